From an optimization exercise on the open Yosys and OpenROAD flow, aimed at small area and a short achievable clock period; shortcuts taken in it are not production practice.
RTL that was checked went through simulation tests only; none was proved equivalent to the original.
The runs stand in the order in which they began. Some may have run side by side, so a run need not build on the results above it, and the first need not be the original design.
Some runs may be left out. An edit can pass the tests and still lose a function that they never use.
Function not checked in runs 2 to 6 and 10: the RTL went through the layout flow alone.

<file path="design/flow/run.sh">
#!/bin/bash
# synth_recipe.tcl (not shown) runs the flow's synth.tcl, then flattens the netlist and writes it again
# the make line also repeats each setting of config.mk as NAME=value (left out here)
make -C /OpenROAD-flow-scripts/flow DESIGN_CONFIG=/design/flow/config.mk WORK_HOME=/design/flow/orfs CLKGATE_MAP_FILE= SYNTH_SCRIPT=/design/flow/synth_recipe.tcl finish
</file>
<file path="design/flow/config.mk">
export PLATFORM = sky130hd
export DESIGN_NAME = datapath_cw_sequencer
export DESIGN_NICKNAME = datapath_cw_sequencer
export VERILOG_FILES = /design/flow/design.v
export SDC_FILE = /design/flow/constraint.sdc
export NUM_CORES = 4
export LEC_CHECK = 0
export CAP_MARGIN = 20
export CORE_MARGIN = 2
export CORE_UTILIZATION = 40
export PLACE_DENSITY = 0.6
export SLEW_MARGIN = 20
</file>
<file path="design/flow/constraint.sdc">
create_clock -name core_clock -period 5.0 [get_ports {clock}]
set_input_delay 1.0000 -clock core_clock [delete_from_list [all_inputs] [get_ports {clock}]]
set_output_delay 1.0000 -clock core_clock [all_outputs]
set_load 0.01 [all_outputs]
</file>
<file path="design/flow/design.v">
module datapath_cw_sequencer #(
  parameter int unsigned DEPTH       = 16,
  parameter int unsigned HOLD_CYCLES = 2,
  parameter logic [24:0] NOP_CW      = 25'd0
) (
  input  logic        clock,
  input  logic        reset,
  input  logic        push_valid,
  output logic        push_ready,
  input  logic [24:0] push_cw,
  input  logic [63:0] push_const,
  input  logic [1:0]  push_op,
  input  logic        go,
  input  logic [3:0]  status,
  output logic [24:0] ControlWord,
  output logic [63:0] constant,
  output logic        busy,
  output logic        done,
  output logic [15:0] issue_count
);
  localparam int unsigned AW = $clog2(DEPTH);
  localparam int unsigned HW = $clog2(HOLD_CYCLES + 1);
  localparam logic [1:0] OpNormal = 2'b00;
  localparam logic [1:0] OpHold   = 2'b01;
  localparam logic [1:0] OpSkip   = 2'b10;
  localparam logic [1:0] OpHalt   = 2'b11;
  typedef enum logic [1:0] {StIdle, StRun, StHold, StSkip} state_e;
  logic [24:0] mem_cw    [DEPTH];
  logic [63:0] mem_const [DEPTH];
  logic [1:0]  mem_op    [DEPTH];
  logic [AW:0] wr_ptr_q, rd_ptr_q;
  logic        full, empty, push_en, pop;
  state_e      state_q, state_d;
  logic [24:0] cw_q, cw_d;
  logic [63:0] const_q, const_d;
  logic        done_q, done_d;
  logic [15:0] cnt_q, cnt_d;
  logic [HW-1:0] hcnt_q, hcnt_d;
  logic        issued_q, issued_d;
  logic [3:0]  status_q;
  logic        take;
  logic [24:0] head_cw;
  logic [63:0] head_const;
  logic [1:0]  head_op;
  assign empty      = (wr_ptr_q == rd_ptr_q);
  assign full       = (wr_ptr_q[AW] != rd_ptr_q[AW]) && (wr_ptr_q[AW-1:0] == rd_ptr_q[AW-1:0]);
  assign push_ready = !full;
  assign push_en    = push_valid && !full;
  assign head_cw    = mem_cw[rd_ptr_q[AW-1:0]];
  assign head_const = mem_const[rd_ptr_q[AW-1:0]];
  assign head_op    = mem_op[rd_ptr_q[AW-1:0]];
  logic [2:0] skip_sel_q, skip_sel_d;
  logic       skip_cond;
  assign skip_cond = status_q[skip_sel_q[1:0]] ^ skip_sel_q[2];
  always_comb begin
    state_d  = state_q;
    cw_d     = NOP_CW;
    const_d  = const_q;
    done_d   = 1'b0;
    cnt_d    = cnt_q;
    hcnt_d   = hcnt_q;
    issued_d = 1'b0;
    pop      = 1'b0;
    take     = 1'b0;
    skip_sel_d = skip_sel_q;
    case (state_q)
      StIdle: begin
        if (go) begin
          if (empty) done_d = 1'b1;
          else       take   = 1'b1;
        end
      end
      StRun: take = 1'b1;
      StHold: begin
        if (hcnt_q == '0) take   = 1'b1;
        else              hcnt_d = hcnt_q - 1'b1;
      end
      StSkip: begin
        if (skip_cond) begin
          if (empty) begin
            state_d = StIdle;
            done_d  = 1'b1;
          end else begin
            pop     = 1'b1;
            state_d = StRun;
          end
        end else begin
          take = 1'b1;
        end
      end
      default: state_d = StIdle;
    endcase
    if (take) begin
      if (empty) begin
        state_d = StIdle;
        done_d  = 1'b1;
      end else begin
        pop = 1'b1;
        unique case (head_op)
          OpNormal, OpHold: begin
            cw_d     = head_cw;
            const_d  = head_const;
            cnt_d    = cnt_q + 16'd1;
            issued_d = 1'b1;
            state_d  = (head_op == OpHold) ? StHold : StRun;
            hcnt_d   = HW'(HOLD_CYCLES);
          end
          OpSkip: begin
            state_d    = StSkip;
            skip_sel_d = head_const[2:0];
          end
          OpHalt: begin
            state_d = StIdle;
            done_d  = 1'b1;
          end
          default: state_d = StIdle;
        endcase
      end
    end
  end
  always_ff @(posedge clock) begin
    if (push_en) begin
      mem_cw[wr_ptr_q[AW-1:0]]    <= push_cw;
      mem_const[wr_ptr_q[AW-1:0]] <= push_const;
      mem_op[wr_ptr_q[AW-1:0]]    <= push_op;
    end
  end
  always_ff @(posedge clock) begin
    if (reset) begin
      wr_ptr_q <= '0;
      rd_ptr_q <= '0;
      state_q  <= StIdle;
      cw_q     <= NOP_CW;
      const_q  <= '0;
      done_q   <= 1'b0;
      cnt_q    <= '0;
      hcnt_q   <= '0;
      issued_q <= 1'b0;
      status_q <= '0;
    end else begin
      if (push_en) wr_ptr_q <= wr_ptr_q + (AW+1)'(1);
      if (pop)     rd_ptr_q <= rd_ptr_q + (AW+1)'(1);
      state_q  <= state_d;
      cw_q     <= cw_d;
      const_q  <= const_d;
      done_q   <= done_d;
      cnt_q    <= cnt_d;
      hcnt_q   <= hcnt_d;
      issued_q <= issued_d;
      if (issued_q) status_q <= status;
    end
  end
  always_ff @(posedge clock) begin
    if (reset) skip_sel_q <= '0;
    else       skip_sel_q <= skip_sel_d;
  end
  assign ControlWord = cw_q;
  assign constant    = const_q;
  assign done        = done_q;
  assign issue_count = cnt_q;
  assign busy        = (state_q == StRun) || (state_q == StHold) || (state_q == StSkip);
endmodule
</file>
==> qor.yml, run 1 <==
global_route:
  overflow: 0
  grt_max_degree: 133
  grt_pass1_vias: 30063
  grt_pass1_wl_um: 210900
  antenna_found_initial: 20
  grt_usage_pct: 19.23
clock_network:
  cts.htree.levels: 4
  clk_path_buf_depth: 3
  cts_tree: "done"
  cts-resized-gates: 0
  clkSinkCount: 1588
  numCtsBuffers: 157
  cts_root_buf: "clkbuf_16"
  clkTransAtPathRegs_ns: 0.06
  holdBufCountCts: 0
  clock_latency_ns: 0.78
  cts_setup_buffers: 0
finish:
  fin_area_um2: 69750
  fin_nets: 3040
  areaGrowthSynthToFinish_pct: 16.84
  drive_gt1_share_pct: 25.68
  fin_cells: 4992
timing:
  min_period_ns: 4.031
  setup_viol: 0
  tightestPinTransition_ns: 1.036
  rsz0062_at_grt: "false"
  hold_violations: 0
  post-route-period-util_pct: 80.62
  fin_ws_ns: 0.9691
  slew_headroom_pct: 30.60
  fin_skew_ns: 0.02308
  slew_viol_final: 0
  fmax_ghz: 0.2481
floorplanning:
  rows: 141
  die-area_um2: 152400
  fp.dieH_um: 390.3
  ios: 207
  die_w_um: 390.3
  start_util_pct: 40.33
  core_area_um2: 148000
synth:
  synth_area_um2: 59700
  synthesis.nets: 2772
  ys_seq_area_share_pct: 77.66
  syn_area_per_cell_um2: 22.45
  synth-edff-count: 1456
  ys.flop_type: "edfxtp_1"
  ys_ff_latch: 1588
  yosys_warnings: 1
  yosysUniqueCellTypes: 53
  synth_cells: 2659
  postSynth.asyncResetShare_pct: 0
route:
  avgRoutedWirePerCell_um: 29.46
  firstDrtPassIters: 5
  wirelength_um: 147000
  vias: 29017
  drtAntennaViolNets: 0
  via_per_inst: 5.813
  drt_iter0_markers: 2749
  drc: 0
setup_path:
  required_ns: 4.00
  arrival_ns: 3.03
  slowest_delay_ns: 0.72
  critPathTopFamily: "simple AND/OR/NAND/NOR gates"
  worst-path-max-fanout: 11
  end_kind: "output port"
  critical_path_class: "reg2out"
  cp_slowest_cell: "dfxtp_1"
  start_kind: "flip-flop"
  cp_cell_sequence: "xnor2_1 > nand4_1 > nand2b_1 > clkdlybuf4s50_1"
  worst-path-buf-inv: 1
placed_design:
  hpwl_um: 74150
  pre_cts_ws_ns: 1.361
  placed_cells: 4698
  place.gp.congestion: 0.7397
  port-buffer-count: 206
  place_area_um2: 64530
worst_hold_path:
  holdCritPathClass: "reg2reg"
outcome:
  status: "finished clean"
flow_run:
  maxCapViolCount: 0
worst reg2reg max path: stages (launching register included):
cell      delay [ns]
dfxtp_4         0.49
buf_12          0.58
buf_4           0.89
mux4_2          0.62
a221oi_1        0.53
nor4_1          0.11
a31o_2          0.23
kinds of logic (layout without fill, tap and decap cells):
kind of cell,count (synthesis),in the layout,share of synthesized area (%)
buf+inv,181,579,1.320
flops,1588,1588,77.66
other cells,0,5,0
xor+xnor,9,9,0.1320
compound gates,253,253,3.525
fa+ha+maj,14,14,0.2934
mux,415,415,15.15
simple gates,199,199,1.918
registers in the layout (all words and copies together) (netlist names), named ones only:
signal,flops
mem_const,1024
mem_cw,400
const_q,64
mem_op,32
cw_q,25
cnt_q,16
rd_ptr_q,5
wr_ptr_q,5
status_q,4
skip_sel_q,3
hcnt_q,2
state_q,2
done_q,1
issued_q,1
synthesized netlist by cell type, drive strengths merged (9+ instances only):
cell type  instances  area (µm²)
o21ai             10       50.04
a31o              62       543.0
nor2b             33       206.5
nor4              62       387.9
o31ai             13       97.59
nand2             18       67.56
nand3              9       45.04
inv               12       45.04
ha                14       175.2
clkbuf            94       352.8
buf               75       390.4
a22o              68       595.6
a21oi             20       103.9
mux2i             19       193.9
a221oi            62       549.3
mux4             390        8783
nor2              29       108.9
or4               12       90.09
edfxtp          1456       43720
dfxtp            132        2643
metal layers:
layer	share of wire, %	routed length (µm)	GRT usage [%]
met3	7.1	10460	3.840
met1	41	60630	26.24
met2	49	72520	31.49
met5	0.10	149	0
met4	2.2	3281	5.504
final timing paths:
| kind | start | to | slack, ns | cells past startpoint |
|---|---|---|---|---|
| hold / removal | const_q[47] | const_q[47] | 0.49 | 1 |
| setup / recovery | wr_ptr_q[3] | push_ready | 0.97 | 4 |
| setup reg to reg | flip-flop | const_q[60] | 1.44 | 6 |
| hold reg to reg | const_q[47] | const_q[47] | 0.49 | 1 |
cells in the final DEF (no fill, tap or decap), types with 18 or more instances in the layout:
cell type        synthesis  routed
edfxtp_1              1456    1456
a221oi_1                61      61
a22o_1                  68      68
nor4_1                  62      62
a21oi_1                 19      19
nand2_1                 18      18
clkdlybuf4s50_1          0     205
mux4_2                 390     390
clkbuf_1                94      47
buf_4                    9      42
nor2b_1                 33      31
buf_12                   0      31
clkinv_2                 0      21
clkbuf_16                0     159
mux2i_1                 18      18
dfxtp_1                132     128
a31o_2                  58      58
layout make-up:
class,count,area [µm²]
Clock buffer,220,4348
Timing Repair Buffer,278,2988
Clock inverter,69,859.6
Tap cell,1930,2415
Sequential cell,1588,46370
Antenna cell,5,12.51
Fill cell,11831,78260
Inverter,12,46.29
Multi-Input combinational cell,890,12710
metrics by stage:
stage	TNS, ns	util, %	hold slack [ns]
finish	0	47.13	0.4857
global route	0	47.12	0.5000
CTS	0	47.12	0.4855
detailed placement	0	43.60	0.4722
global placement	0	43.60	0.4635
floorplan	-775.98	-	0.4587
Power of run 1 is not shown: the default activity estimate is doubtful for this run.
==> run 2, diff against run 1 <==
--- a/design/flow/design.v
+++ b/design/flow/design.v
@@ -22,2 +22,3 @@
   localparam int unsigned HW = $clog2(HOLD_CYCLES + 1);
+  localparam int unsigned EW = 91;
   localparam logic [1:0] OpNormal = 2'b00;
@@ -27,7 +28,7 @@
   typedef enum logic [1:0] {StIdle, StRun, StHold, StSkip} state_e;
-  logic [24:0] mem_cw    [DEPTH];
-  logic [63:0] mem_const [DEPTH];
-  logic [1:0]  mem_op    [DEPTH];
-  logic [AW:0] wr_ptr_q, rd_ptr_q;
-  logic        full, empty, push_en, pop;
+  logic [EW-1:0] mem [DEPTH];
+  logic [AW-1:0] wr_ptr_q, rd_ptr_q;
+  logic [AW:0]   count_q, count_d;
+  logic        empty, push_en, pop;
+  logic        ready_q, busy_q;
   state_e      state_q, state_d;
@@ -41,2 +42,4 @@
   logic        take;
+  logic [DEPTH-1:0] rd_sel, wr_sel;
+  logic [EW-1:0] head;
   logic [24:0] head_cw;
@@ -44,9 +47,15 @@
   logic [1:0]  head_op;
-  assign empty      = (wr_ptr_q == rd_ptr_q);
-  assign full       = (wr_ptr_q[AW] != rd_ptr_q[AW]) && (wr_ptr_q[AW-1:0] == rd_ptr_q[AW-1:0]);
-  assign push_ready = !full;
-  assign push_en    = push_valid && !full;
-  assign head_cw    = mem_cw[rd_ptr_q[AW-1:0]];
-  assign head_const = mem_const[rd_ptr_q[AW-1:0]];
-  assign head_op    = mem_op[rd_ptr_q[AW-1:0]];
+  assign empty      = (count_q == '0);
+  assign push_ready = ready_q;
+  assign push_en    = push_valid && ready_q;
+  assign count_d    = count_q + (AW+1)'(push_en) - (AW+1)'(pop);
+  always_comb begin
+    for (int i = 0; i < DEPTH; i++) begin
+      rd_sel[i] = (rd_ptr_q == AW'(i));
+      wr_sel[i] = (wr_ptr_q == AW'(i));
+    end
+    head = '0;
+    for (int i = 0; i < DEPTH; i++) head = head | (mem[i] & {EW{rd_sel[i]}});
+  end
+  assign {head_op, head_const, head_cw} = head;
   logic [2:0] skip_sel_q, skip_sel_d;
@@ -121,7 +130,4 @@
   always_ff @(posedge clock) begin
-    if (push_en) begin
-      mem_cw[wr_ptr_q[AW-1:0]]    <= push_cw;
-      mem_const[wr_ptr_q[AW-1:0]] <= push_const;
-      mem_op[wr_ptr_q[AW-1:0]]    <= push_op;
-    end
+    for (int i = 0; i < DEPTH; i++)
+      if (push_en && wr_sel[i]) mem[i] <= {push_op, push_const, push_cw};
   end
@@ -131,2 +137,5 @@
       rd_ptr_q <= '0;
+      count_q  <= '0;
+      ready_q  <= 1'b1;
+      busy_q   <= 1'b0;
       state_q  <= StIdle;
@@ -139,5 +148,9 @@
       status_q <= '0;
+      skip_sel_q <= '0;
     end else begin
-      if (push_en) wr_ptr_q <= wr_ptr_q + (AW+1)'(1);
-      if (pop)     rd_ptr_q <= rd_ptr_q + (AW+1)'(1);
+      if (push_en) wr_ptr_q <= wr_ptr_q + AW'(1);
+      if (pop)     rd_ptr_q <= rd_ptr_q + AW'(1);
+      count_q  <= count_d;
+      ready_q  <= (count_d != (AW+1)'(DEPTH));
+      busy_q   <= (state_d != StIdle);
       state_q  <= state_d;
@@ -149,8 +162,5 @@
       issued_q <= issued_d;
+      skip_sel_q <= skip_sel_d;
       if (issued_q) status_q <= status;
     end
-  end
-  always_ff @(posedge clock) begin
-    if (reset) skip_sel_q <= '0;
-    else       skip_sel_q <= skip_sel_d;
   end
@@ -160,3 +170,3 @@
   assign issue_count = cnt_q;
-  assign busy        = (state_q == StRun) || (state_q == StHold) || (state_q == StSkip);
+  assign busy        = busy_q;
 endmodule
--- a/design/flow/config.mk
+++ b/design/flow/config.mk
@@ -11,2 +11,3 @@
 export PLACE_DENSITY = 0.6
+export SETUP_SLACK_MARGIN = 2.6
 export SLEW_MARGIN = 20
==> qor.yml, run 2 <==
synth:
  syn_area_per_cell_um2: 17.28
  synth_area_leader_cell: "edfxtp_1"
  ys_ff_latch: 1589
  synth_area_um2: 58650
  ys_seq_area_share_pct: 79.09
  synth_compound_area_share_pct: 12.40
  yosys_warnings: 2
  synth_comb_area_leader: "compound AO/OA/AOI/OAI gates"
  synthMuxAreaShare_pct: 1.997
  yosys-top-cells-area: "edfxtp_1, dfxtp_1, a22oi_1"
  yosys-top-cells-count: "edfxtp_1, a22oi_1, clkbuf_1, nand2_1, dfxtp_1"
  synth_cells: 3394
  synth.most_common_cell: "edfxtp_1"
  postSynth.asyncResetShare_pct: 0
  yosysTopAreaCellShare_pct: 74.55
  yosysUniqueCellTypes: 74
  synth_fa_ha_area_share_pct: 0.5035
  synth-xor-area-share_pct: 0.1792
  synthesis.nets: 3516
  synth_simple_gate_area_share_pct: 3.981
  synth-edff-count: 1456
  ys.flop_type: "edfxtp_1"
clock_network:
  clkSinkCount: 1589
  clock_latency_ns: 0.79
  clkTransAtPathRegs_ns: 0.06
  cts.htree.levels: 4
  cts_tree: "done"
  holdBufCountCts: 0
  cts_root_buf: "clkbuf_16"
  clk_path_buf_depth: 3
  numCtsBuffers: 160
route:
  vias: 37201
  via_per_inst: 6.297
  drt_iter0_markers: 6012
  drc: 0
  avgRoutedWirePerCell_um: 35.06
  wirelength_um: 207100
  firstDrtPassIters: 9
  drtAntennaViolNets: 0
timing:
  fin_ws_ns: 1.787
  fin_skew_ns: 0.03658
  timing.setup.tns_ns: 0
  min_period_ns: 3.213
  hold_slack_ns: 0.4806
  tightestPinTransition_ns: 1.045
  hold_violations: 0
  post-route-period-util_pct: 64.26
  rsz0062_at_grt: "true"
  slew_viol_final: 0
  fmax_ghz: 0.3112
  slew_headroom_pct: 30.34
  setup_viol: 0
finish:
  largest_reg_flops: 1456
  areaGrowthSynthToFinish_pct: 24.47
  drive_gt1_share_pct: 25.90
  final_cell_mix: "edfxtp_1, a22oi_1, clkbuf_16, buf_4, nand2_1"
  fin_nets: 3970
  layout_commonest_cell: "edfxtp_1"
  fin_util_pct: 50.15
setup_path:
  worst-path-buf-inv: 7
  critical_path_class: "reg2reg"
  critPathTopFamily: "buffers and inverters"
  end_kind: "flip-flop"
  cpMostUsedCell: "buf_12"
  cp_slowest_cell: "mux4_2"
  slowest_delay_ns: 0.53
  worst-path-max-fanout: 7
  cp_cell_sequence: "buf_6 > ha_4 > buf_8 > a221oi_1 > mux4_2 > nand2_4 > inv_2 > ha_4 > nor3_4 > o31a_4 > buf_12 > buf_12 > buf_12 > buf_16 > nor2_1 > a211oi_2"
  start_kind: "flip-flop"
  required_ns: 5.68
  arrival_ns: 3.90
placed_design:
  place.gp.congestion: 0.7759
  hpwl_um: 97000
  port-buffer-count: 206
  pre_cts_ws_ns: 0.9221
global_route:
  grt_usage_pct: 26.51
  grt_pass1_vias: 35280
  met2_usage_pct: 41.61
  grt_busiest_layer: "met2"
  overflow: 0
  met3_usage_pct: 6.782
  grt_pass1_wl_um: 279700
  antenna_found_initial: 28
  grt_max_degree: 92
  met1_usage_pct: 35.97
floorplanning:
  fp.dieH_um: 386.9
  die_w_um: 386.9
  ios: 207
  core_area_um2: 145600
  rows: 140
  die-area_um2: 149700
  start_util_pct: 40.29
outcome:
  status: "finished clean"
worst_hold_path:
  holdCritPathClass: "reg2reg"
flow_run:
  maxCapViolCount: 0
-- run 2: changes by cell type after synthesis, sizes merged, moves of 67 or more --
cell	before	now
nand2	18	151
a222oi	0	90
a22oi	0	291
o21ai	10	77
nor2	29	114
mux4	390	5
-- run 2: worst paths after layout --
path / from / to / slack, ns / depth (start not counted)
worst max-delay path: rd_ptr_q[1] / const_q[19] / 1.79 / 16
worst min-delay path: cnt_q[9] / cnt_q[9] / 0.48 / 2
worst max register to register: rd_ptr_q[1] / const_q[19] / 1.79 / 16
worst min register to register: cnt_q[9] / cnt_q[9] / 0.48 / 2
-- run 2: metal layers --
metal,vias up,wire [µm],share of wire (%)
met2,2568,95480,46
met1,19274,77900,38
met5,-,148,0.071
met4,22,7329,3.5
met3,407,26270,13
li1,14930,-,-
-- run 2: worst min-delay path, delay by kind of cell, from the launching register on --
family / cells / cell delay (ns)
DFF: 1 / 0.33
AOI/OAI and AO/OA: 2 / 0.11
-- run 2: area by class of cell --
cell class,instances,area [µm²]
Antenna cell,10,25.02
Clock buffer,224,4503
Clock inverter,71,660.6
Fill cell,11687,72560
Inverter,28,117.6
Multi-Input combinational cell,1542,12390
Sequential cell,1589,46580
Tap cell,1917,2399
Timing Repair Buffer,527,6330
-- run 2: logic make-up after synthesis --
kind of cell | count (synthesis)
fa+ha+maj | 23
mux | 104
flops | 1589
buf+inv | 264
simple gates | 477
xor+xnor | 12
compound gates | 925
-- run 2: timing repair --
item                                    4_1_cts  5_1_grt
pin swaps                                    97       24
endpoints found under the hold margin         0        0
gates resized for setup                     720       99
cloned                                       30       13
setup buffers                               115       47
endpoints found under the setup margin      982      735
-- run 2: through the flow --
| step | area, µm² | instances |
|---|---|---|
| 4_1_cts | 71820 | 5837 |
| 5_1_grt | 72980 | 5901 |
| 6_report | 73000 | 5908 |
| 2_1_floorplan | 58870 | 3394 |
| 3_5_place_dp | 63740 | 5397 |
| 3_3_place_gp | 63710 | 5396 |
Power of run 2 is not shown: the default activity estimate is doubtful for this run.
==> run 3, diff against run 2 <==
--- a/design/flow/config.mk
+++ b/design/flow/config.mk
@@ -9,4 +9,6 @@
 export CORE_MARGIN = 2
-export CORE_UTILIZATION = 40
-export PLACE_DENSITY = 0.6
+export CORE_UTILIZATION = 60
+export CTS_CLUSTER_DIAMETER = 60
+export CTS_CLUSTER_SIZE = 30
+export PLACE_DENSITY = 0.75
 export SETUP_SLACK_MARGIN = 2.6
==> qor.yml, run 3 <==
timing:
  hold_violations: 0
  tightestPinTransition_ns: 1.224
  slew_headroom_pct: 18.30
  slew_viol_final: 0
  fin_skew_ns: 0.04127
  post-route-period-util_pct: 64.26
  min_period_ns: 3.213
  timing.setup.tns_ns: 0
  fmax_ghz: 0.3112
  rsz0062_at_grt: "true"
  setup_viol: 0
synth:
  yosys_warnings: 2
  yosysTopAreaCellShare_pct: 74.55
  synth_cells: 3394
  postSynth.asyncResetShare_pct: 0
  synth.most_common_cell: "edfxtp_1"
  yosys-top-cells-count: "edfxtp_1, a22oi_1, clkbuf_1, nand2_1, dfxtp_1"
  ys.flop_type: "edfxtp_1"
  yosys-top-cells-area: "edfxtp_1, dfxtp_1, a22oi_1"
  ys_seq_area_share_pct: 79.09
  synth_area_um2: 58650
  synth_area_leader_cell: "edfxtp_1"
  ys_ff_latch: 1589
  syn_area_per_cell_um2: 17.28
  synthesis.nets: 3516
  synth-edff-count: 1456
  yosysUniqueCellTypes: 74
setup_path:
  r2r_slack_ns: 1.79
  arrival_ns: 3.85
  start_kind: "flip-flop"
  critPathTopFamily: "buffers and inverters"
  slowest_delay_ns: 0.41
  worst-path-buf-inv: 6
  end_kind: "flip-flop"
  critical_path_class: "reg2reg"
  cp_slowest_cell: "dfxtp_4"
  worst-path-max-fanout: 7
  cp_cell_sequence: "inv_4 > ha_4 > buf_4 > buf_4 > and3b_2 > a22oi_1 > nand4_1 > buf_6 > ha_4 > nor3_4 > o31a_2 > buf_12 > nand2_8 > buf_12 > a31oi_4"
  required_ns: 5.64
global_route:
  antenna_found_initial: 24
  grt_usage_pct: 37.55
  grt_max_degree: 92
  grt_pass1_wl_um: 263100
  overflow: 0
  grt_pass1_vias: 35883
finish:
  nFillCells: 5417
  layout_commonest_cell: "edfxtp_1"
  areaGrowthSynthToFinish_pct: 19.29
  drive_gt1_share_pct: 21.42
  area.sequential_um2: 46480
  final_cell_mix: "edfxtp_1, a22oi_1, nand2_1, buf_4, clkbuf_16"
  largest_reg_flops: 1456
  fin_nets: 3867
  multi_input_area_um2: 12620
placed_design:
  hpwl_um: 88680
  place.gp.congestion: 0.8186
  port-buffer-count: 206
route:
  vias: 37703
  drtAntennaViolNets: 0
  avgRoutedWirePerCell_um: 37.81
  drt_iter0_markers: 7634
  drc: 0
  via_per_inst: 7.370
  wirelength_um: 193500
  firstDrtPassIters: 10
clock_network:
  clkTransAtPathRegs_ns: 0.11
  clkSinkCount: 1589
  cts.htree.levels: 3
  cts_root_buf: "clkbuf_16"
  clock_latency_ns: 0.74
  cts_tree: "done"
  clk_path_buf_depth: 3
  numCtsBuffers: 91
  holdBufCountCts: 0
floorplanning:
  start_util_pct: 60.56
  ios: 207
  die-area_um2: 100300
  fp.dieH_um: 316.6
  rows: 114
  die_w_um: 316.6
  core_area_um2: 96850
outcome:
  status: "finished clean"
flow_run:
  maxCapViolCount: 0
worst_hold_path:
  holdCritPathClass: "reg2reg"
==> run 3: changes by cell type in the layout (fill, tap and decap cells not counted), moves of 21 or more <==
cell and change:
buf_2 -46, dfxtp_1 +38, clkbuf_1 -40, clkinv_1 -21
clkbuf_16 -79, buf_4 -30, clkinv_2 -23, clkdlybuf4s15_2 -44
dlygate4sd2_1 +87
==> run 3: what timing repair did <==
item	4_1_cts	5_1_grt
gates cloned	24	8
resized for setup	475	96
setup buffers	124	33
setup endpoints to repair	895	663
pin swaps	107	41
==> run 3: cell families after synthesis <==
logic type	share of synthesized area (%)
xor gates and xnor gates	0.1792
adders and majority gates	0.5035
buffers and inverters	1.847
DFF	79.09
and+or+nand+nor	3.981
muxes	1.997
AOI/OAI and AO/OA	12.40
==> run 3: path summary, 6_finish.rpt <==
| check | depth (start not counted) | startpoint | endpoint |
|---|---|---|---|
| setup / recovery | 15 | rd_ptr_q[0] | cw_q[2] |
| hold / removal | 2 | cnt_q[5] | cnt_q[5] |
| setup reg to reg | 15 | rd_ptr_q[0] | cw_q[2] |
| hold reg to reg | 2 | cnt_q[5] | cnt_q[5] |
==> run 3: metrics by stage <==
| step | hold slack [ns] | setup WS (ns) | util, % | std cells | instance area (µm²) |
|---|---|---|---|---|---|
| floorplan | 0.4672 | 0.9565 | - | 3394 | 58870 |
| global placement | 0.4604 | 0.8850 | 64.77 | 4739 | 62730 |
| detailed placement | 0.4814 | 0.7885 | 64.78 | 4739 | 62740 |
| CTS | 0.4814 | 1.979 | 71.37 | 5058 | 69130 |
| global route | 0.5072 | 1.768 | 72.22 | 5109 | 69940 |
| finish | 0.4892 | 1.787 | 72.24 | 5116 | 69960 |
==> run 3: final cells by class <==
class	instances	share of cell area [%]
flip-flops and latches	1589	66.44
multi-input cells	1546	18.03
repair buffers	489	8.166
clock buffers	100	3.378
well taps	1276	2.282
clock inverters	71	1.458
inverters	28	0.1842
diodes	17	0.06081
==> run 3: metal layers <==
layer / up-vias / GRT usage, % / share of wire (%)
li1: 14696 / - / -
met1: 18651 / 50.06 / 32
met2: 3635 / 56.25 / 45
met3: 711 / 11.45 / 17
met4: 10 / 19.80 / 6.1
met5: - / 0 / 0.057
==> run 3: worst register-to-register path: cells and delay by family, from the launching register on <==
kind	cells	cell delay, ns
buffers and inverters	6	0.97
and+or+nand+nor	4	0.74
AOI/OAI and AO/OA	3	0.67
DFF	1	0.41
adders and majority gates	2	0.37
Power of run 3 is not shown: the default activity estimate is doubtful for this run.
==> run 4, diff against run 3 <==
==> design/flow/design.v (replaced) <==
module datapath_cw_sequencer #(
  parameter int unsigned DEPTH       = 16,
  parameter int unsigned HOLD_CYCLES = 2,
  parameter logic [24:0] NOP_CW      = 25'd0
) (
  input  logic        clock,
  input  logic        reset,
  input  logic        push_valid,
  output logic        push_ready,
  input  logic [24:0] push_cw,
  input  logic [63:0] push_const,
  input  logic [1:0]  push_op,
  input  logic        go,
  input  logic [3:0]  status,
  output logic [24:0] ControlWord,
  output logic [63:0] constant,
  output logic        busy,
  output logic        done,
  output logic [15:0] issue_count
);
  localparam int unsigned CW = $clog2(DEPTH + 1);
  localparam int unsigned HW = $clog2(HOLD_CYCLES + 1);
  localparam int unsigned DW = 89;
  localparam logic [1:0] OpNormal = 2'b00;
  localparam logic [1:0] OpHold   = 2'b01;
  localparam logic [1:0] OpSkip   = 2'b10;
  localparam logic [1:0] OpHalt   = 2'b11;
  typedef enum logic [1:0] {StIdle, StRun, StHold, StSkip} state_e;
  logic [DW-1:0] mem_data [DEPTH];
  logic [1:0]    mem_op   [DEPTH];
  logic [DEPTH-1:0] wr_oh_q, rd_oh_q, rd_oh_nx;
  logic [CW-1:0]    count_q, count_d;
  logic             empty_q, ready_q, busy_q;
  logic [1:0]       head_op_q, head_op_d, next_op;
  logic             push_en, pop;
  state_e        state_q, state_d;
  logic [24:0]   cw_q, cw_d;
  logic [63:0]   const_q, const_d;
  logic          done_q, done_d;
  logic [15:0]   cnt_q;
  logic [HW-1:0] hcnt_q, hcnt_d;
  logic          issued_q, issue;
  logic [3:0]    status_q;
  logic [2:0]    skip_sel_q, skip_sel_d;
  logic          skip_cond, take;
  logic [DW-1:0] head_data;
  logic [24:0]   head_cw;
  logic [63:0]   head_const;
  assign push_ready = ready_q;
  assign push_en    = push_valid && ready_q;
  assign rd_oh_nx   = {rd_oh_q[DEPTH-2:0], rd_oh_q[DEPTH-1]};
  always_comb begin
    head_data = '0;
    next_op   = '0;
    for (int i = 0; i < DEPTH; i++) begin
      head_data = head_data | (mem_data[i] & {DW{rd_oh_q[i]}});
      next_op   = next_op   | (mem_op[i]   & {2{rd_oh_nx[i]}});
    end
  end
  assign {head_const, head_cw} = head_data;
  assign skip_cond = status_q[skip_sel_q[1:0]] ^ skip_sel_q[2];
  always_comb begin
    state_d    = state_q;
    done_d     = 1'b0;
    hcnt_d     = hcnt_q;
    pop        = 1'b0;
    take       = 1'b0;
    issue      = 1'b0;
    skip_sel_d = skip_sel_q;
    case (state_q)
      StIdle: begin
        if (go) begin
          if (empty_q) done_d = 1'b1;
          else         take   = 1'b1;
        end
      end
      StRun: take = 1'b1;
      StHold: begin
        if (hcnt_q == '0) take   = 1'b1;
        else              hcnt_d = hcnt_q - 1'b1;
      end
      default: begin  
        if (skip_cond) begin
          if (empty_q) begin
            state_d = StIdle;
            done_d  = 1'b1;
          end else begin
            pop     = 1'b1;
            state_d = StRun;
          end
        end else begin
          take = 1'b1;
        end
      end
    endcase
    if (take) begin
      if (empty_q) begin
        state_d = StIdle;
        done_d  = 1'b1;
      end else begin
        pop = 1'b1;
        case (head_op_q)
          OpNormal: begin
            issue   = 1'b1;
            state_d = StRun;
            hcnt_d  = HW'(HOLD_CYCLES);
          end
          OpHold: begin
            issue   = 1'b1;
            state_d = StHold;
            hcnt_d  = HW'(HOLD_CYCLES);
          end
          OpSkip: begin
            state_d    = StSkip;
            skip_sel_d = head_const[2:0];
          end
          default: begin  
            state_d = StIdle;
            done_d  = 1'b1;
          end
        endcase
      end
    end
    cw_d    = issue ? head_cw : NOP_CW;
    const_d = issue ? head_const : const_q;
    count_d = count_q + CW'(push_en) - CW'(pop);
    if (pop) head_op_d = (count_q == CW'(1)) ? push_op : next_op;
    else     head_op_d = empty_q ? push_op : head_op_q;
  end
  always_ff @(posedge clock) begin
    for (int i = 0; i < DEPTH; i++) begin
      if (push_en && wr_oh_q[i]) begin
        mem_data[i] <= {push_const, push_cw};
        mem_op[i]   <= push_op;
      end
    end
  end
  always_ff @(posedge clock) begin
    if (reset) begin
      wr_oh_q    <= DEPTH'(1);
      rd_oh_q    <= DEPTH'(1);
      count_q    <= '0;
      empty_q    <= 1'b1;
      ready_q    <= 1'b1;
      busy_q     <= 1'b0;
      head_op_q  <= '0;
      state_q    <= StIdle;
      cw_q       <= NOP_CW;
      const_q    <= '0;
      done_q     <= 1'b0;
      cnt_q      <= '0;
      hcnt_q     <= '0;
      issued_q   <= 1'b0;
      status_q   <= '0;
      skip_sel_q <= '0;
    end else begin
      if (push_en) wr_oh_q <= {wr_oh_q[DEPTH-2:0], wr_oh_q[DEPTH-1]};
      if (pop)     rd_oh_q <= rd_oh_nx;
      count_q    <= count_d;
      empty_q    <= (count_d == '0);
      ready_q    <= (count_d != CW'(DEPTH));
      busy_q     <= (state_d != StIdle);
      head_op_q  <= head_op_d;
      state_q    <= state_d;
      cw_q       <= cw_d;
      const_q    <= const_d;
      done_q     <= done_d;
      if (issue) cnt_q <= cnt_q + 16'd1;
      hcnt_q     <= hcnt_d;
      issued_q   <= issue;
      skip_sel_q <= skip_sel_d;
      if (issued_q) status_q <= status;
    end
  end
  assign ControlWord = cw_q;
  assign constant    = const_q;
  assign done        = done_q;
  assign issue_count = cnt_q;
  assign busy        = busy_q;
endmodule
--- a/design/flow/config.mk
+++ b/design/flow/config.mk
@@ -9,7 +9,8 @@
 export CORE_MARGIN = 2
-export CORE_UTILIZATION = 60
+export CORE_UTILIZATION = 55
 export CTS_CLUSTER_DIAMETER = 60
 export CTS_CLUSTER_SIZE = 30
-export PLACE_DENSITY = 0.75
+export PLACE_DENSITY = 0.7
 export SETUP_SLACK_MARGIN = 2.6
 export SLEW_MARGIN = 20
+export TNS_END_PERCENT = 10
==> qor.yml, run 4 <==
synth:
  synth.most_common_cell: "edfxtp_1"
  ys_ff_latch: 1616
  yosysTopAreaCellShare_pct: 76.40
  synth_cells: 3194
  synth_area_um2: 57230
  yosys-top-cells-count: "edfxtp_1, a22oi_1, a221oi_1, a22o_1, dfxtp_1"
  yosys-top-cells-area: "edfxtp_1, dfxtp_1, a22oi_1"
  ys.flop_type: "edfxtp_1"
  postSynth.asyncResetShare_pct: 0
  synth_area_leader_cell: "edfxtp_1"
  synth-edff-count: 1456
  syn_area_per_cell_um2: 17.92
  ys_seq_area_share_pct: 81.99
  yosysUniqueCellTypes: 46
  yosys_warnings: 3
  synthesis.nets: 3309
clock_network:
  cts.htree.levels: 3
  holdBufCountCts: 0
  clkSinkCount: 1616
  cts_tree: "done"
  clk_path_buf_depth: 3
  clock_latency_ns: 0.73
  clkTransAtPathRegs_ns: 0.10
  cts_root_buf: "clkbuf_16"
  numCtsBuffers: 91
timing:
  slew_headroom_pct: 23.22
  post-route-period-util_pct: 57.65
  timing.setup.tns_ns: 0
  fmax_ghz: 0.3469
  tightestPinTransition_ns: 1.152
  hold_violations: 0
  setup_viol: 0
  rsz0062_at_grt: "true"
  fin_skew_ns: 0.04931
  min_period_ns: 2.883
  fin_ws_ns: 2.117
  slew_viol_final: 0
  hold_slack_ns: 0.4681
global_route:
  met2_usage_pct: 49.58
  grt_busiest_layer: "met2"
  antenna_found_initial: 16
  grt_pass1_vias: 33396
  grt_pass1_wl_um: 239300
  grt_max_degree: 92
  overflow: 0
  grt_usage_pct: 31.21
  met3_usage_pct: 6.382
  met1_usage_pct: 44.24
floorplanning:
  core_area_um2: 103300
  die-area_um2: 106700
  fp.dieH_um: 326.6
  ios: 207
  rows: 118
  start_util_pct: 55.38
  die_w_um: 326.6
finish:
  largest_reg_flops: 1424
  fin_nets: 3578
  drive_gt1_share_pct: 14.12
  fin_util_pct: 65.02
  final_cell_mix: "edfxtp_1, a22oi_1, a221oi_1, a22o_1, clkdlybuf4s50_1"
  nFillCells: 6772
  areaGrowthSynthToFinish_pct: 17.42
  layout_commonest_cell: "edfxtp_1"
route:
  avgRoutedWirePerCell_um: 34.24
  via_per_inst: 6.941
  drtAntennaViolNets: 0
  drc: 0
  vias: 34205
  wirelength_um: 168700
  firstDrtPassIters: 6
  drt_iter0_markers: 5033
placed_design:
  pre_cts_ws_ns: 0.9155
  place.gp.congestion: 0.7947
  hpwl_um: 76780
  port-buffer-count: 206
setup_path:
  cpMostUsedCell: "buf_12"
  required_ns: 5.66
  end_kind: "flip-flop"
  worst-path-max-fanout: 7
  arrival_ns: 3.54
  slowest_delay_ns: 0.53
  cp_slowest_cell: "or4_4"
  start_kind: "flip-flop"
  cp_cell_sequence: "inv_2 > ha_4 > or3b_4 > a21o_4 > buf_12 > buf_12 > or4_4 > buf_4 > or4_1 > a21oi_1"
  critical_path_class: "reg2reg"
outcome:
  status: "finished clean"
flow_run:
  maxCapViolCount: 0
worst_hold_path:
  holdCritPathClass: "reg2reg"
## run 4: layer usage
| metal | vias up | routed length (µm) |
|---|---|---|
| li1 | 13745 | - |
| met1 | 17489 | 61390 |
| met2 | 2602 | 80280 |
| met3 | 347 | 22000 |
| met4 | 22 | 4901 |
| met5 | - | 145 |
## run 4: worst paths after layout
path | end | cells after the start | slack (ns) | from
worst min register to register | wr_oh_q[10] | 2 | 0.47 | wr_oh_q[10]
worst max register to register | cnt_q[9] | 10 | 2.12 | state_q[0]
worst min-delay path | wr_oh_q[10] | 2 | 0.47 | wr_oh_q[10]
worst max-delay path | cnt_q[9] | 10 | 2.12 | state_q[0]
## run 4: logic make-up (layout without fill, tap and decap cells)
logic type,count (synthesis),after routing,synth area share (%)
xor+xnor,6,6,0.09182
mux,31,31,0.5509
simple gates,479,483,4.086
flops,1616,1616,81.99
other cells,0,6,0
fa+ha+maj,16,16,0.3629
compound gates,812,812,11.37
buf+inv,234,578,1.546
## run 4: stage by stage
stage	cell area, µm²	instances
2_1_floorplan	57420	3194
3_3_place_gp	61390	4656
3_5_place_dp	61420	4657
4_1_cts	66900	4906
5_1_grt	67190	4923
6_report	67200	4928
## run 4: timing repair
item | in CTS | in global routing
setup endpoints to repair | 1161 | 1444
gates resized for setup | 197 | 28
pin swaps | 87 | 15
cloned | 19 | 4
endpoints found under the hold margin | 0 | 0
setup buffers | 58 | 12
## run 4: final cells by class
| class | instances | area [µm²] | share of cell area (%) |
|---|---|---|---|
| Antenna cell | 6 | 15.01 | 0.02234 |
| Clock buffer | 96 | 2296 | 3.416 |
| Clock inverter | 76 | 1146 | 1.705 |
| Inverter | 34 | 196.4 | 0.2923 |
| Multi-Input combinational cell | 1348 | 10370 | 15.43 |
| Sequential cell | 1616 | 46990 | 69.93 |
| Tap cell | 1380 | 1727 | 2.569 |
| Timing Repair Buffer | 368 | 4436 | 6.600 |
| Timing Repair inverter | 4 | 25.02 | 0.03724 |
## run 4: critical path: cells and delay by family (launching register included)
| family | cells | cell delay [ns] |
|---|---|---|
| and+or+nand+nor | 3 | 1.37 |
| buffers and inverters | 4 | 0.54 |
| AOI/OAI and AO/OA | 2 | 0.44 |
| DFF | 1 | 0.34 |
| adders and majority gates | 1 | 0.13 |
Power of run 4 is not shown: the default activity estimate is doubtful for this run.
==> run 5, diff against run 4 <==
--- a/design/flow/design.v
+++ b/design/flow/design.v
@@ -131,3 +131,3 @@
     for (int i = 0; i < DEPTH; i++) begin
-      if (push_en && wr_oh_q[i]) begin
+      if (ready_q && wr_oh_q[i]) begin
         mem_data[i] <= {push_const, push_cw};
==> qor.yml, run 5 <==
outcome:
  status: "finished clean"
setup_path:
  rr_endpoint: "ready_q"
  worst-path-max-fanout: 3
  required_ns: 5.57
  reg2reg_depth: 15
  r2r_slack_ns: 2.20
  arrival_ns: 3.37
  r2r-start: "state_q[0]"
  critical_path_class: "reg2reg"
  start_kind: "flip-flop"
  end_kind: "flip-flop"
global_route:
  antenna_found_initial: 20
  grt_max_degree: 92
  grt_pass1_wl_um: 232400
  grt_usage_pct: 30.27
  grt_pass1_vias: 32817
  overflow: 0
finish:
  drive_gt1_share_pct: 13.00
  areaGrowthSynthToFinish_pct: 16.64
  final_cell_mix: "edfxtp_1, a22oi_1, a221oi_1, a22o_1, clkdlybuf4s50_1"
  largest_reg_flops: 1424
  fin_nets: 3534
  layout_commonest_cell: "edfxtp_1"
route:
  avgRoutedWirePerCell_um: 33.36
  met3RoutedLength_um: 19720
  firstDrtPassIters: 6
  vias: 33628
  drtAntennaViolNets: 0
  via_per_inst: 6.867
  drc: 0
  wirelength_um: 163400
  maxUsedRoutingLayer: "met5"
  drt_iter0_markers: 5081
  dr_wl_met2_um: 79130
  wl_met1_um: 59250
synth:
  synth_area_um2: 57280
  ys_ff_latch: 1616
  yosysUniqueCellTypes: 45
  yosys-top-cells-area: "edfxtp_1, dfxtp_1, a22oi_1"
  synthesis.nets: 3312
  ys_seq_area_share_pct: 81.93
  postSynth.asyncResetShare_pct: 0
  synth.most_common_cell: "edfxtp_1"
  yosys_warnings: 3
  yosys-top-cells-count: "edfxtp_1, a22oi_1, a221oi_1, a22o_1, dfxtp_1"
  syn_area_per_cell_um2: 17.92
  synth_cells: 3197
  synth-edff-count: 1456
  ys.flop_type: "edfxtp_1"
  yosysTopAreaCellShare_pct: 76.33
  synth_area_leader_cell: "edfxtp_1"
clock_network:
  clk_path_buf_depth: 3
  holdBufCountCts: 0
  clock_latency_ns: 0.73
  cts_tree: "done"
  clkSinkCount: 1616
  clkTransAtPathRegs_ns: 0.08
  cts.htree.levels: 3
  cts_root_buf: "clkbuf_16"
  numCtsBuffers: 103
timing:
  min_period_ns: 2.797
  fin_skew_ns: 0.03829
  tightestPinTransition_ns: 1.159
  hold_violations: 0
  slew_headroom_pct: 22.74
  timing.setup.tns_ns: 0
  rsz0062_at_grt: "true"
  slew_viol_final: 0
  post-route-period-util_pct: 55.94
  fmax_ghz: 0.3575
  setup_viol: 0
placed_design:
  place.gp.congestion: 0.7788
  port-buffer-count: 206
  hpwl_um: 73630
flow_run:
  maxCapViolCount: 0
worst_hold_path:
  whs_path_depth: 2
  holdCritPathClass: "reg2reg"
  worstHoldStart: "wr_oh_q[11]"
  hold-path-endpoint: "wr_oh_q[12]"
floorplanning:
  fp.dieH_um: 326.7
  start_util_pct: 55.42
  rows: 118
  die-area_um2: 106700
  die_w_um: 326.7
  core_area_um2: 103300
  ios: 207
-- run 5: how the worst max path moves through the flow --
stage                           to  cells after the start       start
floorplan           mem_data[2][0]                      2     ready_q
global placement           ready_q                     13  push_valid
detailed placement         ready_q                     13  push_valid
CTS                        ready_q                     15  state_q[1]
global route               ready_q                     15  state_q[0]
finish                     ready_q                     15  state_q[0]
-- run 5: logic make-up after synthesis --
logic type,after synthesis,share of synthesized area [%]
flip-flops,1616,81.93
AO/OA/AOI/OAI,811,11.34
AND/OR/NAND/NOR,497,4.273
buffers and inverters,220,1.453
multiplexers,31,0.5505
adder cells (fa/ha/maj),16,0.3626
XOR/XNOR,6,0.09175
-- run 5: worst max-delay path, stage by stage (launching register included) --
cell and delay, ns:
dfxtp_2 0.35, inv_2 0.08, ha_4 0.13, or3b_4 0.39, a21o_4 0.25, clkinv_4 0.05
ha_4 0.19, inv_2 0.06, ha_4 0.13, inv_2 0.03, fa_2 0.34, nor2b_2 0.15
o21bai_2 0.10, nand3_1 0.10, nor3b_4 0.22, nand4_1 0.11
-- run 5: layout make-up --
class / count / area, µm²
diodes: 9 / 22.52
clock buffers: 115 / 2716
clock inverters: 79 / 1142
fillers: 6804 / 36540
inverters: 19 / 81.33
multi-input cells: 1364 / 10310
flip-flops and latches: 1616 / 47020
well taps: 1380 / 1727
repair buffers: 315 / 3794
-- run 5: per-layer routing --
layer	track usage, %	vias up
met5	0	-
met4	9.394	22
met3	5.860	346
met2	49.63	2336
met1	41.42	17209
li1	-	13715
-- run 5: through the flow --
stage          std cells  util, %  setup slack, ns  hold slack, ns  area, µm²
2_1_floorplan       3197        -            1.728          0.4404      57340
3_3_place_gp        4635    59.23            1.121          0.4567      61220
3_5_place_dp        4635    59.23           0.9662          0.4728      61220
4_1_cts             4871    63.93            2.249          0.4771      66070
5_1_grt             4894    64.64            2.102          0.4997      66800
6_report            4897    64.65            2.203          0.4797      66810
-- run 5: repair_timing --
| item | CTS | global route |
|---|---|---|
| pin swaps | 40 | 57 |
| setup buffers | 31 | 13 |
| resized for setup | 112 | 102 |
| setup endpoints to repair | 801 | 590 |
| gates cloned | 11 | 4 |
Power of run 5 is not shown: the default activity estimate is doubtful for this run.
==> run 6, diff against run 5 <==
==> design/flow/flow/run.sh (new file) <==
#!/bin/bash
set -euo pipefail
bash standard.sh MATCH_CELL_FOOTPRINT=0 "BUFFER_PORTS_ARGS=-buffer_cell sky130_fd_sc_hd__buf_2" finish > flow_make.log 2>&1
==> design/flow/standard.sh (new file) <==
#!/bin/bash
# synth_recipe.tcl (not shown) runs the flow's synth.tcl, then flattens the netlist and writes it again
# the make line also repeats each setting of config.mk as NAME=value (left out here)
make -C /OpenROAD-flow-scripts/flow DESIGN_CONFIG=/design/flow/config.mk WORK_HOME=/design/flow/orfs CLKGATE_MAP_FILE= SYNTH_SCRIPT=/design/flow/synth_recipe.tcl "${@:-finish}"
removed: design/flow/run.sh
==> qor.yml, run 6 <==
synth:
  ys_ff_latch: 1616
  synthMuxAreaShare_pct: 0.5505
  yosys-top-cells-count: "edfxtp_1, a22oi_1, a221oi_1, a22o_1, dfxtp_1"
  yosys-top-cells-area: "edfxtp_1, dfxtp_1, a22oi_1"
  synthesis.nets: 3312
  synth_simple_gate_area_share_pct: 4.273
  ys.flop_type: "edfxtp_1"
  syn_area_per_cell_um2: 17.92
  postSynth.asyncResetShare_pct: 0
  ys_seq_area_share_pct: 81.93
  yosys_warnings: 3
  synth_area_leader_cell: "edfxtp_1"
  synth_cells: 3197
  synth_area_um2: 57280
  yosysTopAreaCellShare_pct: 76.33
  yosysUniqueCellTypes: 45
  synth_compound_area_share_pct: 11.34
  synth.most_common_cell: "edfxtp_1"
  synth-edff-count: 1456
  synth_fa_ha_area_share_pct: 0.3626
  synth_comb_area_leader: "compound AO/OA/AOI/OAI gates"
  synth-xor-area-share_pct: 0.09175
clock_network:
  clock_latency_ns: 0.73
  cts_root_buf: "clkbuf_16"
  cts_tree: "done"
  clkTransAtPathRegs_ns: 0.09
  clk_path_buf_depth: 3
  holdBufCountCts: 0
  clkSinkCount: 1616
  numCtsBuffers: 104
  cts.htree.levels: 3
timing:
  fin_skew_ns: 0.05348
  rsz0062_at_grt: "true"
  slew_headroom_pct: 19.33
  fin_ws_ns: 2.165
  fmax_ghz: 0.3527
  timing.setup.tns_ns: 0
  tightestPinTransition_ns: 1.210
  slew_viol_final: 0
  min_period_ns: 2.835
  setup_viol: 0
  post-route-period-util_pct: 56.71
  hold_violations: 0
placed_design:
  pre_cts_ws_ns: 0.9908
  port-buffer-count: 206
  placed_cells: 4639
  hpwl_um: 73970
  place.gp.congestion: 0.7935
floorplanning:
  start_util_pct: 55.42
  ios: 207
  core_area_um2: 103300
  die_w_um: 326.7
  rows: 118
  fp.dieH_um: 326.7
  die-area_um2: 106700
finish:
  fin_util_pct: 63.26
  final_cell_mix: "edfxtp_1, a22oi_1, a221oi_1, a22o_1, buf_2"
  area.sequential_um2: 47000
  nFillCells: 7005
  fin_cells: 4900
  drive_gt1_share_pct: 18.13
  fin_nets: 3533
  multi_input_area_um2: 10190
  areaGrowthSynthToFinish_pct: 14.15
  largest_reg_flops: 1424
  layout_commonest_cell: "edfxtp_1"
setup_path:
  critical_path_class: "reg2reg"
  cp_slowest_cell: "or4_4"
  cpMostUsedCell: "buf_12"
  start_kind: "flip-flop"
  arrival_ns: 3.39
  cp_cell_sequence: "inv_4 > ha_4 > or3b_4 > a21o_4 > buf_6 > buf_12 > buf_12 > buf_12 > or4_4 > buf_12 > o21ai_0 > a21oi_1"
  end_kind: "flip-flop"
  required_ns: 5.56
  worst-path-max-fanout: 6
  slowest_delay_ns: 0.49
global_route:
  antenna_found_initial: 26
  grt_pass1_vias: 32884
  overflow: 0
  grt_pass1_wl_um: 228900
  grt_usage_pct: 29.68
  grt_max_degree: 92
worst_hold_path:
  holdCritPathClass: "reg2reg"
route:
  drtAntennaViolNets: 0
  drt_iter0_markers: 5015
  via_per_inst: 6.863
  firstDrtPassIters: 5
  avgRoutedWirePerCell_um: 33.02
  wirelength_um: 161800
  drc: 0
  vias: 33628
outcome:
  status: "finished clean"
flow_run:
  maxCapViolCount: 0
-- run 6: changes by cell type in the layout (fill, tap and decap cells not counted), moves of 7 or more --
cell             change
buf_12              -17
buf_16               -8
buf_2              +205
buf_4               +15
clkdlybuf4s50_1    -187
dfxtp_1             +19
dfxtp_2             -19
dlygate4sd2_1        -7
dlymetal6s2s_1      -11
inv_6                +7
nor3_1              +15
nor3_4              -13
-- run 6: logic make-up (layout without fill, tap and decap cells) --
kind of cell               count (synthesis)  count (layout)
AOI/OAI and AO/OA                        811             812
xor gates and xnor gates                   6               6
adders and majority gates                 16              16
buffers and inverters                    220             527
DFF                                     1616            1616
muxes                                     31              31
other                                      0              12
and+or+nand+nor                          497             500
-- run 6: layout make-up --
cell class / instances / share of cell area (%)
multi-input cells: 1365 / 15.59
repair buffers: 312 / 3.640
clock inverters: 87 / 1.939
clock buffers: 109 / 4.139
diodes: 12 / 0.04593
well taps: 1380 / 2.641
flip-flops and latches: 1616 / 71.88
inverters: 19 / 0.1282
-- run 6: critical path: cells and delay by family, from the launching register on --
| family | cells | cell delay, ns |
|---|---|---|
| fa+ha+maj | 1 | 0.12 |
| flops | 1 | 0.38 |
| buf+inv | 6 | 0.75 |
| simple gates | 2 | 0.87 |
| compound gates | 3 | 0.56 |
-- run 6: path summary, 6_finish.rpt --
kind / startpoint / end / slack (ns) / depth (start not counted)
max: state_q[0] / cnt_q[3] / 2.16 / 12
min: wr_oh_q[13] / wr_oh_q[13] / 0.48 / 2
max reg2reg: state_q[0] / cnt_q[3] / 2.16 / 12
min reg2reg: wr_oh_q[13] / wr_oh_q[13] / 0.48 / 2
-- run 6: per-stage QoR --
stage	hold WS (ns)	cell area [µm²]
2_1_floorplan	0.4404	57330
3_3_place_gp	0.4541	60060
3_5_place_dp	0.4670	60060
4_1_cts	0.4742	64760
5_1_grt	0.4851	65360
6_report	0.4807	65380
-- run 6: repair_timing --
item                                    4_1_cts  5_1_grt
setup buffers                                31       10
endpoints found under the setup margin      716      194
gates resized for setup                      69       84
pin swaps                                    41       27
cloned                                        6        5
-- run 6: layer usage --
metal / track usage (%) / up-vias / part of all wire, %
met5: 0 / - / 0.083
met4: 8.337 / 22 / 2.9
met3: 6.097 / 325 / 12
met2: 48.29 / 2371 / 48
met1: 41.11 / 17211 / 36
li1: - / 13699 / -
Power of run 6 is not shown: the default activity estimate is doubtful for this run.
==> run 7, diff against run 6 <==
--- a/design/flow/design.v
+++ b/design/flow/design.v
@@ -31,3 +31,5 @@
   logic [DEPTH-1:0] wr_oh_q, rd_oh_q, rd_oh_nx;
-  logic [CW-1:0]    count_q, count_d;
+  logic [CW-1:0]    count_q, count_d, count_inc, count_dec;
+  logic             count_is1, count_is15, empty_d, ready_d;
+  logic [15:0]      cnt_inc;
   logic             empty_q, ready_q, busy_q;
@@ -51,2 +53,7 @@
   assign rd_oh_nx   = {rd_oh_q[DEPTH-2:0], rd_oh_q[DEPTH-1]};
+  assign count_inc  = count_q + CW'(1);
+  assign count_dec  = count_q - CW'(1);
+  assign count_is1  = (count_q == CW'(1));
+  assign count_is15 = (count_q == CW'(DEPTH - 1));
+  assign cnt_inc    = cnt_q + 16'd1;
   always_comb begin
@@ -60,3 +67,5 @@
   assign {head_const, head_cw} = head_data;
-  assign skip_cond = status_q[skip_sel_q[1:0]] ^ skip_sel_q[2];
+  logic auto_q, skst_q, skc_q, iss_ok_q, drop;
+  logic [3:0] status_d;
+  assign skip_cond = skc_q;
   always_comb begin
@@ -66,32 +75,7 @@
     pop        = 1'b0;
-    take       = 1'b0;
-    issue      = 1'b0;
     skip_sel_d = skip_sel_q;
-    case (state_q)
-      StIdle: begin
-        if (go) begin
-          if (empty_q) done_d = 1'b1;
-          else         take   = 1'b1;
-        end
-      end
-      StRun: take = 1'b1;
-      StHold: begin
-        if (hcnt_q == '0) take   = 1'b1;
-        else              hcnt_d = hcnt_q - 1'b1;
-      end
-      default: begin  
-        if (skip_cond) begin
-          if (empty_q) begin
-            state_d = StIdle;
-            done_d  = 1'b1;
-          end else begin
-            pop     = 1'b1;
-            state_d = StRun;
-          end
-        end else begin
-          take = 1'b1;
-        end
-      end
-    endcase
-    if (take) begin
+    take  = auto_q | (!busy_q & go) | (skst_q & !skip_cond);
+    drop  = skst_q & skip_cond;
+    issue = take & iss_ok_q;
+    if (take || drop) begin
       if (empty_q) begin
@@ -101,28 +85,39 @@
         pop = 1'b1;
-        case (head_op_q)
-          OpNormal: begin
-            issue   = 1'b1;
-            state_d = StRun;
-            hcnt_d  = HW'(HOLD_CYCLES);
-          end
-          OpHold: begin
-            issue   = 1'b1;
-            state_d = StHold;
-            hcnt_d  = HW'(HOLD_CYCLES);
-          end
-          OpSkip: begin
-            state_d    = StSkip;
-            skip_sel_d = head_const[2:0];
-          end
-          default: begin  
-            state_d = StIdle;
-            done_d  = 1'b1;
-          end
-        endcase
+        if (drop) begin
+          state_d = StRun;
+        end else begin
+          case (head_op_q)
+            OpNormal: begin
+              state_d = StRun;
+              hcnt_d  = HW'(HOLD_CYCLES);
+            end
+            OpHold: begin
+              state_d = StHold;
+              hcnt_d  = HW'(HOLD_CYCLES);
+            end
+            OpSkip: begin
+              state_d    = StSkip;
+              skip_sel_d = head_const[2:0];
+            end
+            default: begin  
+              state_d = StIdle;
+              done_d  = 1'b1;
+            end
+          endcase
+        end
       end
+    end else if (state_q == StHold) begin
+      hcnt_d = hcnt_q - 1'b1;
     end
+    status_d = issued_q ? status : status_q;
     cw_d    = issue ? head_cw : NOP_CW;
     const_d = issue ? head_const : const_q;
-    count_d = count_q + CW'(push_en) - CW'(pop);
-    if (pop) head_op_d = (count_q == CW'(1)) ? push_op : next_op;
+    unique case ({push_en, pop})
+      2'b10:   count_d = count_inc;
+      2'b01:   count_d = count_dec;
+      default: count_d = count_q;
+    endcase
+    empty_d = (push_en == pop) ? empty_q : (pop && count_is1);
+    ready_d = (push_en == pop) ? ready_q : (pop || !count_is15);
+    if (pop) head_op_d = count_is1 ? push_op : next_op;
     else     head_op_d = empty_q ? push_op : head_op_q;
@@ -155,2 +150,6 @@
       skip_sel_q <= '0;
+      auto_q     <= 1'b0;
+      skst_q     <= 1'b0;
+      skc_q      <= 1'b0;
+      iss_ok_q   <= 1'b0;
     end else begin
@@ -159,4 +158,4 @@
       count_q    <= count_d;
-      empty_q    <= (count_d == '0);
-      ready_q    <= (count_d != CW'(DEPTH));
+      empty_q    <= empty_d;
+      ready_q    <= ready_d;
       busy_q     <= (state_d != StIdle);
@@ -167,3 +166,3 @@
       done_q     <= done_d;
-      if (issue) cnt_q <= cnt_q + 16'd1;
+      if (issue) cnt_q <= cnt_inc;
       hcnt_q     <= hcnt_d;
@@ -171,3 +170,7 @@
       skip_sel_q <= skip_sel_d;
-      if (issued_q) status_q <= status;
+      status_q   <= status_d;
+      auto_q     <= (state_d == StRun) || (state_d == StHold && hcnt_d == '0);
+      skst_q     <= (state_d == StSkip);
+      skc_q      <= status_d[skip_sel_d[1:0]] ^ skip_sel_d[2];
+      iss_ok_q   <= !empty_d && !head_op_d[1];
     end
==> design/flow/flow/run.sh (replaced) <==
#!/bin/bash
set -euo pipefail
bash standard.sh MATCH_CELL_FOOTPRINT=0 "BUFFER_PORTS_ARGS=-buffer_cell sky130_fd_sc_hd__buf_2" \
  "CTS_ARGS=-sink_clustering_enable -repair_clock_nets -sink_clustering_size 30 -sink_clustering_max_diameter 60 -dont_use_dummy_load" \
  finish > flow_make.log 2>&1
--- a/design/flow/config.mk
+++ b/design/flow/config.mk
@@ -9,7 +9,7 @@
 export CORE_MARGIN = 2
-export CORE_UTILIZATION = 55
+export CORE_UTILIZATION = 65
 export CTS_CLUSTER_DIAMETER = 60
 export CTS_CLUSTER_SIZE = 30
-export PLACE_DENSITY = 0.7
-export SETUP_SLACK_MARGIN = 2.6
+export PLACE_DENSITY = 0.8
+export SETUP_SLACK_MARGIN = 2.8
 export SLEW_MARGIN = 20
==> qor.yml, run 7 <==
outcome:
  status: "finished clean"
synth:
  ys_ff_latch: 1620
  synth_simple_gate_area_share_pct: 4.008
  yosys-top-cells-area: "edfxtp_1, dfxtp_1, a22oi_1"
  yosysTopAreaCellShare_pct: 76.54
  synth_cells: 3179
  yosys-top-cells-count: "edfxtp_1, a22oi_1, a221oi_1, a22o_1, dfxtp_1"
  synth-edff-count: 1456
  syn_area_per_cell_um2: 17.97
  synthesis.nets: 3288
  synth_compound_area_share_pct: 11.60
  yosys_warnings: 3
  postSynth.asyncResetShare_pct: 0
  synthMuxAreaShare_pct: 0.2212
  synth.most_common_cell: "edfxtp_1"
  ys.flop_type: "edfxtp_1"
  synth_area_um2: 57120
  yosysUniqueCellTypes: 44
  ys_seq_area_share_pct: 82.29
  synth_fa_ha_area_share_pct: 0.2190
  synth-xor-area-share_pct: 0.2300
  synth_comb_area_leader: "compound AO/OA/AOI/OAI gates"
  synth_area_leader_cell: "edfxtp_1"
timing:
  slew_viol_final: 0
  slew_headroom_pct: 28.27
  rsz0062_at_grt: "true"
  fin_skew_ns: 0.05414
  fin_ws_ns: 2.586
  fmax_ghz: 0.4142
  min_period_ns: 2.414
  post-route-period-util_pct: 48.28
  timing.setup.tns_ns: 0
  setup_viol: 0
  tightestPinTransition_ns: 1.076
  hold_violations: 0
clock_network:
  cts_tree: "done"
  clkTransAtPathRegs_ns: 0.08
  holdBufCountCts: 0
  clock_latency_ns: 0.67
  clkSinkCount: 1620
  clk_path_buf_depth: 3
  cts_root_buf: "clkbuf_16"
  numCtsBuffers: 84
  cts.htree.levels: 3
route:
  wirelength_um: 162500
  via_per_inst: 7.519
  drt_iter0_markers: 6257
  drc: 0
  avgRoutedWirePerCell_um: 35.79
  drtAntennaViolNets: 0
  firstDrtPassIters: 8
  vias: 34137
global_route:
  grt_usage_pct: 35.55
  antenna_found_initial: 28
  grt_max_degree: 92
  grt_pass1_wl_um: 227900
  grt_pass1_vias: 33139
  overflow: 0
floorplanning:
  die-area_um2: 90270
  ios: 207
  core_area_um2: 86890
  die_w_um: 300.4
  rows: 108
  fp.dieH_um: 300.4
  start_util_pct: 65.74
setup_path:
  critical_path_class: "reg2reg"
  r2r_slack_ns: 2.59
  worst-path-max-fanout: 51
  start_kind: "flip-flop"
  slowest_delay_ns: 0.75
  r2r-start: "ready_q"
  arrival_ns: 2.67
  rr_endpoint: "mem_data[6][22]"
  crit_start: "ready_q"
  end_kind: "flip-flop"
  cp_slowest_cell: "and2_4"
  cp_cell_sequence: "buf_4 > and2_4 > buf_12"
  reg2reg_depth: 3
  required_ns: 5.25
flow_run:
  maxCapViolCount: 0
finish:
  area.sequential_um2: 47080
  layout_commonest_cell: "edfxtp_1"
  multi_input_area_um2: 9402
  fin_cells: 4540
  areaGrowthSynthToFinish_pct: 9.495
  largest_reg_flops: 1424
  drive_gt1_share_pct: 13.17
  nFillCells: 4859
  final_cell_mix: "edfxtp_1, a22oi_1, buf_2, a22o_1, a221oi_1"
  fin_nets: 3475
placed_design:
  placed_cells: 4383
  hpwl_um: 71470
  place.gp.congestion: 0.7968
  port-buffer-count: 206
  pre_cts_ws_ns: 1.631
worst_hold_path:
  worstHoldStart: "wr_oh_q[14]"
  holdCritPathClass: "reg2reg"
  hold-path-endpoint: "wr_oh_q[15]"
  whs_path_depth: 2
-- run 7: cell types whose count changed after synthesis, moves of 14 or more --
cell      previous run  this run
a21oi_1             34        48
a221oi_1           218       178
a22o_1             217       178
a22oi_1            294       372
buf_1               38        69
clkbuf_1           158       134
mux2i_1             27        10
nand2_1             42        76
nand3_1            128        63
nand4_1             10        74
nor3_1             131        70
o22ai_1              0        29
-- run 7: critical path, delay by kind of cell (launching register included) --
family	cells	cell delay (ns)
buffers and inverters	2	0.60
AND/OR/NAND/NOR	1	0.75
flip-flops	1	0.48
-- run 7: worst max path at each step --
stage                                  to  slack (ns)  depth (start not counted)
final                     mem_data[6][22]        2.59                          3
after global routing                skc_q        2.52                          7
after CTS                    constant[63]        2.68                          1
after detailed placement       count_q[2]        1.63                          6
after global placement         count_q[2]        1.71                          6
after floorplan           mem_data[11][0]        1.93                          1
-- run 7: area by class of cell --
type	count	share of cell area, %
sequential	1620	75.28
timing repair buffer	302	3.831
multi-input combinational	1346	15.03
antenna	21	0.08402
clock buffer	84	3.361
tap	1155	2.311
inverter	11	0.09202
timing repair inverter	1	0.01400
-- run 7: timing repair --
action,4_1_cts,5_1_grt
pin swaps,5,3
setup buffers,34,14
endpoints found under the hold margin,0,0
setup endpoints to repair,842,624
gates cloned,3,1
resized for setup,50,24
-- run 7: cells by family after synthesis --
logic type / Yosys count
DFF: 1620
AOI/OAI and AO/OA: 850
and+or+nand+nor: 457
buffers and inverters: 215
xor gates and xnor gates: 15
muxes: 12
adders and majority gates: 10
-- run 7: layer usage --
| metal | global-route usage [%] | share of wire, % | vias to the layer above |
|---|---|---|---|
| met3 | 9.307 | 15 | 626 |
| met1 | 46.94 | 32 | 16897 |
| met4 | 17.69 | 5.7 | 26 |
| met5 | 0 | 0.11 | - |
| met2 | 55.67 | 46 | 3155 |
| li1 | - | - | 13433 |
-- run 7: through the flow --
| stage | area (µm²) | utilization [%] | hold slack [ns] |
|---|---|---|---|
| floorplan | 57140 | - | 0.4145 |
| global placement | 59460 | 68.43 | 0.4308 |
| detailed placement | 59460 | 68.43 | 0.4541 |
| CTS | 62240 | 71.64 | 0.4570 |
| global route | 62520 | 71.95 | 0.4712 |
| finish | 62550 | 71.98 | 0.4540 |
Power of run 7 is not shown: the default activity estimate is doubtful for this run.
==> run 8, diff against run 7 <==
==> design/flow/flow/run.sh (replaced) <==
#!/bin/bash
set -euo pipefail
bash standard.sh MATCH_CELL_FOOTPRINT=0 "BUFFER_PORTS_ARGS=-buffer_cell sky130_fd_sc_hd__buf_2" finish > flow_make.log 2>&1
--- a/design/flow/config.mk
+++ b/design/flow/config.mk
@@ -9,7 +9,7 @@
 export CORE_MARGIN = 2
-export CORE_UTILIZATION = 65
+export CORE_UTILIZATION = 55
 export CTS_CLUSTER_DIAMETER = 60
 export CTS_CLUSTER_SIZE = 30
-export PLACE_DENSITY = 0.8
-export SETUP_SLACK_MARGIN = 2.8
+export PLACE_DENSITY = 0.7
+export SETUP_SLACK_MARGIN = 2.6
 export SLEW_MARGIN = 20
==> qor.yml, run 8 <==
outcome:
  status: "finished clean"
synth:
  yosys-top-cells-area: "edfxtp_1, dfxtp_1, a22oi_1"
  ys.flop_type: "edfxtp_1"
  synthesis.nets: 3288
  yosysUniqueCellTypes: 44
  yosysTopAreaCellShare_pct: 76.54
  ys_seq_area_share_pct: 82.29
  synth_cells: 3179
  synth-edff-count: 1456
  synth.most_common_cell: "edfxtp_1"
  synth_area_leader_cell: "edfxtp_1"
  syn_area_per_cell_um2: 17.97
  yosys-top-cells-count: "edfxtp_1, a22oi_1, a221oi_1, a22o_1, dfxtp_1"
  synth_area_um2: 57120
  yosys_warnings: 3
  postSynth.asyncResetShare_pct: 0
  ys_ff_latch: 1620
setup_path:
  slowest_delay_ns: 0.51
  arrival_ns: 1.44
  worst-path-max-fanout: 2
  worst-path-buf-inv: 1
  critical_path_class: "reg2out"
  critPathTopFamily: "flip-flops"
  required_ns: 4.00
  end_kind: "output port"
  cp_slowest_cell: "dfxtp_1"
  start_kind: "flip-flop"
  cp_cell_sequence: "buf_2"
route:
  firstDrtPassIters: 8
  via_per_inst: 6.856
  drt_iter0_markers: 5669
  drtAntennaViolNets: 0
  vias: 33327
  wirelength_um: 161900
  drc: 0
  avgRoutedWirePerCell_um: 33.31
finish:
  fin_nets: 3488
  multi_input_area_um2: 9369
  drive_gt1_share_pct: 15.40
  layout_commonest_cell: "edfxtp_1"
  areaGrowthSynthToFinish_pct: 12.45
  fin_area_um2: 64230
  nFillCells: 7026
  largest_reg_flops: 1424
  final_cell_mix: "edfxtp_1, a22oi_1, buf_2, a22o_1, a221oi_1"
  area.sequential_um2: 47070
global_route:
  met2_usage_pct: 47.06
  grt_max_degree: 92
  antenna_found_initial: 26
  grt_pass1_wl_um: 226300
  grt_usage_pct: 29.55
  grt_pass1_vias: 31764
  grt_busiest_layer: "met2"
  met3_usage_pct: 6.649
  met1_usage_pct: 41.30
  overflow: 0
clock_network:
  clkTransAtPathRegs_ns: 0.09
  numCtsBuffers: 101
  cts.htree.levels: 3
  clock_latency_ns: 0.73
  cts_tree: "done"
  clk_path_buf_depth: 3
  clkSinkCount: 1620
  holdBufCountCts: 0
  cts_root_buf: "clkbuf_16"
placed_design:
  hpwl_um: 73130
  place.gp.congestion: 0.7826
  port-buffer-count: 206
  place_area_um2: 59790
floorplanning:
  rows: 118
  start_util_pct: 55.35
  die_w_um: 326.3
  ios: 207
  core_area_um2: 103200
  fp.dieH_um: 326.3
  die-area_um2: 106500
timing:
  fin_skew_ns: 0.04701
  slew_viol_final: 0
  tightestPinTransition_ns: 1.106
  hold_violations: 0
  setup_viol: 0
  slew_headroom_pct: 26.28
  timing.setup.tns_ns: 0
  rsz0062_at_grt: "true"
  fmax_ghz: 0.4092
  min_period_ns: 2.444
  hold_slack_ns: 0.4549
  post-route-period-util_pct: 48.87
flow_run:
  maxCapViolCount: 0
worst_hold_path:
  holdCritPathClass: "reg2reg"
==> run 8: path summary, 6_finish.rpt <==
kind               start      endpoint  slack (ns)  cells past startpoint
max          const_q[53]  constant[53]        2.56                      1
max reg2reg   rd_oh_q[7]      cw_q[22]        2.62                      5
min           wr_oh_q[4]    wr_oh_q[5]        0.45                      2
min reg2reg   wr_oh_q[4]    wr_oh_q[5]        0.45                      2
==> run 8: metal layers <==
metal,wire (µm),vias to the layer above
met5,174,-
met4,4757,28
met3,21070,319
met2,76690,2334
met1,59240,17048
li1,-,13598
==> run 8: repair_timing <==
| action | 4_1_cts | 5_1_grt |
|---|---|---|
| pin swaps | 0 | 3 |
| gates resized for setup | 34 | 10 |
| setup buffers | 18 | 23 |
| endpoints found under the setup margin | 596 | 22 |
==> run 8: cell families (layout without fill, tap and decap cells) <==
group	after synthesis	count (layout)	synth area share, %
other cells	0	13	0
fa+ha+maj	10	10	0.2190
simple gates	457	457	4.008
flops	1620	1620	82.29
buf+inv	215	504	1.430
xor+xnor	15	15	0.2300
compound gates	850	850	11.60
mux	12	12	0.2212
==> run 8: tightest hold or removal path: cells and delay by family, from the launching register on <==
kind / cells / cell delay [ns]
compound gates: 1 / 0.05
flops: 1 / 0.33
simple gates: 1 / 0.06
==> run 8: layout make-up <==
class | instances | share of cell area [%]
diodes | 13 | 0.05065
clock buffers | 109 | 4.046
clock inverters | 83 | 1.728
inverters | 11 | 0.07792
multi-input cells | 1344 | 14.59
flip-flops and latches | 1620 | 73.28
well taps | 1380 | 2.688
repair buffers | 301 | 3.541
==> run 8: metrics by stage <==
| stage | instances | setup slack, ns | util [%] |
|---|---|---|---|
| floorplan | 3179 | 1.733 | - |
| global placement | 4615 | 1.710 | 57.94 |
| detailed placement | 4615 | 1.598 | 57.94 |
| CTS | 4825 | 2.562 | 61.92 |
| global route | 4855 | 2.511 | 62.22 |
| finish | 4861 | 2.556 | 62.24 |
Power of run 8 is not shown: the default activity estimate is doubtful for this run.
==> run 9, diff against run 8 <==
--- a/design/flow/design.v
+++ b/design/flow/design.v
@@ -30,3 +30,3 @@
   logic [1:0]    mem_op   [DEPTH];
-  logic [DEPTH-1:0] wr_oh_q, rd_oh_q, rd_oh_nx;
+  logic [DEPTH-1:0] wen_q, wr_oh, wr_oh_d, rd_oh_q, rd_oh_nx;
   logic [CW-1:0]    count_q, count_d, count_inc, count_dec;
@@ -53,2 +53,4 @@
   assign rd_oh_nx   = {rd_oh_q[DEPTH-2:0], rd_oh_q[DEPTH-1]};
+  assign wr_oh      = ready_q ? wen_q : rd_oh_q;
+  assign wr_oh_d    = push_en ? {wr_oh[DEPTH-2:0], wr_oh[DEPTH-1]} : wr_oh;
   assign count_inc  = count_q + CW'(1);
@@ -126,3 +128,3 @@
     for (int i = 0; i < DEPTH; i++) begin
-      if (ready_q && wr_oh_q[i]) begin
+      if (wen_q[i]) begin
         mem_data[i] <= {push_const, push_cw};
@@ -134,3 +136,3 @@
     if (reset) begin
-      wr_oh_q    <= DEPTH'(1);
+      wen_q      <= DEPTH'(1);
       rd_oh_q    <= DEPTH'(1);
@@ -155,3 +157,3 @@
     end else begin
-      if (push_en) wr_oh_q <= {wr_oh_q[DEPTH-2:0], wr_oh_q[DEPTH-1]};
+      wen_q      <= ready_d ? wr_oh_d : '0;
       if (pop)     rd_oh_q <= rd_oh_nx;
==> design/flow/flow/run.sh (replaced) <==
#!/bin/bash
set -euo pipefail
bash standard.sh MATCH_CELL_FOOTPRINT=0 "BUFFER_PORTS_ARGS=-buffer_cell sky130_fd_sc_hd__buf_2" \
  "CTS_ARGS=-sink_clustering_enable -repair_clock_nets -sink_clustering_size 30 -sink_clustering_max_diameter 60 -dont_use_dummy_load" \
  finish > flow_make.log 2>&1
--- a/design/flow/config.mk
+++ b/design/flow/config.mk
@@ -9,8 +9,8 @@
 export CORE_MARGIN = 2
-export CORE_UTILIZATION = 55
+export CORE_UTILIZATION = 60
 export CTS_CLUSTER_DIAMETER = 60
 export CTS_CLUSTER_SIZE = 30
-export PLACE_DENSITY = 0.7
-export SETUP_SLACK_MARGIN = 2.6
+export PLACE_DENSITY = 0.75
+export SETUP_SLACK_MARGIN = 2.75
 export SLEW_MARGIN = 20
-export TNS_END_PERCENT = 10
+export TNS_END_PERCENT = 100
==> qor.yml, run 9 <==
route:
  dr_wl_met2_um: 75960
  drt_iter0_markers: 5168
  vias: 33307
  wl_met1_um: 55750
  wirelength_um: 158600
  firstDrtPassIters: 6
  via_per_inst: 7.203
  avgRoutedWirePerCell_um: 34.30
  met3RoutedLength_um: 20160
  drc: 0
  drtAntennaViolNets: 0
  maxUsedRoutingLayer: "met5"
finish:
  drive_gt1_share_pct: 14.75
  final_cell_mix: "edfxtp_1, a22oi_1, buf_2, a22o_1, a221oi_1"
  areaGrowthSynthToFinish_pct: 9.924
  layout_commonest_cell: "edfxtp_1"
  fin_cells: 4624
  fin_area_um2: 62840
  largest_reg_flops: 1424
  fin_nets: 3461
setup_path:
  required_ns: 5.53
  arrival_ns: 2.87
  rr_endpoint: "skc_q"
  r2r-start: "rd_oh_q[6]"
  critPathTopFamily: "compound AO/OA/AOI/OAI gates"
  end_kind: "flip-flop"
  start_kind: "flip-flop"
  r2r_slack_ns: 2.67
  worstSetupPathDepth: 7
  worst-path-buf-inv: 1
  reg2reg_depth: 7
  crit_start: "rd_oh_q[6]"
  worst-path-max-fanout: 30
  crit_end: "skc_q"
  cpMostUsedCell: "nor2_1"
  slowest_delay_ns: 0.50
  cp_slowest_cell: "dfxtp_4"
  critical_path_class: "reg2reg"
  cp_cell_sequence: "buf_8 > a221oi_1 > and4_2 > nor2_1 > a21oi_1 > nor2_1 > mux2_1"
global_route:
  grt_pass1_wl_um: 223200
  grt_max_degree: 93
  overflow: 0
  grt_pass1_vias: 32471
  grt_usage_pct: 31.79
  antenna_found_initial: 22
clock_network:
  numCtsBuffers: 87
  clk_path_buf_depth: 3
  cts_root_buf: "clkbuf_16"
  clkTransAtPathRegs_ns: 0.09
  holdBufCountCts: 0
  clock_latency_ns: 0.71
  cts.htree.levels: 3
  cts_tree: "done"
  clkSinkCount: 1620
synth:
  yosysTopAreaCellShare_pct: 76.49
  synth-edff-count: 1456
  synth_area_um2: 57160
  synth_cells: 3159
  yosys_warnings: 3
  ys.flop_type: "edfxtp_1"
  ys_ff_latch: 1620
  yosysUniqueCellTypes: 46
  yosys-top-cells-count: "edfxtp_1, a22oi_1, a221oi_1, a22o_1, dfxtp_1"
  syn_area_per_cell_um2: 18.10
  synth_area_leader_cell: "edfxtp_1"
  yosys-top-cells-area: "edfxtp_1, dfxtp_1, a22oi_1"
  postSynth.asyncResetShare_pct: 0
  synth.most_common_cell: "edfxtp_1"
  synthesis.nets: 3268
  ys_seq_area_share_pct: 82.23
timing:
  hold_slack_ns: 0.4935
  slew_headroom_pct: 18.63
  hold_violations: 0
  fin_skew_ns: 0.07832
  post-route-period-util_pct: 46.64
  fmax_ghz: 0.4288
  slew_viol_final: 0
  tightestPinTransition_ns: 1.221
  timing.setup.tns_ns: 0
  setup_viol: 0
  rsz0062_at_grt: "true"
  min_period_ns: 2.332
floorplanning:
  ios: 207
  die-area_um2: 97760
  rows: 113
  die_w_um: 312.7
  core_area_um2: 94730
  start_util_pct: 60.34
  fp.dieH_um: 312.7
outcome:
  status: "finished clean"
placed_design:
  place.gp.congestion: 0.7877
  placed_cells: 4480
  place_area_um2: 59760
  hpwl_um: 72850
  port-buffer-count: 206
flow_run:
  maxCapViolCount: 0
worst_hold_path:
  holdCritPathClass: "reg2reg"
run 9: worst min-delay path by stage:
stage                           end  cells after the start  slack (ns)      start
after floorplan           hcnt_q[1]                      1        0.41  hcnt_q[1]
after global placement    hcnt_q[1]                      1        0.43  hcnt_q[1]
after detailed placement  hcnt_q[1]                      1        0.47  hcnt_q[1]
after CTS                 hcnt_q[1]                      1        0.49  hcnt_q[1]
after global routing      hcnt_q[1]                      1        0.50  hcnt_q[1]
final                      cnt_q[1]                      2        0.49   cnt_q[1]
run 9: layout make-up:
| class | instances | area, µm² |
|---|---|---|
| fill | 6044 | 31890 |
| timing repair inverter | 1 | 8.758 |
| clock buffer | 87 | 2177 |
| antenna | 9 | 22.52 |
| sequential | 1620 | 47170 |
| timing repair buffer | 309 | 2345 |
| inverter | 10 | 50.05 |
| tap | 1265 | 1583 |
| multi-input combinational | 1323 | 9477 |
run 9: logic make-up (layout without fill, tap and decap cells):
kind of cell,after synthesis,count (layout),synth area share [%]
muxes,27,27,0.4837
other,0,9,0
DFF,1620,1620,82.23
adders and majority gates,10,10,0.2189
xor gates and xnor gates,15,15,0.2298
buffers and inverters,217,407,1.445
and+or+nand+nor,408,409,3.574
AOI/OAI and AO/OA,862,862,11.82
run 9: metal layers:
metal / track usage [%] / vias up
met2: 51.81 / 2575
met3: 6.054 / 432
met5: 0 / -
met4: 11.82 / 24
met1: 43.29 / 16852
li1: - / 13424
run 9: worst min-delay path, delay by kind of cell, from the launching register on:
| family | cells | cell delay [ns] |
|---|---|---|
| DFF | 1 | 0.35 |
| AOI/OAI and AO/OA | 1 | 0.06 |
| and+or+nand+nor | 1 | 0.06 |
run 9: repair_timing:
action | CTS | global route
cloned | 1 | 1
resized for setup | 57 | 28
setup buffers | 35 | 10
pin swaps | 3 | 0
hold endpoints to repair | 0 | 0
endpoints found under the setup margin | 136 | 37
run 9: per-stage QoR:
step           util (%)  setup slack, ns
3_3_place_gp      63.05            1.686
6_report          66.33            2.668
4_1_cts           66.04            2.748
5_1_grt           66.32            2.637
3_5_place_dp      63.08            1.690
2_1_floorplan         -            1.927
Power of run 9 is not shown: the default activity estimate is doubtful for this run.
==> run 10, diff against run 9 <==
--- a/design/flow/design.v
+++ b/design/flow/design.v
@@ -30,3 +30,3 @@
   logic [1:0]    mem_op   [DEPTH];
-  logic [DEPTH-1:0] wen_q, wr_oh, wr_oh_d, rd_oh_q, rd_oh_nx;
+  logic [DEPTH-1:0] wen_q, wr_oh, rd_oh_q, rd_oh_nx;
   logic [CW-1:0]    count_q, count_d, count_inc, count_dec;
@@ -36,2 +36,4 @@
   logic [1:0]       head_op_q, head_op_d, next_op;
+  logic [2:0]       head_sel_q, head_sel_d, next_sel;   
+  logic [DEPTH-1:0] wen_d;
   logic             push_en, pop;
@@ -54,3 +56,2 @@
   assign wr_oh      = ready_q ? wen_q : rd_oh_q;
-  assign wr_oh_d    = push_en ? {wr_oh[DEPTH-2:0], wr_oh[DEPTH-1]} : wr_oh;
   assign count_inc  = count_q + CW'(1);
@@ -63,2 +64,3 @@
     next_op   = '0;
+    next_sel  = '0;
     for (int i = 0; i < DEPTH; i++) begin
@@ -66,2 +68,3 @@
       next_op   = next_op   | (mem_op[i]   & {2{rd_oh_nx[i]}});
+      next_sel  = next_sel  | (mem_data[i][27:25] & {3{rd_oh_nx[i]}});
     end
@@ -101,3 +104,3 @@
               state_d    = StSkip;
-              skip_sel_d = head_const[2:0];
+              skip_sel_d = head_sel_q;
             end
@@ -125,2 +128,10 @@
     else     head_op_d = empty_q ? push_op : head_op_q;
+    if (pop) head_sel_d = count_is1 ? push_const[2:0] : next_sel;
+    else     head_sel_d = empty_q ? push_const[2:0] : head_sel_q;
+    unique case ({push_en, pop})
+      2'b00:   wen_d = wen_q;
+      2'b01:   wen_d = wr_oh;
+      2'b10:   wen_d = count_is15 ? '0 : {wen_q[DEPTH-2:0], wen_q[DEPTH-1]};
+      default: wen_d = {wen_q[DEPTH-2:0], wen_q[DEPTH-1]};
+    endcase
   end
@@ -143,2 +154,3 @@
       head_op_q  <= '0;
+      head_sel_q <= '0;
       state_q    <= StIdle;
@@ -157,3 +169,3 @@
     end else begin
-      wen_q      <= ready_d ? wr_oh_d : '0;
+      wen_q      <= wen_d;
       if (pop)     rd_oh_q <= rd_oh_nx;
@@ -164,2 +176,3 @@
       head_op_q  <= head_op_d;
+      head_sel_q <= head_sel_d;
       state_q    <= state_d;
==> qor.yml, run 10 <==
clock_network:
  numCtsBuffers: 92
  holdBufCountCts: 0
  clkTransAtPathRegs_ns: 0.10
  cts_root_buf: "clkbuf_16"
  clk_path_buf_depth: 3
  clock_latency_ns: 0.69
  cts.htree.levels: 3
  cts_tree: "done"
  clkSinkCount: 1623
finish:
  layout_commonest_cell: "edfxtp_1"
  fin_nets: 3488
  final_cell_mix: "edfxtp_1, a22oi_1, a22o_1, a221oi_1, buf_2"
  largest_reg_flops: 1424
  areaGrowthSynthToFinish_pct: 9.387
  fin_cells: 4652
  drive_gt1_share_pct: 13.95
global_route:
  grt_pass1_vias: 33358
  antenna_found_initial: 22
  grt_max_degree: 93
  grt_usage_pct: 31.94
  grt_pass1_wl_um: 226400
  overflow: 0
synth:
  yosys-top-cells-area: "edfxtp_1, dfxtp_1, a22oi_1"
  synth.most_common_cell: "edfxtp_1"
  ys_ff_latch: 1623
  ys.flop_type: "edfxtp_1"
  yosysTopAreaCellShare_pct: 75.86
  syn_area_per_cell_um2: 17.88
  postSynth.asyncResetShare_pct: 0
  synth-edff-count: 1456
  yosysUniqueCellTypes: 51
  yosys-top-cells-count: "edfxtp_1, a22oi_1, a221oi_1, a22o_1, clkbuf_1"
  synthesis.nets: 3333
  synth_area_leader_cell: "edfxtp_1"
  synth_cells: 3223
  yosys_warnings: 3
  ys_seq_area_share_pct: 81.66
  synth_area_um2: 57640
setup_path:
  slowest_delay_ns: 0.58
  worst-path-max-fanout: 27
  start_kind: "flip-flop"
  cp_cell_sequence: "buf_6 > a22o_1 > a221oi_1 > nand4_1 > a22oi_1 > nand2_1 > nor2_1"
  worst-path-buf-inv: 1
  end_kind: "flip-flop"
  cp_slowest_cell: "dfxtp_4"
  required_ns: 5.60
  critPathTopFamily: "compound AO/OA/AOI/OAI gates"
  critical_path_class: "reg2reg"
  arrival_ns: 2.91
route:
  firstDrtPassIters: 6
  drtAntennaViolNets: 0
  wirelength_um: 162800
  drt_iter0_markers: 5379
  avgRoutedWirePerCell_um: 34.99
  vias: 34256
  via_per_inst: 7.364
  drc: 0
timing:
  min_period_ns: 2.311
  slew_headroom_pct: 21.31
  fmax_ghz: 0.4327
  post-route-period-util_pct: 46.23
  fin_skew_ns: 0.09137
  slew_viol_final: 0
  hold_violations: 0
  setup_viol: 0
  tightestPinTransition_ns: 1.180
  rsz0062_at_grt: "true"
  timing.setup.tns_ns: 0
placed_design:
  port-buffer-count: 206
  place.gp.congestion: 0.7941
  placed_cells: 4525
  hpwl_um: 74810
floorplanning:
  die-area_um2: 98560
  ios: 207
  fp.dieH_um: 313.9
  die_w_um: 313.9
  start_util_pct: 60.57
  rows: 113
  core_area_um2: 95150
worst_hold_path:
  holdCritPathClass: "reg2reg"
outcome:
  status: "finished clean"
flow_run:
  maxCapViolCount: 0
==> run 10: cell types whose count changed after synthesis, moves of 8 or more <==
cell and change:
buf_1 -12, a22o_1 +18, nor3_1 -20, a221oi_1 +18, mux2i_1 -14, clkbuf_1 +27, nand3_1 +8, o22ai_1 +12
==> run 10: final timing paths <==
kind | startpoint | end | slack, ns | cells after the start
worst max-delay path | rd_oh_q[13] | iss_ok_q | 2.69 | 7
worst min-delay path | head_sel_q[2] | head_sel_q[2] | 0.49 | 2
worst max register to register | rd_oh_q[13] | iss_ok_q | 2.69 | 7
worst min register to register | head_sel_q[2] | head_sel_q[2] | 0.49 | 2
==> run 10: kinds of logic (layout without fill, tap and decap cells) <==
group,count (synthesis),in the layout,synth area share [%]
flip-flops,1623,1623,81.66
buffers and inverters,240,390,1.578
multiplexers,14,14,0.2952
other,0,11,0
XOR/XNOR,15,15,0.2279
adder cells (fa/ha/maj),11,11,0.2388
AO/OA/AOI/OAI,921,924,12.55
AND/OR/NAND/NOR,399,399,3.449
==> run 10: area by class of cell <==
cell class | instances | area, µm²
inverters | 15 | 58.81
clock buffers | 92 | 2302
well taps | 1265 | 1583
repair buffers | 283 | 2028
flip-flops and latches | 1623 | 47250
fillers | 6068 | 32110
multi-input cells | 1363 | 9801
diodes | 11 | 27.53
==> run 10: worst register-to-register path: stages, from the launching register on <==
cell and delay [ns]:
dfxtp_4 0.58, buf_6 0.35, a22o_1 0.25, a221oi_1 0.21, nand4_1 0.22, a22oi_1 0.32
nand2_1 0.14, nor2_1 0.14
==> run 10: stage by stage <==
| step | util (%) | hold WS [ns] | instance area [µm²] | setup slack [ns] |
|---|---|---|---|---|
| 2_1_floorplan | - | 0.4316 | 57770 | 2.379 |
| 3_3_place_gp | 63.24 | 0.4707 | 60180 | 1.491 |
| 3_5_place_dp | 63.24 | 0.4707 | 60180 | 1.438 |
| 4_1_cts | 65.94 | 0.4818 | 62740 | 2.606 |
| 5_1_grt | 66.24 | 0.4955 | 63030 | 2.630 |
| 6_report | 66.26 | 0.4915 | 63050 | 2.689 |
==> run 10: timing repair <==
action | 4_1_cts | 5_1_grt
setup buffers | 8 | 12
resized for setup | 44 | 20
gates cloned | 1 | 3
pin swaps | 1 | 2
endpoints found under the hold margin | 0 | 0
endpoints found under the setup margin | 130 | 77
==> run 10: metal layers <==
| metal | wire length (µm) | up-vias | GRT usage, % |
|---|---|---|---|
| met5 | 128 | - | 0 |
| met4 | 6434 | 20 | 11.60 |
| met3 | 22760 | 501 | 6.617 |
| met2 | 77430 | 2814 | 51.46 |
| met1 | 56010 | 17286 | 43.75 |
| li1 | - | 13635 | - |
Power of run 10 is not shown: the default activity estimate is doubtful for this run.
==> run 11, diff against run 10 <==
--- a/design/flow/design.v
+++ b/design/flow/design.v
@@ -30,3 +30,3 @@
   logic [1:0]    mem_op   [DEPTH];
-  logic [DEPTH-1:0] wen_q, wr_oh, rd_oh_q, rd_oh_nx;
+  logic [DEPTH-1:0] wen_q, wr_oh, rd_oh_q, rd_oh_nx, rd_nx_q;
   logic [CW-1:0]    count_q, count_d, count_inc, count_dec;
@@ -67,4 +67,4 @@
       head_data = head_data | (mem_data[i] & {DW{rd_oh_q[i]}});
-      next_op   = next_op   | (mem_op[i]   & {2{rd_oh_nx[i]}});
-      next_sel  = next_sel  | (mem_data[i][27:25] & {3{rd_oh_nx[i]}});
+      next_op   = next_op   | (mem_op[i]   & {2{rd_nx_q[i]}});
+      next_sel  = next_sel  | (mem_data[i][27:25] & {3{rd_nx_q[i]}});
     end
@@ -149,2 +149,3 @@
       rd_oh_q    <= DEPTH'(1);
+      rd_nx_q    <= DEPTH'(2);
       count_q    <= '0;
@@ -171,2 +172,3 @@
       if (pop)     rd_oh_q <= rd_oh_nx;
+      if (pop)     rd_nx_q <= {rd_nx_q[DEPTH-2:0], rd_nx_q[DEPTH-1]};
       count_q    <= count_d;
--- a/design/flow/config.mk
+++ b/design/flow/config.mk
@@ -13,3 +13,3 @@
 export PLACE_DENSITY = 0.75
-export SETUP_SLACK_MARGIN = 2.75
+export SETUP_SLACK_MARGIN = 2.8
 export SLEW_MARGIN = 20
==> qor.yml, run 11 <==
global_route:
  antenna_found_initial: 22
  grt_max_degree: 82
  overflow: 0
  grt_pass1_vias: 33796
  grt_pass1_wl_um: 234200
  grt_usage_pct: 33.13
finish:
  final_cell_mix: "edfxtp_1, a22oi_1, a22o_1, a221oi_1, buf_2"
  layout_commonest_cell: "edfxtp_1"
  largest_reg_flops: 1424
  areaGrowthSynthToFinish_pct: 10.46
  fin_nets: 3581
  drive_gt1_share_pct: 15.45
floorplanning:
  ios: 207
  core_area_um2: 96420
  die-area_um2: 99410
  fp.dieH_um: 315.3
  rows: 114
  die_w_um: 315.3
  start_util_pct: 60.30
timing:
  post-route-period-util_pct: 44.96
  rsz0062_at_grt: "true"
  tightestPinTransition_ns: 1.226
  timing.setup.tns_ns: 0
  fmax_ghz: 0.4448
  slew_viol_final: 0
  fin_ws_ns: 2.752
  min_period_ns: 2.248
  setup_viol: 0
  hold_violations: 0
  fin_skew_ns: 0.06997
  slew_headroom_pct: 18.25
synth:
  syn_area_per_cell_um2: 17.72
  synth.most_common_cell: "edfxtp_1"
  yosys_warnings: 3
  synthesis.nets: 3391
  ys_seq_area_share_pct: 81.50
  ys_ff_latch: 1639
  synth_simple_gate_area_share_pct: 3.798
  ys.flop_type: "edfxtp_1"
  yosys-top-cells-area: "edfxtp_1, dfxtp_1, a22oi_1"
  synth_fa_ha_area_share_pct: 0.2367
  synth_area_leader_cell: "edfxtp_1"
  synth-edff-count: 1456
  synth-xor-area-share_pct: 0.2260
  synth_comb_area_leader: "compound AO/OA/AOI/OAI gates"
  postSynth.asyncResetShare_pct: 0
  yosys-top-cells-count: "edfxtp_1, a22oi_1, dfxtp_1, a22o_1, a221oi_1"
  synthMuxAreaShare_pct: 0.2927
  synth_compound_area_share_pct: 12.40
  yosysTopAreaCellShare_pct: 75.20
  synth_area_um2: 58140
  yosysUniqueCellTypes: 57
  synth_cells: 3281
setup_path:
  slowest_delay_ns: 0.43
  r2r-start: "rd_oh_q[13]"
  required_ns: 4.00
  rr_endpoint: "const_q[1]"
  arrival_ns: 1.25
  start_kind: "flip-flop"
  critical_path_class: "reg2out"
  worst-path-buf-inv: 1
  worst-path-max-fanout: 2
  cp_cell_sequence: "buf_6"
  crit_start: "const_q[55]"
  end_kind: "output port"
  reg2reg_depth: 6
  critPathTopFamily: "flip-flops"
  r2r_slack_ns: 2.77
  cp_slowest_cell: "dfxtp_4"
clock_network:
  numCtsBuffers: 99
  cts.htree.levels: 3
  cts_tree: "done"
  clock_latency_ns: 0.71
  clk_path_buf_depth: 3
  holdBufCountCts: 0
  clkTransAtPathRegs_ns: 0.09
  cts_root_buf: "clkbuf_16"
  clkSinkCount: 1639
outcome:
  status: "finished clean"
placed_design:
  place.gp.congestion: 0.8650
  port-buffer-count: 206
  pre_cts_ws_ns: 1.056
  hpwl_um: 76890
worst_hold_path:
  hold-path-endpoint: "cnt_q[1]"
  whs_path_depth: 2
  holdCritPathClass: "reg2reg"
  worstHoldStart: "cnt_q[1]"
route:
  wirelength_um: 166900
  drt_iter0_markers: 5922
  via_per_inst: 7.385
  avgRoutedWirePerCell_um: 35.10
  drc: 0
  vias: 35114
  drtAntennaViolNets: 0
  firstDrtPassIters: 8
flow_run:
  maxCapViolCount: 0
==> run 11: changes by cell type in the layout (fill, tap and decap cells not counted), sizes merged, moves of 19 or more <==
cell,delta
a22o,-24
nand3,-19
nand2,+33
a221oi,-25
a22oi,+50
==> run 11: worst max-delay path by stage <==
| stage | slack (ns) | cells past startpoint | endpoint |
|---|---|---|---|
| floorplan | 2.04 | 12 | wen_q[0] |
| global placement | 1.23 | 8 | wen_q[2] |
| detailed placement | 1.06 | 8 | wen_q[11] |
| CTS | 2.75 | 1 | ControlWord[24] |
| global route | 2.73 | 6 | const_q[1] |
| finish | 2.75 | 1 | constant[55] |
==> run 11: layout make-up <==
| type | instances | area, µm² |
|---|---|---|
| fillers | 6190 | 32200 |
| flip-flops and latches | 1639 | 47630 |
| diodes | 10 | 25.02 |
| multi-input cells | 1415 | 10040 |
| clock buffers | 99 | 2477 |
| inverters | 16 | 72.57 |
| repair buffers | 300 | 2382 |
| well taps | 1276 | 1597 |
==> run 11: what timing repair did <==
action                     4_1_cts  5_1_grt
gates resized for setup        150       33
pin swaps                        2        3
setup endpoints to repair      222       86
setup buffers                   25        7
gates cloned                     2        1
==> run 11: metrics by stage <==
stage          instances  util, %  cell area, µm²  hold WS [ns]
4_1_cts             4737    66.37           63990        0.4950
6_report            4755    66.61           64220        0.4844
5_1_grt             4750    66.59           64210        0.5119
3_3_place_gp        4611    62.85           60610        0.4709
3_5_place_dp        4611    62.85           60610        0.4848
2_1_floorplan       3281        -           58230        0.4455
==> run 11: routing by layer <==
layer  track usage (%)  part of all wire (%)
met1             44.34                    34
met2             53.18                    47
met3             7.558                    15
met4             13.53                   4.6
met5                 0                 0.083
==> run 11: cell families after synthesis <==
group / count (synthesis)
buffers and inverters: 230
adders and majority gates: 11
DFF: 1639
and+or+nand+nor: 443
AOI/OAI and AO/OA: 929
xor gates and xnor gates: 15
muxes: 14
Power of run 11 is not shown: the default activity estimate is doubtful for this run.
==> run 12, diff against run 11 <==
--- a/design/flow/config.mk
+++ b/design/flow/config.mk
@@ -9,6 +9,6 @@
 export CORE_MARGIN = 2
-export CORE_UTILIZATION = 60
+export CORE_UTILIZATION = 65
 export CTS_CLUSTER_DIAMETER = 60
 export CTS_CLUSTER_SIZE = 30
-export PLACE_DENSITY = 0.75
+export PLACE_DENSITY = 0.8
 export SETUP_SLACK_MARGIN = 2.8
==> qor.yml, run 12 <==
outcome:
  status: "finished clean"
finish:
  layout_commonest_cell: "edfxtp_1"
  fin_nets: 3561
  nFillCells: 5082
  fin_util_pct: 71.70
  largest_reg_flops: 1424
  areaGrowthSynthToFinish_pct: 9.148
  fin_cells: 4629
  final_cell_mix: "edfxtp_1, a22oi_1, buf_2, a22o_1, a221oi_1"
  drive_gt1_share_pct: 14.79
synth:
  synth_comb_area_leader: "compound AO/OA/AOI/OAI gates"
  synth.most_common_cell: "edfxtp_1"
  synthMuxAreaShare_pct: 0.2927
  yosysUniqueCellTypes: 57
  ys_ff_latch: 1639
  synth_cells: 3281
  postSynth.asyncResetShare_pct: 0
  synth_compound_area_share_pct: 12.40
  yosysTopAreaCellShare_pct: 75.20
  yosys-top-cells-area: "edfxtp_1, dfxtp_1, a22oi_1"
  ys_seq_area_share_pct: 81.50
  synth_area_um2: 58140
  yosys-top-cells-count: "edfxtp_1, a22oi_1, dfxtp_1, a22o_1, a221oi_1"
  synth-xor-area-share_pct: 0.2260
  synth-edff-count: 1456
  synth_fa_ha_area_share_pct: 0.2367
  synth_area_leader_cell: "edfxtp_1"
  ys.flop_type: "edfxtp_1"
  synthesis.nets: 3391
  synth_simple_gate_area_share_pct: 3.798
  yosys_warnings: 3
  syn_area_per_cell_um2: 17.72
setup_path:
  cp_cell_sequence: "buf_2 > nor2b_4 > or3_4 > nand2_8 > inv_12 > ha_4 > nor2b_4 > buf_12 > a22oi_1 > a211oi_1"
  cpMostUsedCell: "nor2b_4"
  worst-path-max-fanout: 36
  required_ns: 5.50
  slowest_delay_ns: 0.37
  cp_slowest_cell: "or3_4"
  start_kind: "input pin"
  end_kind: "flip-flop"
  critical_path_class: "in2reg"
  arrival_ns: 2.73
worst_hold_path:
  holdCritPathClass: "reg2reg"
timing:
  slew_viol_final: 0
  hold_slack_ns: 0.4829
  hold_violations: 0
  fin_skew_ns: 0.07397
  timing.setup.tns_ns: 0
  slew_headroom_pct: 31.53
  rsz0062_at_grt: "true"
  post-route-period-util_pct: 44.65
  fmax_ghz: 0.4480
  tightestPinTransition_ns: 1.027
  min_period_ns: 2.232
  setup_viol: 0
floorplanning:
  core_area_um2: 88510
  start_util_pct: 65.69
  ios: 207
  fp.dieH_um: 303.1
  die_w_um: 303.1
  rows: 109
  die-area_um2: 91860
global_route:
  antenna_found_initial: 25
  met1_usage_pct: 46.61
  overflow: 0
  grt_max_degree: 95
  met3_usage_pct: 7.834
  grt_pass1_vias: 33903
  grt_pass1_wl_um: 228400
  grt_usage_pct: 35.01
  grt_busiest_layer: "met2"
  met2_usage_pct: 56.22
route:
  vias: 34906
  drt_iter0_markers: 6079
  drc: 0
  firstDrtPassIters: 8
  via_per_inst: 7.541
  wirelength_um: 163300
  avgRoutedWirePerCell_um: 35.28
  drtAntennaViolNets: 0
clock_network:
  cts_tree: "done"
  cts.htree.levels: 3
  clkTransAtPathRegs_ns: 0.07
  clock_latency_ns: 0.68
  numCtsBuffers: 84
  clkSinkCount: 1639
  cts_root_buf: "clkbuf_16"
  clk_path_buf_depth: 3
placed_design:
  hpwl_um: 75710
  placed_cells: 4499
  port-buffer-count: 206
  place.gp.congestion: 0.8882
flow_run:
  maxCapViolCount: 0
## run 12: cell counts after synthesis
Identical to the previous run, type by type.
## run 12: area by class of cell
type / count / area [µm²] / share of cell area, %
antenna: 15 / 37.54 / 0.05915
clock buffer: 84 / 2102 / 3.312
inverter: 16 / 72.57 / 0.1144
multi-input combinational: 1415 / 10020 / 15.78
sequential: 1639 / 47610 / 75.03
tap: 1165 / 1458 / 2.297
timing repair buffer: 295 / 2163 / 3.409
## run 12: through the flow
stage	worst slack, ns	cell area [µm²]
finish	2.768	63460
CTS	2.785	63090
detailed placement	1.100	60520
global placement	1.236	60520
global route	2.729	63450
floorplan	2.036	58230
## run 12: routing by layer
layer	up-vias	part of all wire, %
met5	-	0.10
met4	28	5.0
met3	612	14
met2	3033	47
met1	17357	33
li1	13876	-
## run 12: kinds of logic (layout without fill, tap and decap cells)
family	count (synthesis)	in the layout
other	0	15
flip-flops	1639	1639
AND/OR/NAND/NOR	443	444
multiplexers	14	14
buffers and inverters	230	395
adder cells (fa/ha/maj)	11	11
XOR/XNOR	15	15
AO/OA/AOI/OAI	929	931
## run 12: path summary, 6_finish.rpt
kind | start | endpoint | slack [ns] | cells after the start
min reg2reg | head_sel_q[1] | head_sel_q[1] | 0.48 | 2
min | head_sel_q[1] | head_sel_q[1] | 0.48 | 2
max | go | wen_q[12] | 2.77 | 10
max reg2reg | rd_oh_q[12] | cw_q[16] | 2.78 | 5
## run 12: timing repair
action,4_1_cts,5_1_grt
setup buffers,14,13
hold buffers,0,0
cloned,1,3
gates resized for setup,79,56
pin swaps,2,1
endpoints found under the setup margin,129,73
## run 12: critical path, delay by kind of cell
family,cells,cell delay (ns)
AO/OA/AOI/OAI,2,0.39
adder cells (fa/ha/maj),1,0.20
buffers and inverters,3,0.33
AND/OR/NAND/NOR,4,0.78
Power of run 12 is not shown: the default activity estimate is doubtful for this run.
==> run 13, diff against run 12 <==
--- a/design/flow/config.mk
+++ b/design/flow/config.mk
@@ -13,3 +13,3 @@
 export PLACE_DENSITY = 0.8
-export SETUP_SLACK_MARGIN = 2.8
+export SETUP_SLACK_MARGIN = 2.9
 export SLEW_MARGIN = 20
==> qor.yml, run 13 <==
setup_path:
  worst-path-buf-inv: 1
  worst-path-max-fanout: 6
  start_kind: "input pin"
  arrival_ns: 2.80
  critical_path_class: "in2reg"
  required_ns: 5.53
  end_kind: "flip-flop"
  cp_cell_sequence: "buf_6 > nor2b_4 > or3_4 > nand2_8 > ha_4 > a21o_4 > a22o_1 > a211o_1"
  r2r-start: "rd_oh_q[3]"
  slowest_delay_ns: 0.43
  rr_endpoint: "const_q[26]"
  reg2reg_depth: 5
  critPathTopFamily: "simple AND/OR/NAND/NOR gates"
  cp_slowest_cell: "or3_4"
  worstSetupPathDepth: 8
  r2r_slack_ns: 2.83
worst_hold_path:
  hold-path-endpoint: "const_q[14]"
  worstHoldStart: "const_q[14]"
  holdCritPathClass: "reg2reg"
  whs_path_depth: 2
timing:
  slew_headroom_pct: 18.54
  timing.setup.tns_ns: 0
  min_period_ns: 2.266
  fin_skew_ns: 0.05539
  hold_violations: 0
  fmax_ghz: 0.4413
  setup_viol: 0
  rsz0062_at_grt: "true"
  post-route-period-util_pct: 45.32
  tightestPinTransition_ns: 1.222
  slew_viol_final: 0
clock_network:
  clkSinkCount: 1639
  numCtsBuffers: 86
  clk_path_buf_depth: 3
  clock_latency_ns: 0.68
  cts_tree: "done"
  cts_root_buf: "clkbuf_16"
  clkTransAtPathRegs_ns: 0.06
  cts.htree.levels: 3
synth:
  ys_seq_area_share_pct: 81.50
  synthesis.nets: 3391
  synth_area_leader_cell: "edfxtp_1"
  syn_area_per_cell_um2: 17.72
  yosysUniqueCellTypes: 57
  synth_area_um2: 58140
  postSynth.asyncResetShare_pct: 0
  synth-edff-count: 1456
  synth_cells: 3281
  ys.flop_type: "edfxtp_1"
  yosysTopAreaCellShare_pct: 75.20
  yosys-top-cells-area: "edfxtp_1, dfxtp_1, a22oi_1"
  synth.most_common_cell: "edfxtp_1"
  yosys_warnings: 3
  ys_ff_latch: 1639
  yosys-top-cells-count: "edfxtp_1, a22oi_1, dfxtp_1, a22o_1, a221oi_1"
finish:
  largest_reg_flops: 1424
  layout_commonest_cell: "edfxtp_1"
  fin_nets: 3619
  drive_gt1_share_pct: 18.02
  areaGrowthSynthToFinish_pct: 11.55
  fin_cells: 4686
  final_cell_mix: "edfxtp_1, a22oi_1, a22o_1, a221oi_1, buf_6"
route:
  wl_met1_um: 53510
  drt_iter0_markers: 6450
  drc: 0
  via_per_inst: 7.533
  dr_wl_met2_um: 78080
  firstDrtPassIters: 8
  maxUsedRoutingLayer: "met5"
  met3RoutedLength_um: 26140
  vias: 35299
  avgRoutedWirePerCell_um: 35.65
  wirelength_um: 167000
  drtAntennaViolNets: 0
global_route:
  grt_pass1_vias: 34234
  grt_pass1_wl_um: 232400
  antenna_found_initial: 26
  grt_max_degree: 80
  overflow: 0
  grt_usage_pct: 35.73
floorplanning:
  die_w_um: 303.1
  rows: 109
  die-area_um2: 91860
  core_area_um2: 88510
  ios: 207
  fp.dieH_um: 303.1
  start_util_pct: 65.69
outcome:
  status: "finished clean"
flow_run:
  maxCapViolCount: 0
placed_design:
  place.gp.congestion: 0.8768
  placed_cells: 4492
  port-buffer-count: 206
  hpwl_um: 75340
-- run 13: cell counts after synthesis --
Identical to the previous run, type by type.
-- run 13: area by class of cell --
cell class,instances,area [µm²]
fillers,4849,23650
repair inverters,1,11.26
repair buffers,349,3289
clock buffers,86,2152
inverters,16,86.33
diodes,14,35.03
flip-flops and latches,1639,47700
well taps,1165,1458
multi-input cells,1416,10130
-- run 13: tightest hold or removal path, delay by kind of cell (launching register included) --
kind	cells	cell delay, ns
DFF	1	0.32
and+or+nand+nor	2	0.14
-- run 13: how the worst max path moves through the flow --
| stage | start | end | slack, ns |
|---|---|---|---|
| 3_5_place_dp | go | wen_q[6] | 1.07 |
| 5_1_grt | go | wen_q[2] | 2.74 |
| 4_1_cts | const_q[3] | constant[3] | 2.78 |
| 2_1_floorplan | go | wen_q[0] | 2.04 |
| 6_report | go | wen_q[0] | 2.73 |
| 3_3_place_gp | go | wen_q[6] | 1.15 |
-- run 13: cell families after synthesis --
logic type                 after synthesis  synth area share (%)
DFF                                   1639                 81.50
buffers and inverters                  230                 1.545
AOI/OAI and AO/OA                      929                 12.40
and+or+nand+nor                        443                 3.798
adders and majority gates               11                0.2367
muxes                                   14                0.2927
xor gates and xnor gates                15                0.2260
-- run 13: per-layer routing --
layer	vias up	global-route usage, %
li1	13984	-
met1	17409	48.26
met2	3274	55.92
met3	610	8.808
met5	-	0
met4	22	16.24
-- run 13: what timing repair did --
item	in CTS	in global routing
setup buffers	62	26
setup endpoints to repair	304	149
hold buffers	0	0
pin swaps	5	21
resized for setup	278	54
cloned	3	3
-- run 13: through the flow --
| stage | hold slack, ns | setup slack [ns] | utilization, % | instance area [µm²] |
|---|---|---|---|---|
| 6_report | 0.5009 | 2.734 | 73.28 | 64860 |
| 5_1_grt | 0.5308 | 2.745 | 73.26 | 64840 |
| 2_1_floorplan | 0.4455 | 2.037 | - | 58250 |
| 4_1_cts | 0.5068 | 2.780 | 72.70 | 64350 |
| 3_3_place_gp | 0.4692 | 1.152 | 68.32 | 60470 |
| 3_5_place_dp | 0.4880 | 1.066 | 68.32 | 60470 |
Power of run 13 is not shown: the default activity estimate is doubtful for this run.
==> run 14, diff against run 13 <==
--- a/design/flow/config.mk
+++ b/design/flow/config.mk
@@ -13,3 +13,3 @@
 export PLACE_DENSITY = 0.8
-export SETUP_SLACK_MARGIN = 2.9
+export SETUP_SLACK_MARGIN = 2.7
 export SLEW_MARGIN = 20
==> qor.yml, run 14 <==
outcome:
  status: "finished clean"
clock_network:
  cts.htree.levels: 3
  clk_path_buf_depth: 3
  clock_latency_ns: 0.69
  numCtsBuffers: 92
  cts_root_buf: "clkbuf_16"
  clkTransAtPathRegs_ns: 0.07
  holdBufCountCts: 0
  cts_tree: "done"
  clkSinkCount: 1639
floorplanning:
  start_util_pct: 65.69
  die_w_um: 303.1
  ios: 207
  die-area_um2: 91860
  core_area_um2: 88510
  fp.dieH_um: 303.1
  rows: 109
synth:
  synth_area_leader_cell: "edfxtp_1"
  synth-edff-count: 1456
  syn_area_per_cell_um2: 17.72
  yosysUniqueCellTypes: 57
  ys.flop_type: "edfxtp_1"
  yosys-top-cells-area: "edfxtp_1, dfxtp_1, a22oi_1"
  yosysTopAreaCellShare_pct: 75.20
  yosys_warnings: 3
  ys_ff_latch: 1639
  yosys-top-cells-count: "edfxtp_1, a22oi_1, dfxtp_1, a22o_1, a221oi_1"
  postSynth.asyncResetShare_pct: 0
  ys_seq_area_share_pct: 81.50
  synth_area_um2: 58140
  synth_cells: 3281
  synth.most_common_cell: "edfxtp_1"
  synthesis.nets: 3391
setup_path:
  arrival_ns: 2.89
  end_kind: "flip-flop"
  slowest_delay_ns: 0.94
  cp_cell_sequence: "buf_4 > a22o_1 > a221oi_1 > and3_1 > a31oi_1"
  critical_path_class: "reg2reg"
  start_kind: "flip-flop"
  worst-path-max-fanout: 46
  required_ns: 5.57
  cp_slowest_cell: "dfxtp_4"
timing:
  tightestPinTransition_ns: 1.220
  timing.setup.tns_ns: 0
  hold_violations: 0
  min_period_ns: 2.318
  slew_headroom_pct: 18.66
  setup_viol: 0
  slew_viol_final: 0
  fin_skew_ns: 0.07082
  rsz0062_at_grt: "false"
  post-route-period-util_pct: 46.35
  fmax_ghz: 0.4315
global_route:
  grt_pass1_vias: 34338
  grt_pass1_wl_um: 227000
  overflow: 0
  antenna_found_initial: 25
  grt_max_degree: 100
  grt_usage_pct: 34.54
route:
  wirelength_um: 159600
  vias: 34746
  via_per_inst: 7.511
  drtAntennaViolNets: 0
  drc: 0
  drt_iter0_markers: 5596
  firstDrtPassIters: 6
  avgRoutedWirePerCell_um: 34.50
finish:
  fin_nets: 3551
  final_cell_mix: "edfxtp_1, a22oi_1, buf_2, a22o_1, a221oi_1"
  nFillCells: 5037
  largest_reg_flops: 1424
  areaGrowthSynthToFinish_pct: 8.752
  layout_commonest_cell: "edfxtp_1"
  drive_gt1_share_pct: 12.74
placed_design:
  place.gp.congestion: 0.8640
  hpwl_um: 77140
  port-buffer-count: 206
flow_run:
  maxCapViolCount: 0
worst_hold_path:
  holdCritPathClass: "reg2reg"
-- run 14: cell counts after synthesis --
Identical to the previous run, type by type.
-- run 14: per-layer routing --
layer	share of wire, %	track usage (%)
met5	0.050	0
met3	14	6.932
met1	33	46.52
met4	4.7	15.34
met2	48	55.55
-- run 14: worst paths after layout --
path	start	endpoint	slack, ns	cells after the start
worst max-delay path	rd_oh_q[0]	cw_q[7]	2.68	5
worst min-delay path	head_sel_q[1]	head_sel_q[1]	0.50	2
worst max register to register	rd_oh_q[0]	cw_q[7]	2.68	5
worst min register to register	head_sel_q[1]	head_sel_q[1]	0.50	2
-- run 14: logic make-up after synthesis --
family / share of synthesized area (%)
and+or+nand+nor: 3.798
adders and majority gates: 0.2367
buffers and inverters: 1.545
DFF: 81.50
muxes: 0.2927
xor gates and xnor gates: 0.2260
AOI/OAI and AO/OA: 12.40
-- run 14: final cells by class --
class / count / area, µm² / area share, %
Multi-Input combinational cell: 1416 / 10010 / 15.84
Clock buffer: 92 / 2302 / 3.641
Timing Repair Buffer: 276 / 1823 / 2.883
Antenna cell: 22 / 55.05 / 0.08706
Tap cell: 1165 / 1458 / 2.305
Sequential cell: 1639 / 47510 / 75.14
Inverter: 16 / 67.56 / 0.1069
-- run 14: through the flow --
step	hold WS (ns)	area (µm²)	utilization (%)	setup WS (ns)	std cells
after floorplan	0.4455	58220	-	2.036	3281
after global placement	0.4703	60470	68.32	1.241	4495
after detailed placement	0.4848	60490	68.35	1.086	4496
after CTS	0.4947	63060	71.24	2.682	4598
after global routing	0.5244	63200	71.41	2.682	4615
final	0.4954	63230	71.44	2.682	4626
-- run 14: what timing repair did --
item,4_1_cts,5_1_grt
setup buffers,8,3
gates cloned,2,2
gates resized for setup,19,11
setup endpoints to repair,116,28
pin swaps,2,3
hold endpoints to repair,0,0
-- run 14: worst max-delay path, delay by kind of cell (launching register included) --
family	cells	cell delay (ns)
flops	1	0.94
buf+inv	1	0.57
compound gates	3	0.49
simple gates	1	0.20
Power of run 14 is not shown: the default activity estimate is doubtful for this run.

separate check: timing with driven ports:
In the flow no input, the clock included, has a driving cell. The finished layouts below were timed again as built, in two steps. Step 1 sets driving cells, clkbuf_16 on the clock port and buf_2 on the other inputs (assumed; they add their load-dependent delay and slew). Step 2 moves the port delays by t, midway between the first and last clock arrival at a register: inputs arrive t later, outputs are due t later. That takes back most of the time a late clock gives input paths. a / b / c = ideal / step 1 / step 2; a / b = the first two.
run | shift t [ns] | setup slack, ns | worst setup path after step 2 | latest minus earliest clock arrival (ns)
run 1 | 0.849 | 0.969 / 0.889 / 1.249 | input to register | 0.023 / 0.023
run 2 | 0.854 | 1.787 / 1.787 / 1.276 | input to register | 0.037 / 0.038
run 3 | 0.782 | 1.787 / 1.787 / 1.354 | input to register | 0.047 / 0.048
run 4 | 0.787 | 2.117 / 2.102 / 1.391 | input to register | 0.051 / 0.051
run 5 | 0.775 | 2.203 / 2.200 / 1.559 | input to register | 0.044 / 0.044
run 6 | 0.772 | 2.165 / 2.164 / 1.746 | input to register | 0.057 / 0.057
run 7 | 0.723 | 2.586 / 2.586 / 2.038 | input to register | 0.079 / 0.079
run 8 | 0.784 | 2.556 / 2.484 / 1.934 | input to register | 0.052 / 0.052
run 9 | 0.738 | 2.668 / 2.668 / 2.008 | input to register | 0.092 / 0.091
run 10 | 0.726 | 2.689 / 2.687 / 2.065 | input to register | 0.099 / 0.099
run 11 | 0.751 | 2.752 / 2.679 / 2.067 | input to register | 0.077 / 0.076
run 12 | 0.714 | 2.768 / 2.750 / 2.095 | input to register | 0.080 / 0.080
run 13 | 0.708 | 2.734 / 2.684 / 2.059 | input to register | 0.083 / 0.083
run 14 | 0.711 | 2.682 / 2.645 / 2.061 | input to register | 0.095 / 0.095
After both steps setup and hold are still met in every run listed. The setup slack of run 4, which loses most, moves by -0.015 ns with the drivers and by -0.726 ns with both steps.
